Background: an optimization exercise with open tools, aiming at small area. Do not read the settings as production practice. At most, simulation tests tie the RTL to the original design; equivalence was not proved. Runs are listed by start time; runs that overlapped did not see each other's results, and the first one shown may already differ from the original design. Some runs may be left out. An edit can pass the tests and still lose a function that they never use. Only the layout flow was run in run 4; the RTL was not checked for function there. Power figures rest on the tool's default switching activity, not on a simulated workload.

### flow/constraint.sdc
create_clock -name core_clock -period 10.0 [get_ports {clk}]
set_input_delay 2.0000 -clock core_clock [delete_from_list [all_inputs] [get_ports {clk}]]
set_output_delay 2.0000 -clock core_clock [all_outputs]
set_load 0.01 [all_outputs]
### flow/design.v
module pattern_encoder #(
    parameter int INDEX_WIDTH = 32,
    parameter int ADDR_WIDTH  = 48,
    parameter int DATA_WIDTH  = 64
) (
    input  logic                   clk,
    input  logic                   rst,
    input  logic                   start,
    input  logic [ADDR_WIDTH-1:0]  start_addr,
    input  logic                   index_push,
    input  logic [INDEX_WIDTH-1:0] row,
    input  logic [INDEX_WIDTH-1:0] col,
    output logic                   index_stall,
    input  logic                   finish,
    output logic                   wr_req,
    input  logic                   wr_stall,
    output logic [ADDR_WIDTH-1:0]  wr_addr,
    output logic [DATA_WIDTH-1:0]  wr_data,
    output logic                   done,
    output logic [ADDR_WIDTH-1:0]  word_count
);
    localparam int VW = INDEX_WIDTH + 1;
    localparam int LW = $clog2(VW + 1);
    localparam int BW = 2 * DATA_WIDTH;
    localparam int FW = $clog2(BW + 1);
    localparam int SH = $clog2(DATA_WIDTH / 8);
    typedef enum logic [2:0] {
        S_IDLE, S_RUN, S_COL2, S_FLUSH, S_DONE
    } state_t;
    state_t state_q, state_d;
    logic [BW-1:0]          buf_q, buf_d;
    logic [FW-1:0]          fill_q, fill_d;
    logic [INDEX_WIDTH-1:0] prow_q, prow_d;
    logic [VW-1:0]          pcol_q, pcol_d;
    logic [VW-1:0]          pend_q, pend_d;
    logic                   fin_q, fin_d;
    logic                   end_q, end_d;
    logic [ADDR_WIDTH-1:0]  base_q, base_d;
    logic [ADDR_WIDTH-1:0]  cnt_q, cnt_d;
    logic                   wr_req_q, wr_req_d;
    logic [ADDR_WIDTH-1:0]  wr_addr_q, wr_addr_d;
    logic [DATA_WIDTH-1:0]  wr_data_q, wr_data_d;
    logic          room, accept, row_up, bad;
    logic          emit_full, emit_part, emit;
    logic [VW-1:0] row_val, col_val, col_first;
    logic          app, app_t;
    logic [VW-1:0] app_v;
    function automatic logic [LW-1:0] bitlen(input logic [VW-1:0] v);
        logic [LW-1:0] n;
        n = '0;
        for (int i = 0; i < VW; i++)
            if (v[i]) n = LW'(i + 1);
        bitlen = n;
    endfunction
    function automatic logic [BW-1:0] mkcode(input logic t,
                                             input logic [VW-1:0] v);
        logic [BW-1:0] c;
        c = '0;
        c[0] = t;
        c[LW:1] = bitlen(v);
        c[LW+VW:LW+1] = v;
        mkcode = c;
    endfunction
    function automatic logic [FW-1:0] codelen(input logic [VW-1:0] v);
        codelen = FW'(LW + 1) + FW'(bitlen(v));
    endfunction
    assign room      = fill_q < FW'(DATA_WIDTH);
    assign accept    = (state_q == S_RUN) && room && index_push;
    assign row_up    = row > prow_q;
    assign row_val   = {1'b0, row} - {1'b0, prow_q};
    assign col_val   = {1'b0, col} - pcol_q;
    assign col_first = {1'b0, col} + VW'(1);
    assign emit_full = !room;
    assign emit_part = (state_q == S_FLUSH) && end_q
                    && (fill_q != '0) && room;
    assign emit      = (emit_full || emit_part) && !wr_stall;
    assign bad = 1'b0;
    always_ff @(posedge clk or posedge rst) begin
        if (rst) state_q <= S_IDLE;
        else     state_q <= state_d;
    end
    always_comb begin
        state_d = state_q;
        unique case (state_q)
            S_IDLE:  if (start) state_d = S_RUN;
            S_RUN: begin
                if (accept && !bad && row_up) state_d = S_COL2;
                else if (finish)              state_d = S_FLUSH;
            end
            S_COL2:  if (room) state_d = fin_q ? S_FLUSH : S_RUN;
            S_FLUSH: if (end_q && fill_q == '0) state_d = S_DONE;
            S_DONE:  state_d = S_IDLE;
            default: state_d = S_IDLE;
        endcase
    end
    always_comb begin
        index_stall = !rst && !((state_q == S_RUN) && room);
        done        = (state_q == S_DONE);
    end
    always_comb begin
        buf_d     = buf_q;
        fill_d    = fill_q;
        prow_d    = prow_q;
        pcol_d    = pcol_q;
        pend_d    = pend_q;
        fin_d     = fin_q;
        end_d     = end_q;
        base_d    = base_q;
        cnt_d     = cnt_q;
        wr_req_d  = 1'b0;
        wr_addr_d = wr_addr_q;
        wr_data_d = wr_data_q;
        app       = 1'b0;
        app_t     = 1'b0;
        app_v     = '0;
        unique case (state_q)
            S_IDLE: begin
                if (start) begin
                    buf_d  = '0;
                    fill_d = '0;
                    prow_d = '0;
                    pcol_d = '1;
                    fin_d  = 1'b0;
                    end_d  = 1'b0;
                    base_d = start_addr;
                    cnt_d  = '0;
                end
            end
            S_RUN: begin
                if (accept && !bad) begin
                    prow_d = row;
                    pcol_d = {1'b0, col};
                    app    = 1'b1;
                    if (row_up) begin
                        app_t  = 1'b1;
                        app_v  = row_val;
                        pend_d = col_first;
                        fin_d  = finish;
                    end else begin
                        app_v = col_val;
                    end
                end
            end
            S_COL2: begin
                if (room) begin
                    app   = 1'b1;
                    app_v = pend_q;
                end
            end
            S_FLUSH: begin
                if (!end_q && room) begin
                    app   = 1'b1;
                    app_t = 1'b1;
                    end_d = 1'b1;
                end
            end
            default: ;
        endcase
        if (app) begin
            buf_d  = buf_q | (mkcode(app_t, app_v) << fill_q);
            fill_d = fill_q + codelen(app_v);
        end
        if (emit) begin
            wr_req_d  = 1'b1;
            wr_data_d = buf_q[DATA_WIDTH-1:0];
            wr_addr_d = base_q + (cnt_q << SH);
            buf_d     = buf_q >> DATA_WIDTH;
            fill_d    = emit_full ? fill_q - FW'(DATA_WIDTH) : '0;
            cnt_d     = cnt_q + ADDR_WIDTH'(1);
        end
    end
    always_ff @(posedge clk or posedge rst) begin
        if (rst) begin
            buf_q     <= '0;
            fill_q    <= '0;
            prow_q    <= '0;
            pcol_q    <= '1;
            pend_q    <= '0;
            fin_q     <= 1'b0;
            end_q     <= 1'b0;
            base_q    <= '0;
            cnt_q     <= '0;
            wr_req_q  <= 1'b0;
            wr_addr_q <= '0;
            wr_data_q <= '0;
        end else begin
            buf_q     <= buf_d;
            fill_q    <= fill_d;
            prow_q    <= prow_d;
            pcol_q    <= pcol_d;
            pend_q    <= pend_d;
            fin_q     <= fin_d;
            end_q     <= end_d;
            base_q    <= base_d;
            cnt_q     <= cnt_d;
            wr_req_q  <= wr_req_d;
            wr_addr_q <= wr_addr_d;
            wr_data_q <= wr_data_d;
        end
    end
    assign wr_req     = wr_req_q;
    assign wr_addr    = wr_addr_q;
    assign wr_data    = wr_data_q;
    assign word_count = cnt_q;
endmodule
### flow/run.sh
#!/bin/bash
# synth_recipe.tcl (not shown) runs the flow's synth.tcl, then flattens the netlist and writes it again
# the make line also repeats each setting of config.mk as NAME=value (left out here)
make -C /OpenROAD-flow-scripts/flow DESIGN_CONFIG=/design/flow/config.mk WORK_HOME=/design/flow/orfs CLKGATE_MAP_FILE= SYNTH_SCRIPT=/design/flow/synth_recipe.tcl finish
### flow/config.mk
export PLATFORM = sky130hd
export DESIGN_NAME = pattern_encoder
export DESIGN_NICKNAME = pattern_encoder
export VERILOG_FILES = /design/flow/design.v
export SDC_FILE = /design/flow/constraint.sdc
export NUM_CORES = 4
export LEC_CHECK = 0
export CAP_MARGIN = 20
export CORE_MARGIN = 2
export CORE_UTILIZATION = 40
export SLEW_MARGIN = 20
==> summary.txt, run 1 <==
CTS hold repair buffers 0; Placed Area 0.0324 mm^2; Worst VDD drop 0.178 mV; commonest non-fill, non-tap cell in the layout nand2_1; Residual DRC 0; ratio of cells with drive above 1 in the final layout 7.20%; Ys Warns 1; Skew-Pair Late Insertion Delay 0.63 ns; count of final setup violators 0; vias in the first global route 24700; Post-synth EDFFs 0; most frequent cells in the layout 730 x nand2_1, 415 x dfrtp_1, 280 x clkdlybuf4s50_1; Routed WL 98500 um; DRT iter0 DRCs 2247; initial antenna violation count 3; post-synthesis adder-cell area fraction 5.60%; Req. time, crit path 10.51 ns; commonest register cell after synthesis dfrtp_1; largest net degree at the start of global routing 178; Tmin final 7.75 ns; worst-path maximum fanout 38; CTS root buf clkbuf_16; drt first pass iters 5; Clock Tree Buf Depth 3; Die H 272 um; Slew Viols, Final 0; unrepaired setup endpoints after global routing no; Post-CTS Resized 0; total global routing overflow 0; Vias/cell 5.77; Initial Util 40.3%; power density over cell area 368 mW/mm^2; Simple-Gate Fraction of Synth Area 21.4%; GPL Wtd Cong 0.971; Clock Skew 0.0372 ns; sequential area share after synthesis 39.2%; setup tns final 0 ns; Final Instance Area 0.0342 mm^2; Antenna Nets Post-Route 0; WS Path Type input port to flip-flop; largest family of logic cells by synthesized area compound AO/OA/AOI/OAI gates; Cells after Synth 3412; post-synthesis cell type count 111; count of input and output buffers 280; reg-to-reg slack, setup 3.73 ns; final core occ 48.0%; first-pass GRT wire length 152000 um; Placeable Area 0.0712 mm^2; Top Ports 281; Num CTS Buffers 55; Die ar. 0.0739 mm^2; net count after synthesis 3656; CTS Sinks 448; Critical Path AT 8.27 ns; final hold vios 0; CP Launch Type input port; Syn Area/Cell 8.41 um^2; XOR/XNOR Fraction of Synth Area 3.24%; die extent in x 272 um; total track usage 26.1%; Seq cells post-synth 448; share of synthesized area spent on multiplexers 3.56%; fraction of the mapped netlist area in compound gates 23.0%; CTS tree built; Fmax 129 MHz; DR WL/cell 21.4 um; # Post-CTS Setup Buffers 0; cell area after synthesis 0.0287 mm^2; num rows 98; async set-reset flop share out of synthesis 100%; area delta synth->final 19.3%; CP Capture Type flip-flop; via count 26600; post-route clock period utilization 77.5%; Max-Cap Viols 0; clk slew on worst S/H paths 0.06 ns; Worst slew margin 22.4%; DP HPWL 72400 um; Layout Nets 3850; worst-margin pin slew 1.16 ns; Leak Pwr 15.6 nW; H-tree levels 2; Worst Hold Class flip-flop to flip-flop; status finished clean
stage by stage:
| step | power [mW] | hold slack (ns) | setup slack (ns) | cells |
|---|---|---|---|---|
| floorplan | 7.94 | 0.430 | 1.97 | 3412 |
| global placement | 10.4 | 0.443 | 1.69 | 4497 |
| detailed placement | 10.4 | 0.453 | 1.65 | 4499 |
| CTS | 12.5 | 0.471 | 2.31 | 4601 |
| global route | 13.5 | 0.490 | 1.67 | 4603 |
| finish | 12.6 | 0.465 | 2.25 | 4604 |
synth_stat cells (10+ instances only):
cell type	number	area share [%]
o211ai_1	40	1.0
nor2_1	237	3.1
o22ai_1	16	0.35
a21boi_0	11	0.29
buf_1	24	0.31
mux2_2	25	0.98
mux2i_1	65	2.3
ha_1	122	5.3
nand2b_1	29	0.63
dfrtp_1	415	36
and4_1	11	0.34
nor2b_1	17	0.37
o21ai_1	19	0.33
nand3_1	94	1.6
nand2_1	732	9.6
xnor2_1	53	1.6
o21ai_0	253	4.4
nand4_1	21	0.46
nor3_1	56	0.98
xor2_1	53	1.6
or3_1	17	0.37
a211o_1	12	0.37
a221oi_1	24	0.73
clkbuf_1	143	1.9
a211oi_1	34	0.89
a22o_1	16	0.49
a21oi_1	168	2.9
nor3b_1	10	0.26
a221o_1	18	0.63
o21bai_1	11	0.29
and3_1	81	1.8
o31ai_1	60	1.6
dfstp_2	33	3.0
inv_1	106	1.4
and2_1	12	0.26
a31oi_1	59	1.3
buf_2	12	0.21
a21o_1	61	1.6
o21a_1	32	0.84
path summary, 6_finish.rpt:
kind	start	end	cells after the start
setup / recovery	row[10]	buf_q[8]	18
hold / removal	buf_q[51]	wr_data_q[51]	2
setup reg to reg	prow_q[12]	buf_q[8]	18
hold reg to reg	buf_q[51]	wr_data_q[51]	2
max in group asynchronous	rst	buf_q[55]	3
min in group asynchronous	rst	pend_q[0]	2
layout make-up:
type | count | area (um^2)
clock buffers | 86 | 1600
clock inverters | 16 | 243
fillers | 7020 | 37000
flip-flops and latches | 448 | 11300
multi-input cells | 2669 | 16300
diodes | 3 | 7.51
well taps | 950 | 1190
inverters | 111 | 423
repair buffers | 321 | 3180
critical path, stage by stage:
cell	delay, ns
clkdlybuf4s50_1	0.44
ha_1	0.40
a21oi_1	0.27
o211ai_1	0.16
a221oi_2	0.38
o21a_1	0.48
o21ai_4	0.24
nand2_2	0.50
buf_4	0.42
o21ai_0	0.17
a21oi_1	0.29
o211ai_1	0.25
nor4_4	0.42
a211oi_1	0.19
a2111oi_0	0.87
o21bai_1	0.27
o21ai_1	0.13
a221o_1	0.35
routing by layer:
layer	wire (um)	track usage [%]	up-vias
met4	4090	9.98	0
li1	-	-	12600
met2	44900	41.4	881
met1	44300	36.5	12800
met5	0	0	-
met3	5300	2.98	190
flip-flops by register name, indices dropped and copies added (netlist names):
name       cells
fill_q         8
buf_q        128
wr_data_q     64
wr_addr_q     48
state_q        3
pend_q        33
pcol_q        33
base_q        48
wr_req_q       1
end_q          1
cnt_q         48
prow_q        32
fin_q          1
power breakdown:
| group | internal (mW) | total (mW) | switching, mW |
|---|---|---|---|
| Combinational | 2.79 | 7.60 | 4.81 |
| Clock | 1.21 | 2.04 | 0.828 |
| Sequential | 2.53 | 2.95 | 0.421 |
cell families (layout without fill, tap and decap cells):
logic type / after synthesis / count (layout)
adder cells (fa/ha/maj): 126 / 126
flip-flops: 448 / 448
AND/OR/NAND/NOR: 1368 / 1368
XOR/XNOR: 106 / 106
multiplexers: 94 / 94
buffers and inverters: 295 / 534
AO/OA/AOI/OAI: 975 / 975
other: 0 / 3
==> run 2: changes to the inputs <==
==> flow/design.v (replaced) <==
module pattern_encoder #(
    parameter int INDEX_WIDTH = 32,
    parameter int ADDR_WIDTH  = 48,
    parameter int DATA_WIDTH  = 64
) (
    input  logic                   clk,
    input  logic                   rst,
    input  logic                   start,
    input  logic [ADDR_WIDTH-1:0]  start_addr,
    input  logic                   index_push,
    input  logic [INDEX_WIDTH-1:0] row,
    input  logic [INDEX_WIDTH-1:0] col,
    output logic                   index_stall,
    input  logic                   finish,
    output logic                   wr_req,
    input  logic                   wr_stall,
    output logic [ADDR_WIDTH-1:0]  wr_addr,
    output logic [DATA_WIDTH-1:0]  wr_data,
    output logic                   done,
    output logic [ADDR_WIDTH-1:0]  word_count
);
    localparam int IW = INDEX_WIDTH;
    localparam int VW = INDEX_WIDTH + 1;
    localparam int SH = $clog2(DATA_WIDTH / 8);
    typedef enum logic [2:0] {
        S_IDLE, S_TAKE, S_SUB, S_HDR, S_VAL, S_FLUSH, S_DONE
    } state_t;
    typedef enum logic [1:0] {
        C_ROW, C_COL, C_END
    } code_t;
    state_t state_q, state_d;
    code_t  ph_q, ph_d;
    logic [DATA_WIDTH-1:0] dat_q;      
    logic [5:0]            pos_q;      
    logic                  full_q;     
    logic                  wr_req_q;
    logic [ADDR_WIDTH-1:0] addr_q;
    logic [ADDR_WIDTH-1:0] cnt_q;
    logic [IW-1:0]         r_q;        
    logic [IW-1:0]         pr_q;       
    logic [VW-1:0]         c_q;        
    logic [IW-1:0]         pc_q;       
    logic                  prz_q;      
    logic                  neg_q;      
    logic                  fin_q;      
    logic                  bw_q;       
    logic [5:0]            k_q;        
    logic [5:0]            w_q;        
    logic       ld, take, sub_a, sub_b, dbit, bw_n;
    logic       em, em_bit, go, shift;
    logic [5:0] k_inc;
    logic       k_last;
    assign ld    = (state_q == S_IDLE) && start;
    assign take  = (state_q == S_TAKE) && index_push;
    assign go    = !full_q;
    assign k_inc = k_q + 6'd1;
    assign sub_a = (ph_q == C_ROW) ? r_q[0] : c_q[0];
    assign sub_b = (ph_q == C_ROW) ? (!prz_q && pr_q[0])
                                   : (neg_q || (!k_q[5] && pc_q[0]));
    assign dbit  = sub_a ^ sub_b ^ (bw_q && k_q != 6'd0);
    assign bw_n  = (!sub_a && sub_b) || (!(sub_a ^ sub_b) && bw_q && k_q != 6'd0);
    assign k_last = (ph_q == C_ROW) ? (k_q == 6'd31) : (k_q == 6'd32);
    always_comb begin
        em     = 1'b0;
        em_bit = 1'b0;
        unique case (state_q)
            S_HDR: begin
                em = go;
                unique case (k_q[2:0])
                    3'd0:    em_bit = (ph_q != C_COL);
                    3'd1:    em_bit = w_q[0];
                    3'd2:    em_bit = w_q[1];
                    3'd3:    em_bit = w_q[2];
                    3'd4:    em_bit = w_q[3];
                    3'd5:    em_bit = w_q[4];
                    default: em_bit = w_q[5];
                endcase
            end
            S_VAL: begin
                em     = go && (k_q != w_q);
                em_bit = (ph_q == C_ROW) ? r_q[0] : c_q[0];
            end
            S_FLUSH: begin
                em     = go && (pos_q != 6'd0);
                em_bit = 1'b0;
            end
            default: ;
        endcase
    end
    always_comb begin
        state_d = state_q;
        ph_d    = ph_q;
        unique case (state_q)
            S_IDLE: if (start) state_d = S_TAKE;
            S_TAKE: begin
                if (index_push) begin
                    state_d = S_SUB;
                    ph_d    = C_ROW;
                end else if (finish) begin
                    state_d = S_HDR;
                    ph_d    = C_END;
                end
            end
            S_SUB: begin
                if (k_last) begin
                    if (ph_q == C_ROW && w_q == 6'd0 && !dbit) ph_d = C_COL;
                    else                                       state_d = S_HDR;
                end
            end
            S_HDR: if (go && k_q == 6'd6) state_d = S_VAL;
            S_VAL: begin
                if (k_q == w_q) begin
                    unique case (ph_q)
                        C_ROW: begin
                            state_d = S_SUB;
                            ph_d    = C_COL;
                        end
                        C_COL: begin
                            if (fin_q) begin
                                state_d = S_HDR;
                                ph_d    = C_END;
                            end else begin
                                state_d = S_TAKE;
                            end
                        end
                        default: state_d = S_FLUSH;
                    endcase
                end
            end
            S_FLUSH: if (go && pos_q == 6'd0) state_d = S_DONE;
            S_DONE:  state_d = S_IDLE;
            default: state_d = S_IDLE;
        endcase
    end
    assign index_stall = (state_q != S_TAKE);
    assign done        = (state_q == S_DONE);
    assign shift       = em;
    always_ff @(posedge clk or posedge rst) begin
        if (rst) begin
            state_q  <= S_IDLE;
            full_q   <= 1'b0;
            wr_req_q <= 1'b0;
            cnt_q    <= '0;
        end else begin
            state_q  <= state_d;
            full_q   <= (full_q && wr_stall) || (shift && pos_q == 6'd63);
            wr_req_q <= full_q && !wr_stall;
            if (ld)
                cnt_q <= '0;
            else if (full_q && !wr_stall)
                cnt_q <= cnt_q + ADDR_WIDTH'(1);
        end
    end
    always_ff @(posedge clk) begin
        ph_q <= ph_d;
        if (ld) begin
            addr_q <= start_addr;
        end else if (wr_req_q) begin
            addr_q <= addr_q + (ADDR_WIDTH'(1) << SH);
        end
        if (ld) pos_q <= '0;
        else if (shift) pos_q <= pos_q + 6'd1;
        if (shift) dat_q <= {em_bit, dat_q[DATA_WIDTH-1:1]};
        if (ld) begin
            prz_q <= 1'b1;
            neg_q <= 1'b1;
        end
        if (take) begin
            r_q   <= row;
            c_q   <= {1'b0, col};
            fin_q <= finish;
        end
        if (state_q == S_TAKE || (state_q == S_SUB && k_last)
            || (state_q == S_HDR && go && k_q == 6'd6)
            || (state_q == S_VAL && k_q == w_q))
            k_q <= '0;
        else if (state_q == S_SUB || (em && state_q != S_FLUSH))
            k_q <= k_inc;
        if (state_q == S_TAKE)
            w_q <= '0;
        else if (state_q == S_VAL && k_q == w_q && ph_q == C_COL)
            w_q <= '0;
        else if (state_q == S_SUB && (dbit || k_q == 6'd0))
            w_q <= dbit ? k_inc : 6'd0;
        if (state_q == S_SUB) begin
            bw_q <= bw_n;
            if (ph_q == C_ROW) begin
                r_q  <= {dbit, r_q[IW-1:1]};
                pr_q <= {r_q[0], pr_q[IW-1:1]};
                if (k_last) begin
                    prz_q <= 1'b0;
                    if (w_q != 6'd0 || dbit) neg_q <= 1'b1;
                end
            end else begin
                c_q <= {dbit, c_q[VW-1:1]};
                if (!k_q[5]) pc_q <= {c_q[0], pc_q[IW-1:1]};
                if (k_last) neg_q <= 1'b0;
            end
        end
        if (state_q == S_VAL && em) begin
            if (ph_q == C_ROW) r_q <= {1'b0, r_q[IW-1:1]};
            else               c_q <= {1'b0, c_q[VW-1:1]};
        end
    end
    assign wr_req     = wr_req_q;
    assign wr_addr    = addr_q;
    assign wr_data    = dat_q;
    assign word_count = cnt_q;
endmodule
==> run 2 against run 1 <==
First-iteration DRC count is 72% lower; critical path depth is 13 lower; non-clock buffer count is 33 lower; critical endpoint is now addr_q[44]; highest routed layer unchanged.
==> summary.txt, run 2 <==
clk slew on worst S/H paths 0.06 ns (about the same); Antenna Nets Post-Route 0 (unchanged); CP cell instances clkdlybuf4s50_1, nand3b_1, inv_4, buf_4, o21ai_0 (was clkdlybuf4s50_1, ha_1, a21oi_1, o211ai_1, a221oi_2, o21a_1, o21ai_4, nand2_2, buf_4, o21ai_0, a21oi_1, o211ai_1, nor4_4, a211oi_1, a2111oi_0, o21bai_1, o21ai_1, a221o_1); worst setup margin 5.87 ns (was 2.25 ns); R2R depth 9 (was 18); Seq cells post-synth 318 (was 448); commonest non-fill, non-tap cell in the layout clkdlybuf4s50_1 (was nand2_1); status finished clean (unchanged); worst-margin pin slew 0.799 ns (was 1.16 ns); Ys Warns 1 (unchanged); commonest register cell after synthesis edfxtp_1 (was dfrtp_1); count leader, synth edfxtp_1 (was nand2_1); post-synthesis cell type count 71 (was 111); Hold Path End pr_q[27] (was wr_data_q[51]); async set-reset flop share out of synthesis 16.7% (was 100%); Slew Viols, Final 0 (unchanged); Yosys top cell area share 39.9% (was 36.2%); Top Ports 281 (unchanged); count of final setup violators 0 (unchanged); Fmax 242 MHz (was 129 MHz); XOR/XNOR Fraction of Synth Area 6.08% (was 3.24%); num rows 67 (was 98); final std cells w/o fill 1931 (was 4604); total global routing overflow 0 (unchanged); H-tree levels 2 (unchanged); Cells after DPL 1865 (was 4499); largest cells by area after synthesis edfxtp_1 40%, dfxtp_1 13%, dfrtp_1 9.8%, mux2i_1 5.1%, nand2_1 4.7% (was dfrtp_1 36%, nand2_1 9.6%, ha_1 5.3%, o21ai_0 4.4%, nor2_1 3.1%); CP Capture Type flip-flop (unchanged); Ant. Diodes 0 (was 3); Hold Startpoint pr_q[28] (was buf_q[51]); switch share 31.4% (was 48.1%); GR Util met3 4.79% (was 2.98%); DP Worst Slack 5.12 ns (was 1.65 ns); switching power 1.51 mW (was 6.05 mW); initial antenna violation count 0 (was 3); Tot Pwr 4.81 mW (was 12.6 mW); ratio of cells with drive above 1 in the final layout 6.54% (was 7.20%); synth cell count leaders 180 x edfxtp_1, 171 x nand2_1, 122 x o21ai_0, 92 x nor2_1, 85 x dfxtp_1 (was 732 x nand2_1, 415 x dfrtp_1, 253 x o21ai_0, 237 x nor2_1, 168 x a21oi_1); die extent in x 188 um (was 272 um); largest family of logic cells by synthesized area simple AND/OR/NAND/NOR gates (was compound AO/OA/AOI/OAI gates); share of synthesized area spent on multiplexers 5.10% (was 3.56%); CP max-delay cell buf_4 (was a2111oi_0); Max-Cap Viols 0 (unchanged); sequential area share after synthesis 62.2% (was 39.2%); most frequent cells in the layout 280 x clkdlybuf4s50_1, 180 x edfxtp_1, 171 x nand2_1 (was 730 x nand2_1, 415 x dfrtp_1, 280 x clkdlybuf4s50_1); CTS tree built (unchanged); DRT iter0 DRCs 640 (was 2247); Worst slew margin 46.7% (was 22.4%); Syn Area/Cell 11.5 um^2 (was 8.41 um^2); DP HPWL 20900 um (was 72400 um); largest net degree at the start of global routing 76 (was 178); final hold vios 0 (unchanged); total track usage 16.8% (was 26.1%); hold depth 0 (was 2); reg-to-reg slack, setup 6.89 ns (was 3.73 ns); Largest Register dat_q (was buf_q); Post-synth EDFFs 180 (was 0); CTS hold repair buffers 0 (unchanged); first-pass GRT wire length 48700 um (was 152000 um); Clock Skew 0.0239 ns (was 0.0372 ns); M1 GR Usage 23.0% (was 36.5%); Post-CTS Resized 0 (unchanged); biggest regs dat_q x64, addr_q x48, cnt_q x48 (was buf_q x128, wr_data_q x64); Simple-Gate Fraction of Synth Area 15.3% (was 21.4%); count of input and output buffers 280 (unchanged); unrepaired setup endpoints after global routing no (unchanged); cell area after synthesis 0.0135 mm^2 (was 0.0287 mm^2); Clock Tree Buf Depth 3 (unchanged); Vias/cell 4.97 (was 5.77); Flop pwr share 44.7% (was 23.4%); post-synthesis adder-cell area fraction 1.02% (was 5.60%); Reg2Reg Launch Point ph_q[1] (was prow_q[12]); worst flop-to-flop path endpoint neg_q (was buf_q[8]); Die ar. 0.0354 mm^2 (was 0.0739 mm^2); vias in the first global route 9291 (was 24700); Worst Path Buf+Inv 3 (was 2); CTS root buf clkbuf_16 (unchanged); internal cell power 3.30 mW (was 6.52 mW); grt peak-use layer met2 (unchanged); Worst Hold Class flip-flop to flip-flop (unchanged); CP Launch Type input port (unchanged); slowest stage delay, CP 0.68 ns (was 0.87 ns); Die H 188 um (was 272 um); post-route clock period utilization 41.3% (was 77.5%); Initial Util 40.5% (was 40.3%); Routed WL 30400 um (was 98500 um); number of flip-flops under the largest register name 64 (was 128); Comb pwr share 28.1% (was 60.4%); via count 9603 (was 26600); Layout Nets 1584 (was 3850); # Post-CTS Setup Buffers 0 (unchanged); family with the most delay on the worst path buffers and inverters (was compound AO/OA/AOI/OAI gates); Num CTS Buffers 36 (was 55); net count after synthesis 1312 (was 3656); clock share of power 27.2% (was 16.2%); Critical Path AT 4.34 ns (was 8.27 ns); Residual DRC 0 (unchanged); fraction of the mapped netlist area in compound gates 7.70% (was 23.0%); Cells after Synth 1183 (was 3412); CTS Sinks 318 (was 448); Skew-Pair Late Insertion Delay 0.51 ns (was 0.63 ns); Placeable Area 0.0334 mm^2 (was 0.0712 mm^2); power density over cell area 268 mW/mm^2 (was 368 mW/mm^2); DR WL/cell 15.7 um (was 21.4 um); GR Util met2 26.4% (was 41.4%); area delta synth->final 32.5% (was 19.3%); GPL Wtd Cong 0.792 (was 0.971); WS Path Type input port to flip-flop (unchanged); Worst VDD drop 0.169 mV (was 0.178 mV); WP depth 5 (was 18); drt first pass iters 5 (unchanged); Tmin final 4.13 ns (was 7.75 ns); Leak Pwr 6.21 nW (was 15.6 nW); worst-path maximum fanout 75 (was 38); Req. time, crit path 10.21 ns (was 10.51 ns); Yosys top cell by area edfxtp_1 (was dfrtp_1); setup tns final 0 ns (unchanged)
## run 2: worst reg2reg max path, cell delays in order (launching register included)
cell and delay, ns:
edfxtp_1 0.44, nor2_2 0.41, clkinv_1 0.38, mux2i_1 0.25, ha_1 0.30, inv_1 0.06, xnor2_1 0.55, nor2_1 0.15
nor4_1 0.32, o32a_1 0.19
## run 2: routing by layer
layer | up-vias | part of all wire [%]
met5 | - | 0
met4 | 0 | 1.8
met3 | 39 | 7.8
met2 | 278 | 45
met1 | 4544 | 45
li1 | 4742 | -
## run 2: worst max path at each step
stage	from	to
detailed placement	start	addr_q[20]
finish	start	addr_q[44]
CTS	start	addr_q[11]
global placement	start	addr_q[20]
floorplan	k_q[0]	pos_q[3]
global route	start	addr_q[44]
## run 2: cell type report
| cell class | instances | area (um^2) |
|---|---|---|
| repair buffers | 288 | 2860 |
| multi-input cells | 785 | 4800 |
| fillers | 2903 | 15500 |
| clock buffers | 52 | 1050 |
| inverters | 26 | 100 |
| well taps | 448 | 561 |
| clock inverters | 14 | 138 |
| flip-flops and latches | 318 | 8430 |
## run 2: kinds of logic after synthesis
| logic type | after synthesis |
|---|---|
| simple gates | 425 |
| flops | 318 |
| compound gates | 186 |
| xor+xnor | 94 |
| buf+inv | 80 |
| mux | 69 |
| fa+ha+maj | 11 |
## run 2: power by group through the flow
stage                     Sequential [mW]  Clock [mW]  Combinational [mW]
final                                2.15        1.31                1.35
after global routing                 2.20        1.40                1.51
after CTS                            2.16        1.36                1.38
after detailed placement             2.17           0                1.37
after global placement               2.17           0                1.35
after floorplan                      2.18           0               0.779
## run 2: per-stage QoR
stage | cell area (um^2) | util (%) | hold slack (ns)
after floorplan | 13500 | - | 0.400
after global placement | 16800 | 50.1 | 0.405
after detailed placement | 16800 | 50.1 | 0.405
after CTS | 17900 | 53.7 | 0.412
after global routing | 17900 | 53.7 | 0.416
final | 17900 | 53.7 | 0.414
==> run 3: changes to the inputs <==
==> flow/flow/run.sh (new file) <==
#!/bin/bash
# Standard ORFS layout, with the smallest buffer on each port and small
# clock buffers without dummy loads in CTS.
set -euo pipefail
export BUFFER_PORTS_ARGS="-buffer_cell sky130_fd_sc_hd__buf_1"
export CTS_ARGS="-sink_clustering_enable -repair_clock_nets -dont_use_dummy_load -buf_list {sky130_fd_sc_hd__clkbuf_2 sky130_fd_sc_hd__clkbuf_4}"
bash standard.sh > standard.log 2>&1
==> flow/standard.sh (new file) <==
#!/bin/bash
# synth_recipe.tcl (not shown) runs the flow's synth.tcl, then flattens the netlist and writes it again
# the make line also repeats each setting of config.mk as NAME=value (left out here)
make -C /OpenROAD-flow-scripts/flow DESIGN_CONFIG=/design/flow/config.mk WORK_HOME=/design/flow/orfs CLKGATE_MAP_FILE= SYNTH_SCRIPT=/design/flow/synth_recipe.tcl "${@:-finish}"
--- a/flow/config.mk
+++ b/flow/config.mk
@@ -7,5 +7,5 @@
 export LEC_CHECK = 0
 export CAP_MARGIN = 20
 export CORE_MARGIN = 2
-export CORE_UTILIZATION = 40
+export CORE_UTILIZATION = 60
 export SLEW_MARGIN = 20
removed: flow/run.sh
==> run 3 against run 2 <==
Total power shrank 15%; sequential cell count is the same; synthesized area is the same; routed wire length shrank 7.9%; cell count shrank 7.8%; worst hold slack lost 0.021 ns; critical path type is now flip-flop to output port.
==> summary.txt, run 3 <==
CTS root buf clkbuf_4 (was clkbuf_16); hold_ws 0.393 ns (was 0.414 ns); largest net degree at the start of global routing 110 (was 76); biggest regs dat_q x64, addr_q x48, cnt_q x48 (unchanged); Comb pwr share 28.2% (was 28.1%); Initial Util 61.5% (was 40.5%); Req. time, crit path 8.00 ns (was 10.21 ns); post-synthesis cell type count 71 (unchanged); slowest stage delay, CP 0.65 ns (was 0.68 ns); sequential area share after synthesis 62.2% (unchanged); Tot Pwr 4.11 mW (was 4.81 mW); Critical Path AT 1.80 ns (was 4.34 ns); CP Capture Type output port (was flip-flop); Placed Area 0.0148 mm^2 (was 0.0168 mm^2); unrepaired setup endpoints after global routing no (unchanged); Post-CTS Resized 0 (unchanged); Num CTS Buffers 81 (was 36); clk slew on worst S/H paths 0.06 ns (about the same); filler instances 1763 (was 2903); CP cell instances nor2_1, nand2_1, buf_1 (was clkdlybuf4s50_1, nand3b_1, inv_4, buf_4, o21ai_0); count of input and output buffers 280 (unchanged); Vias/cell 5.52 (was 4.97); initial antenna violation count 1 (was 0); first-pass GRT wire length 45800 um (was 48700 um); worst-path maximum fanout 17 (was 75); Worst VDD drop 0.164 mV (was 0.169 mV); Seq. cell area 0.00843 mm^2 (unchanged); Slew Viols, Final 0 (unchanged); num rows 54 (was 67); CP Launch Type flip-flop (was input port); Flop pwr share 52.2% (was 44.7%); setup tns final 0 ns (unchanged); CTS Sinks 318 (unchanged); Seq cells post-synth 318 (unchanged); net count after synthesis 1312 (unchanged); GPL Wtd Cong 0.881 (was 0.792); Die ar. 0.0238 mm^2 (was 0.0354 mm^2); CTS hold repair buffers 0 (unchanged); power density over cell area 266 mW/mm^2 (was 268 mW/mm^2); switch share 34.7% (was 31.4%); Yosys top cell by area edfxtp_1 (unchanged); Final Instance Area 0.0154 mm^2 (was 0.0179 mm^2); Ys Warns 1 (unchanged); H-tree levels 3 (was 2); Largest Register dat_q (unchanged); clock share of power 19.5% (was 27.2%); CP max-delay cell dfrtp_1 (was buf_4); count leader, synth edfxtp_1 (unchanged); worst flop-to-flop path endpoint neg_q (unchanged); Placeable Area 0.0220 mm^2 (was 0.0334 mm^2); total global routing overflow 0 (unchanged); cell area after synthesis 0.0135 mm^2 (unchanged); CTS tree built (unchanged); Top Ports 281 (unchanged); Multi-input gate area 0.00480 mm^2 (unchanged); number of flip-flops under the largest register name 64 (unchanged); commonest non-fill, non-tap cell in the layout buf_1 (was clkdlybuf4s50_1); via count 9829 (was 9603); Syn Area/Cell 11.5 um^2 (unchanged); count of final setup violators 0 (unchanged); ratio of cells with drive above 1 in the final layout 8.21% (was 6.54%); Max-Cap Viols 0 (unchanged); Skew-Pair Late Insertion Delay 0.67 ns (was 0.51 ns); status finished clean (unchanged); final hold vios 0 (unchanged); worst-margin pin slew 0.936 ns (was 0.799 ns); async set-reset flop share out of synthesis 16.7% (unchanged); # Post-CTS Setup Buffers 0 (unchanged); Residual DRC 0 (unchanged); Post-synth EDFFs 180 (unchanged); post-route clock period utilization 38.0% (was 41.3%); die extent in x 154 um (was 188 um); Clock Skew 0.0636 ns (was 0.0239 ns); Leak Pwr 5.27 nW (was 6.21 nW); Routed WL 28000 um (was 30400 um); Layout Nets 1630 (was 1584); Fmax 263 MHz (was 242 MHz); largest cells by area after synthesis edfxtp_1 40%, dfxtp_1 13%, dfrtp_1 9.8%, mux2i_1 5.1%, nand2_1 4.7% (unchanged); reg-to-reg slack, setup 6.77 ns (was 6.89 ns); vias in the first global route 9379 (was 9291); Reg2Reg Launch Point ph_q[1] (unchanged); Tmin final 3.80 ns (was 4.13 ns); DP HPWL 19100 um (was 20900 um); Worst slew margin 37.6% (was 46.7%); Yosys top cell area share 39.9% (unchanged); drt first pass iters 5 (unchanged); R2R depth 9 (unchanged); switching power 1.43 mW (was 1.51 mW); Antenna Nets Post-Route 0 (unchanged); synth cell count leaders 180 x edfxtp_1, 171 x nand2_1, 122 x o21ai_0, 92 x nor2_1, 85 x dfxtp_1 (unchanged); Clock Tree Buf Depth 3 (unchanged); worst setup path start state_q[1] (was start); Die H 154 um (was 188 um); total track usage 23.5% (was 16.8%); DR WL/cell 15.7 um (about the same); WS Path Type flip-flop to output port (was input port to flip-flop); commonest register cell after synthesis edfxtp_1 (unchanged); internal cell power 2.68 mW (was 3.30 mW); Cells after Synth 1183 (unchanged); area delta synth->final 13.9% (was 32.5%); Worst Hold Class flip-flop to flip-flop (unchanged); DRT iter0 DRCs 706 (was 640); most frequent cells in the layout 280 x buf_1, 180 x edfxtp_1, 171 x nand2_1 (was 280 x clkdlybuf4s50_1, 180 x edfxtp_1, 171 x nand2_1); crit path capture index_stall (was addr_q[44])
[run 3: cell count changes in the layout (fill, tap and decap cells not counted), sizes merged]
cell and change:
clkinvlp -2, diode +2, clkbuf +29, buf +281, bufinv -2, clkinv -10
clkdlybuf4s50 -280
[run 3: kinds of logic (layout without fill, tap and decap cells)]
family,after synthesis,after routing,share of synthesized area [%]
buffers and inverters,80,396,2.60
and+or+nand+nor,425,425,15.3
AOI/OAI and AO/OA,186,186,7.70
muxes,69,69,5.10
adders and majority gates,11,11,1.02
xor gates and xnor gates,94,94,6.08
DFF,318,318,62.2
other,0,2,0
[run 3: layer usage]
metal	vias to the layer above	part of all wire, %	GRT usage (%)
met5	-	0	0
met1	4581	45	32.8
met2	350	46	36.3
li1	4842	-	-
met4	0	2.4	9.30
met3	56	7.1	5.24
[run 3: final cells by class]
type | count | share of cell area (%)
diodes | 2 | 0.0324
clock buffers | 81 | 3.94
inverters | 26 | 0.648
multi-input cells | 785 | 31.1
flip-flops and latches | 318 | 54.6
well taps | 280 | 2.27
repair buffers | 289 | 7.38
[run 3: power by group through the flow]
stage / logic (mW) / clock network (mW) / registers, mW
2_1_floorplan: 0.779 / 0 / 2.18
3_3_place_gp: 1.13 / 0 / 2.16
3_5_place_dp: 1.17 / 0 / 2.17
4_1_cts: 1.17 / 0.838 / 2.15
5_1_grt: 1.31 / 0.897 / 2.20
6_report: 1.16 / 0.802 / 2.15
[run 3: through the flow]
step                      cells  worst slack, ns  utilization [%]
after floorplan            1183             5.00                -
after global placement     1697             5.81             67.2
after detailed placement   1697             5.69             67.2
after CTS                  1778             6.16             69.9
after global routing       1781             6.01             70.1
final                      1781             6.20             70.1
[run 3: critical path, delay by kind of cell (launching register included)]
kind / cells / cell delay [ns]
buf+inv: 1 / 0.20
flops: 1 / 0.65
simple gates: 2 / 0.31
[run 3: worst min path at each step]
stage	start	end	slack, ns	cells after the start
finish	pc_q[9]	pc_q[8]	0.39	0
global route	pc_q[31]	pc_q[30]	0.40	0
CTS	pc_q[9]	pc_q[8]	0.39	0
detailed placement	pr_q[9]	pr_q[8]	0.40	0
global placement	pr_q[18]	pr_q[17]	0.40	0
floorplan	pc_q[1]	pc_q[0]	0.40	0
==> run 4: changes to the inputs <==
==> flow/design.v (replaced) <==
module pattern_encoder #(
    parameter int INDEX_WIDTH = 32,
    parameter int ADDR_WIDTH  = 48,
    parameter int DATA_WIDTH  = 64
) (
    input  logic                   clk,
    input  logic                   rst,
    input  logic                   start,
    input  logic [ADDR_WIDTH-1:0]  start_addr,
    input  logic                   index_push,
    input  logic [INDEX_WIDTH-1:0] row,
    input  logic [INDEX_WIDTH-1:0] col,
    output logic                   index_stall,
    input  logic                   finish,
    output logic                   wr_req,
    input  logic                   wr_stall,
    output logic [ADDR_WIDTH-1:0]  wr_addr,
    output logic [DATA_WIDTH-1:0]  wr_data,
    output logic                   done,
    output logic [ADDR_WIDTH-1:0]  word_count
);
    localparam int IW = INDEX_WIDTH;    
    localparam int SH = $clog2(DATA_WIDTH / 8);
    localparam int AW = ADDR_WIDTH - SH;
    typedef enum logic [2:0] {
        S_IDLE, S_TAKE, S_SUB, S_HDR, S_VAL, S_SYNC, S_FLUSH, S_DONE
    } state_t;
    typedef enum logic [1:0] {
        C_ROW, C_COL, C_END
    } code_t;
    state_t state_q, state_d;
    code_t  ph_q, ph_d;
    logic [4:0]            p_q;        
    logic [DATA_WIDTH-1:0] dat_q;      
    logic [5:0]            pos_q;      
    logic                  full_q;     
    logic                  wr_req_q;
    logic [SH-1:0]         alo_q;      
    logic [AW-1:0]         ahi_q;      
    logic                  acy_q;      
    logic [ADDR_WIDTH-1:0] cnt_q;
    logic [IW-1:0]         r_q;        
    logic [IW-1:0]         pr_q;       
    logic [IW-1:0]         c_q;        
    logic [IW-1:0]         pc_q;       
    logic                  prz_q;      
    logic                  neg_q;      
    logic                  fin_q;      
    logic                  bw_q;       
    logic [5:0]            k_q;        
    logic [5:0]            w_q;        
    logic [ADDR_WIDTH:0] cy;
    logic       ld, take, sub_r, sub_c, sub_a, sub_b, dbit, bw_n, v32;
    logic       em, em_bit, go, wr, arot, p_end, kw;
    logic [5:0] p_inc;
    assign p_inc = {1'b0, p_q} + 6'd1;
    assign p_end = (p_q == 5'd31);
    assign ld    = (state_q == S_IDLE) && start;
    assign take  = (state_q == S_TAKE);
    assign go    = !full_q;
    assign wr    = full_q && !wr_stall;
    assign kw    = (k_q == w_q);
    assign sub_r = (state_q == S_SUB) && (ph_q == C_ROW);
    assign sub_c = (state_q == S_SUB) && (ph_q != C_ROW);
    assign sub_a = sub_r ? r_q[0] : c_q[0];
    assign sub_b = sub_r ? (!prz_q && pr_q[0]) : (neg_q || pc_q[0]);
    assign dbit  = sub_a ^ sub_b ^ (bw_q && p_q != 5'd0);
    assign bw_n  = (!sub_a && sub_b) || (!(sub_a ^ sub_b) && bw_q && p_q != 5'd0);
    assign v32   = neg_q && !bw_n;
    always_comb begin
        em     = 1'b0;
        em_bit = 1'b0;
        unique case (state_q)
            S_HDR: begin
                em = go;
                unique case (k_q[2:0])
                    3'd0:    em_bit = (ph_q != C_COL);
                    3'd1:    em_bit = w_q[0];
                    3'd2:    em_bit = w_q[1];
                    3'd3:    em_bit = w_q[2];
                    3'd4:    em_bit = w_q[3];
                    3'd5:    em_bit = w_q[4];
                    default: em_bit = w_q[5];
                endcase
                if (k_q[2:0] != 3'd0 && ph_q == C_END) em_bit = 1'b0;
            end
            S_VAL: begin
                em     = go && !kw && (k_q[5] || p_q == k_q[4:0]);
                em_bit = k_q[5] || ((ph_q == C_ROW) ? r_q[0] : c_q[0]);
            end
            S_FLUSH: begin
                em     = go && (pos_q != 6'd0);
                em_bit = 1'b0;
            end
            default: ;
        endcase
    end
    always_comb begin
        state_d = state_q;
        ph_d    = ph_q;
        unique case (state_q)
            S_IDLE: if (start) state_d = S_TAKE;
            S_TAKE: begin
                if (p_end) begin
                    if (index_push) begin
                        state_d = S_SUB;
                        ph_d    = C_ROW;
                    end else if (finish) begin
                        state_d = S_HDR;
                        ph_d    = C_END;
                    end
                end
            end
            S_SUB: begin
                if (p_end) begin
                    if (ph_q == C_ROW && w_q == 6'd0 && !dbit) ph_d = C_COL;
                    else                                       state_d = S_HDR;
                end
            end
            S_HDR: if (go && k_q == 6'd6) state_d = (ph_q == C_END) ? S_FLUSH : S_VAL;
            S_VAL: begin
                if (kw) begin
                    unique case (ph_q)
                        C_ROW: begin
                            state_d = S_SYNC;
                            ph_d    = C_COL;
                        end
                        default: begin
                            if (fin_q) begin
                                state_d = S_HDR;
                                ph_d    = C_END;
                            end else begin
                                state_d = S_TAKE;
                            end
                        end
                    endcase
                end
            end
            S_SYNC:  if (p_end) state_d = S_SUB;
            S_FLUSH: if (go && pos_q == 6'd0) state_d = S_DONE;
            S_DONE:  state_d = S_IDLE;
            default: state_d = S_IDLE;
        endcase
    end
    assign index_stall = !((state_q == S_TAKE) && p_end);
    assign done        = (state_q == S_DONE);
    assign arot        = em && (pos_q < 6'd45);
    always_comb begin
        cy[0] = wr;
        for (int i = 0; i < ADDR_WIDTH; i++) cy[i+1] = cy[i] && cnt_q[i];
    end
    always_ff @(posedge clk or posedge rst) begin
        if (rst) begin
            state_q  <= S_IDLE;
            p_q      <= '0;
            full_q   <= 1'b0;
            wr_req_q <= 1'b0;
            cnt_q    <= '0;
        end else begin
            state_q  <= state_d;
            p_q      <= p_inc[4:0];
            full_q   <= (full_q && wr_stall) || (em && pos_q == 6'd63);
            wr_req_q <= wr;
            if (ld) cnt_q <= '0;
            else    cnt_q <= cnt_q ^ cy[ADDR_WIDTH-1:0];
        end
    end
    always_ff @(posedge clk) begin
        ph_q <= ph_d;
        if (ld) begin
            alo_q <= start_addr[SH-1:0];
            ahi_q <= start_addr[ADDR_WIDTH-1:SH];
            acy_q <= 1'b0;
        end else begin
            if (wr) acy_q <= 1'b1;
            else if (arot) acy_q <= acy_q && ahi_q[0];
            if (arot) ahi_q <= {ahi_q[0] ^ acy_q, ahi_q[AW-1:1]};
        end
        if (ld) pos_q <= '0;
        else if (em) pos_q <= pos_q + 6'd1;
        if (em) dat_q <= {em_bit, dat_q[DATA_WIDTH-1:1]};
        if (ld) begin
            prz_q <= 1'b1;
            neg_q <= 1'b1;
        end
        if (take) begin
            r_q   <= row;
            c_q   <= col;
            fin_q <= finish;
        end else begin
            r_q <= {sub_r ? dbit : r_q[0], r_q[IW-1:1]};
            c_q <= {sub_c ? dbit : c_q[0], c_q[IW-1:1]};
        end
        pr_q <= {sub_r ? r_q[0] : pr_q[0], pr_q[IW-1:1]};
        pc_q <= {sub_c ? c_q[0] : pc_q[0], pc_q[IW-1:1]};
        if (state_q == S_TAKE || state_q == S_SYNC
            || (state_q == S_HDR && go && k_q == 6'd6)
            || (state_q == S_VAL && kw))
            k_q <= '0;
        else if (em && state_q != S_FLUSH)
            k_q <= k_q + 6'd1;
        if (sub_c && p_end && v32)
            w_q <= 6'd33;
        else if (state_q == S_SUB && (dbit || p_q == 5'd0))
            w_q <= dbit ? p_inc : 6'd0;
        if (state_q == S_SUB) begin
            bw_q <= bw_n;
            if (p_end) begin
                if (sub_r) begin
                    prz_q <= 1'b0;
                    if (w_q != 6'd0 || dbit) neg_q <= 1'b1;
                end else begin
                    neg_q <= 1'b0;
                end
            end
        end
    end
    assign wr_req     = wr_req_q;
    assign wr_addr    = {ahi_q, alo_q};
    assign wr_data    = dat_q;
    assign word_count = cnt_q;
endmodule
==> flow/flow/run.sh (replaced) <==
#!/bin/bash
# Standard ORFS layout, with the smallest buffer on each port and a clock
# tree of a few small buffers without dummy loads.
set -euo pipefail
export BUFFER_PORTS_ARGS="-buffer_cell sky130_fd_sc_hd__buf_1"
export CTS_ARGS="-sink_clustering_enable -repair_clock_nets -dont_use_dummy_load -sink_clustering_size 16 -sink_clustering_max_diameter 60 -buf_list {sky130_fd_sc_hd__clkbuf_8}"
bash standard.sh > standard.log 2>&1
--- a/flow/config.mk
+++ b/flow/config.mk
@@ -7,5 +7,5 @@
 export LEC_CHECK = 0
 export CAP_MARGIN = 20
 export CORE_MARGIN = 2
-export CORE_UTILIZATION = 60
+export CORE_UTILIZATION = 70
 export SLEW_MARGIN = 20
==> run 4 against run 3 <==
Utilization up 13 points; still clean on timing, DRC and antenna; setup slack got worse by 6.1 ns; cell count down 24%; clock skew down 0.0015 ns; non-clock buffer count shrank 3.
==> summary.txt, run 4 <==
biggest regs dat_q x64, cnt_q x48, ahi_q x45 (was dat_q x64, addr_q x48, cnt_q x48); Ys Warns 1 (unchanged); WL met3 1450 um (was 2000 um); Worst Hold Class flip-flop to flip-flop (unchanged); largest cells by area after synthesis edfxtp_1 30%, dfxtp_1 26%, dfrtp_1 13%, ha_1 6.4%, mux2_2 6.4% (was edfxtp_1 40%, dfxtp_1 13%, dfrtp_1 9.8%, mux2i_1 5.1%, nand2_1 4.7%); commonest non-fill, non-tap cell in the layout buf_1 (unchanged); vias in the first global route 7195 (was 9379); number of flip-flops under the largest register name 64 (unchanged); Critical Path AT 10.23 ns (was 1.80 ns); clk slew on worst S/H paths 0.09 ns (was 0.06 ns); Clock Tree Buf Depth 3 (unchanged); cell area after synthesis 0.0115 mm^2 (was 0.0135 mm^2); total track usage 25.5% (was 23.5%); Worst slew margin 30.9% (was 37.6%); Routed WL 23500 um (was 28000 um); slowest stage delay, CP 0.19 ns (was 0.65 ns); Top Ports 281 (unchanged); Layout Nets 1315 (was 1630); CTS Sinks 323 (was 318); worst-margin pin slew 1.03 ns (was 0.936 ns); die extent in x 132 um (was 154 um); met2 routed WL 11800 um (was 12800 um); Tmin final 9.87 ns (was 3.80 ns); Yosys top cell by area edfxtp_1 (unchanged); Residual DRC 0 (unchanged); total global routing overflow 0 (unchanged); hold_ws 0.310 ns (was 0.393 ns); area delta synth->final 15.1% (was 13.9%); Cells after Synth 860 (was 1183); Req. time, crit path 10.36 ns (was 8.00 ns); count leader, synth nand2_1 (was edfxtp_1); num rows 46 (was 54); Vias/cell 5.46 (was 5.52); net count after synthesis 1037 (was 1312); Initial Util 71.9% (was 61.5%); DP HPWL 16000 um (was 19100 um); CP max-delay cell ha_1 (was dfrtp_1); first-pass GRT wire length 36100 um (was 45800 um); Post-synth EDFFs 116 (was 180); WS Path Type input port to flip-flop (was flip-flop to output port); M1 WL 9510 um (was 12500 um); most frequent cells in the layout 279 x buf_1, 160 x nand2_1, 149 x dfxtp_1 (was 280 x buf_1, 180 x edfxtp_1, 171 x nand2_1); via count 7379 (was 9829); Skew-Pair Late Insertion Delay 0.57 ns (was 0.67 ns); post-route clock period utilization 98.7% (was 38.0%); commonest register cell after synthesis dfxtp_1 (was edfxtp_1); CTS hold repair buffers 0 (unchanged); Placeable Area 0.0160 mm^2 (was 0.0220 mm^2); status finished clean (unchanged); # Post-CTS Setup Buffers 0 (unchanged); CP Capture Type flip-flop (was output port); count of final setup violators 0 (unchanged); drt first pass iters 5 (unchanged); Seq cells post-synth 323 (was 318); Die H 132 um (was 154 um); count of input and output buffers 280 (unchanged); Worst VDD drop 0.211 mV (was 0.164 mV); largest net degree at the start of global routing 98 (was 110); most used cell, CP ha_2; Leak Pwr 5.35 nW (was 5.27 nW); Die ar. 0.0175 mm^2 (was 0.0238 mm^2); DR WL/cell 17.3 um (was 15.7 um); Max Used Layer met4 (unchanged); CTS tree built (unchanged); Largest Register dat_q (unchanged); DP Worst Slack -0.601 ns (was 5.69 ns); DRT iter0 DRCs 469 (was 706); synth cell count leaders 161 x nand2_1, 149 x dfxtp_1, 116 x edfxtp_1, 65 x mux2_2, 59 x ha_1 (was 180 x edfxtp_1, 171 x nand2_1, 122 x o21ai_0, 92 x nor2_1, 85 x dfxtp_1); async set-reset flop share out of synthesis 18.0% (was 16.7%); GPL Wtd Cong 0.838 (was 0.881); Num CTS Buffers 24 (was 81); Syn Area/Cell 13.4 um^2 (was 11.5 um^2); sequential area share after synthesis 68.8% (was 62.2%); Antenna Nets Post-Route 0 (unchanged); H-tree levels 1 (was 3); final hold vios 0 (unchanged); power density over cell area 295 mW/mm^2 (was 266 mW/mm^2); initial antenna violation count 0 (was 1); Slew Viols, Final 0 (unchanged); CTS root buf clkbuf_8 (was clkbuf_4); post-synthesis cell type count 51 (was 71); Clock Skew 0.0620 ns (was 0.0636 ns); Tot Pwr 3.91 mW (was 4.11 mW); worst setup margin 0.135 ns (was 6.20 ns); Fmax 101 MHz (was 263 MHz); worst-path maximum fanout 2 (was 17); Ant. Diodes 0 (was 2); Max-Cap Viols 0 (unchanged); Yosys top cell area share 30.3% (was 39.9%); CP Launch Type input port (was flip-flop); ratio of cells with drive above 1 in the final layout 13.2% (was 8.21%)
==> run 4: cells by family after synthesis <==
group	share of synthesized area, %
simple gates	11.3
mux	7.40
xor+xnor	1.14
compound gates	3.22
buf+inv	1.73
flops	68.8
fa+ha+maj	6.42
==> run 4: what timing repair did <==
action / in CTS / in global routing
pin swaps: 1 / 1
endpoints found under the setup margin: 2 / 3
gates resized for setup: 4 / 16
gates cloned: 0 / 0
==> run 4: worst max-delay path, delay by kind of cell <==
family	cells	cell delay, ns
xor+xnor	1	0.12
fa+ha+maj	47	7.86
buf+inv	1	0.10
simple gates	2	0.09
==> run 4: worst paths after layout <==
kind / from / end / slack [ns] / cells past startpoint
min: pr_q[19] / pr_q[18] / 0.31 / 0
min in group asynchronous: rst / state_q[0] / 1.61 / 3
max reg2reg: full_q / cnt_q[47] / 1.01 / 51
max: wr_stall / cnt_q[47] / 0.13 / 51
min reg2reg: pr_q[19] / pr_q[18] / 0.31 / 0
max in group asynchronous: rst / cnt_q[37] / 7.86 / 3
==> run 4: metrics by stage <==
step	TNS (ns)	util, %	cell area [um^2]	std cells
after floorplan	0	-	11600	860
after global placement	-0.871	80.2	12800	1328
after detailed placement	-1.88	80.2	12800	1328
after CTS	0	82.3	13200	1352
after global routing	-0.163	82.8	13300	1352
final	0	82.8	13300	1352
==> run 4: metal layers <==
metal,up-vias,track usage (%)
met1,3538,33.5
met2,291,43.9
met5,-,0
li1,3502,-
met3,48,4.81
met4,0,7.35
==> run 4: layout make-up <==
cell class              count  area (um^2)
clock buffers              24          330
fillers                   957         2750
inverters                  15         56.3
multi-input cells         488         3580
flip-flops and latches    323         7920
well taps                 216          270
repair buffers            286         1100
==> run 4: power by group <==
part / switching [mW] / internal (mW) / total, mW
registers: 0.222 / 1.96 / 2.18
logic: 0.700 / 0.438 / 1.14
clock network: 0.370 / 0.216 / 0.586
==> run 5: changes to the inputs <==
--- a/flow/design.v
+++ b/flow/design.v
@@ -147,7 +147,14 @@
     assign arot        = em && (pos_q < 6'd45);
     always_comb begin
         cy[0] = wr;
-        for (int i = 0; i < ADDR_WIDTH; i++) cy[i+1] = cy[i] && cnt_q[i];
+        for (int i = 0; i < ADDR_WIDTH; i++)
+            cy[i+1] = cy[i] && cnt_q[i];
+        cy[16] = wr && (&cnt_q[15:0]);
+        for (int i = 16; i < ADDR_WIDTH; i++)
+            cy[i+1] = cy[i] && cnt_q[i];
+        cy[32] = wr && (&cnt_q[31:0]);
+        for (int i = 32; i < ADDR_WIDTH; i++)
+            cy[i+1] = cy[i] && cnt_q[i];
     end
     always_ff @(posedge clk or posedge rst) begin
         if (rst) begin
--- a/flow/config.mk
+++ b/flow/config.mk
@@ -7,5 +7,5 @@
 export LEC_CHECK = 0
 export CAP_MARGIN = 20
 export CORE_MARGIN = 2
-export CORE_UTILIZATION = 70
+export CORE_UTILIZATION = 80
 export SLEW_MARGIN = 20
==> run 5 against run 4 <==
Worst hold slack gained 0.0066 ns; synthesized cell count up 2.4%; clock-buffer cell count stayed put; non-clock buffer count shrank 2; critical path depth is 28 lower; clock skew decreased by 0.0074 ns; design area decreased by 0.92%; cell count down 0.96%; global-route usage increased by 9.4 points; fmax increased by 83%; sequential cell count unchanged; critical path type unchanged; critical endpoint unchanged.
==> summary.txt, run 5 <==
CP Capture Type flip-flop (unchanged); sequential area share after synthesis 68.1% (was 68.8%); Clock Tree Buf Depth 3 (unchanged); commonest non-fill, non-tap cell in the layout buf_1 (unchanged); Antenna Nets Post-Route 0 (unchanged); worst-path maximum fanout 4 (was 2); GR Util met3 6.87% (was 4.81%); async set-reset flop share out of synthesis 18.0% (unchanged); Die H 125 um (was 132 um); CTS tree built (unchanged); Clock Skew 0.0546 ns (was 0.0620 ns); Die ar. 0.0155 mm^2 (was 0.0175 mm^2); Cells after Synth 881 (was 860); die extent in x 125 um (was 132 um); post-route clock period utilization 53.8% (was 98.7%); final hold vios 0 (unchanged); DP HPWL 18200 um (was 16000 um); Initial Util 80.9% (was 71.9%); GR Util met2 61.7% (was 43.9%); cell area after synthesis 0.0116 mm^2 (was 0.0115 mm^2); Vias/cell 5.96 (was 5.46); vias in the first global route 8031 (was 7195); H-tree levels 1 (unchanged); initial antenna violation count 0 (unchanged); Largest Register dat_q (unchanged); drt first pass iters 5 (unchanged); Yosys top cell area share 30.0% (was 30.3%); largest net degree at the start of global routing 100 (was 98); Syn Area/Cell 13.2 um^2 (was 13.4 um^2); unrepaired setup endpoints after global routing no; Layout Nets 1331 (was 1315); Fmax 186 MHz (was 101 MHz); Worst slew margin 29.2% (was 30.9%); grt peak-use layer met2 (unchanged); Req. time, crit path 10.40 ns (was 10.36 ns); count of input and output buffers 280 (unchanged); GPL Wtd Cong 0.852 (was 0.838); Residual DRC 0 (unchanged); first-pass GRT wire length 42800 um (was 36100 um); commonest register cell after synthesis dfxtp_1 (unchanged); CTS hold repair buffers 0 (unchanged); CP Launch Type input port (unchanged); Skew-Pair Late Insertion Delay 0.55 ns (was 0.57 ns); DRT iter0 DRCs 655 (was 469); Worst Hold Class flip-flop to flip-flop (unchanged); post-synthesis cell type count 55 (was 51); Top Ports 281 (unchanged); count of final setup violators 0 (unchanged); clk slew on worst S/H paths 0.10 ns (was 0.09 ns); ratio of cells with drive above 1 in the final layout 8.75% (was 13.2%); Slew Viols, Final 0 (unchanged); status finished clean (unchanged); most frequent cells in the layout 280 x buf_1, 163 x nand2_1, 149 x dfxtp_1 (was 279 x buf_1, 160 x nand2_1, 149 x dfxtp_1); total global routing overflow 0 (unchanged); Seq cells post-synth 323 (unchanged); total track usage 34.9% (was 25.5%); number of flip-flops under the largest register name 64 (unchanged); DR WL/cell 20.4 um (was 17.3 um); largest cells by area after synthesis edfxtp_1 30%, dfxtp_1 26%, dfrtp_1 12%, mux2_2 6.3%, ha_1 6.1% (was edfxtp_1 30%, dfxtp_1 26%, dfrtp_1 13%, ha_1 6.4%, mux2_2 6.4%); num rows 44 (was 46); area delta synth->final 13.0% (was 15.1%); biggest regs dat_q x64, cnt_q x48, ahi_q x45 (unchanged); Num CTS Buffers 24 (unchanged); Routed WL 27300 um (was 23500 um); WS Path Type input port to flip-flop (unchanged); worst-margin pin slew 1.06 ns (was 1.03 ns); Post-CTS Resized 0 (was 4); count leader, synth nand2_1 (unchanged); Tmin final 5.38 ns (was 9.87 ns); Post-synth EDFFs 116 (unchanged); CTS Sinks 323 (unchanged); via count 7986 (was 7379); Yosys top cell by area edfxtp_1 (unchanged); Critical Path AT 5.78 ns (was 10.23 ns); # Post-CTS Setup Buffers 0 (unchanged); Max-Cap Viols 0 (unchanged); net count after synthesis 1056 (was 1037); M1 GR Usage 42.6% (was 33.5%); Placeable Area 0.0144 mm^2 (was 0.0160 mm^2); synth cell count leaders 164 x nand2_1, 149 x dfxtp_1, 116 x edfxtp_1, 65 x mux2_2, 58 x dfrtp_1 (was 161 x nand2_1, 149 x dfxtp_1, 116 x edfxtp_1, 65 x mux2_2, 59 x ha_1); CTS root buf clkbuf_8 (unchanged); setup tns final 0 ns (unchanged); Ys Warns 1 (unchanged)
[run 5: cell count changes after synthesis, sizes merged, moves of 4 or more]
cell	before	now
nand3	12	8
nand4	4	11
a21oi	8	15
nor3	9	3
and2	49	3
o21ai	12	16
o211ai	2	6
xor2	6	11
mux2i	12	7
nor2b	3	50
[run 5: worst paths after layout]
path / from / end / slack [ns] / cells after the start
hold reg to reg: pc_q[9] / pc_q[8] / 0.32 / 0
hold / removal: pc_q[9] / pc_q[8] / 0.32 / 0
setup / recovery: wr_stall / cnt_q[47] / 4.62 / 23
setup reg to reg: full_q / cnt_q[47] / 5.65 / 22
max in group asynchronous: rst / full_q / 7.86 / 3
min in group asynchronous: rst / cnt_q[46] / 1.64 / 3
[run 5: layout make-up]
class	instances	area, um^2
diodes	1	2.50
inverters	15	60.1
repair buffers	284	1080
well taps	184	230
flip-flops and latches	323	7920
fillers	541	1240
multi-input cells	508	3510
clock buffers	24	330
[run 5: logic make-up after synthesis]
family          after synthesis  share of synthesized area (%)
flops                       323                           68.1
buf+inv                      50                           1.78
compound gates               71                           4.16
mux                          72                           6.90
xor+xnor                     18                           1.36
fa+ha+maj                    57                           6.14
simple gates                290                           11.5
[run 5: through the flow]
stage,setup WS [ns],instances,cell area [um^2],util [%],hold slack (ns)
2_1_floorplan,4.63,881,11600,-,0.310
3_3_place_gp,4.32,1314,12800,89.1,0.311
3_5_place_dp,4.14,1314,12800,89.1,0.312
4_1_cts,4.63,1338,13100,91.4,0.319
5_1_grt,4.36,1338,13100,91.4,0.325
6_report,4.62,1339,13100,91.4,0.317
[run 5: per-layer routing]
metal	wire length, um	vias to the layer above	part of all wire (%)
li1	-	3576	-
met5	0	-	0
met1	9900	3843	36
met4	1140	0	4.2
met3	2190	98	8.0
met2	14000	469	51
[run 5: worst max-delay path: stages]
cell     delay (ns)
buf_1          0.11
nor2b_1        0.10
and3_1         0.21
nand3_1        0.10
nor4_1         0.07
and2_1         0.17
ha_1           0.19
ha_1           0.19
ha_1           0.18
ha_1           0.20
ha_1           0.19
ha_1           0.20
ha_1           0.19
ha_1           0.19
ha_1           0.20
ha_1           0.19
ha_1           0.18
ha_1           0.18
ha_1           0.17
ha_1           0.18
ha_1           0.19
xnor2_1        0.17
nor2_1         0.06
Power of run 5 is not shown: the default activity estimate is doubtful for this run.
==> run 6: changes to the inputs <==
--- a/flow/config.mk
+++ b/flow/config.mk
@@ -7,5 +7,5 @@
 export LEC_CHECK = 0
 export CAP_MARGIN = 20
 export CORE_MARGIN = 2
-export CORE_UTILIZATION = 80
+export CORE_UTILIZATION = 70
 export SLEW_MARGIN = 20
==> run 6 against run 5 <==
Setup slack better by 0.17 ns; critical path depth decreased by 1; global-route usage down 8.7 points; sequential share of layout area is 0.19 points lower; register-to-register slack better by 0.11 ns; fmax increased by 3.2%; non-clock buffer count stayed put; synthesized area is the same; routed wire length is 15% lower; cell count grew 2.6%; worst hold slack got worse by 0.041 ns; clock skew is 0.0023 ns lower.
==> summary.txt, run 6 <==
Max-Cap Viols 0 (unchanged); Fmax 192 MHz (was 186 MHz); Cells after Synth 881 (unchanged); GPL Wtd Cong 0.841 (was 0.852); Ys Warns 1 (unchanged); Clock Skew 0.0523 ns (was 0.0546 ns); Die ar. 0.0176 mm^2 (was 0.0155 mm^2); Yosys top cell area share 30.0% (unchanged); largest cells by area after synthesis edfxtp_1 30%, dfxtp_1 26%, dfrtp_1 12%, mux2_2 6.3%, ha_1 6.1% (unchanged); Post-synth EDFFs 116 (unchanged); CTS tree built (unchanged); Post-CTS Resized 0 (unchanged); Placed Area 0.0128 mm^2 (about the same); largest net degree at the start of global routing 102 (was 100); most used cell, CP ha_1 (unchanged); CP max-delay cell ha_1 (was and3_1); count leader, synth nand2_1 (unchanged); drt first pass iters 5 (unchanged); slowest stage delay, CP 0.26 ns (was 0.21 ns); Critical Path AT 5.61 ns (was 5.78 ns); sequential area share after synthesis 68.1% (unchanged); count of final setup violators 0 (unchanged); cell area after synthesis 0.0116 mm^2 (unchanged); worst-path maximum fanout 4 (unchanged); reg-to-reg slack, setup 5.76 ns (was 5.65 ns); # Post-CTS Setup Buffers 0 (unchanged); Placeable Area 0.0164 mm^2 (was 0.0144 mm^2); Num CTS Buffers 24 (unchanged); clk slew on worst S/H paths 0.10 ns (about the same); Residual DRC 0 (unchanged); commonest register cell after synthesis dfxtp_1 (unchanged); Ant. Diodes 0 (was 1); CP Capture Type flip-flop (unchanged); area delta synth->final 13.3% (was 13.0%); CP cell instances buf_1, nor2b_1, and3_1, nand3_1, nor4_1, and2_1, ha_1, ha_1, ha_1, ha_1, ha_1, ha_1, ha_1, ha_1, ha_1, ha_1, ha_1, ha_1, ha_1, ha_1, ha_1, nor2b_1 (was buf_1, nor2b_1, and3_1, nand3_1, nor4_1, and2_1, ha_1, ha_1, ha_1, ha_1, ha_1, ha_1, ha_1, ha_1, ha_1, ha_1, ha_1, ha_1, ha_1, ha_1, ha_1, xnor2_1, nor2_1); synth cell count leaders 164 x nand2_1, 149 x dfxtp_1, 116 x edfxtp_1, 65 x mux2_2, 58 x dfrtp_1 (unchanged); Largest Register dat_q (unchanged); Worst slew margin 28.3% (was 29.2%); WS Path Type input port to flip-flop (unchanged); initial antenna violation count 0 (unchanged); CTS hold repair buffers 0 (unchanged); Yosys top cell by area edfxtp_1 (unchanged); Multi-input gate area 0.00351 mm^2 (unchanged); Seq. cell area 0.00792 mm^2 (unchanged); final hold vios 0 (unchanged); Skew-Pair Late Insertion Delay 0.55 ns (about the same); Initial Util 70.8% (was 80.9%); num rows 47 (was 44); total track usage 26.2% (was 34.9%); biggest regs dat_q x64, cnt_q x48, ahi_q x45 (unchanged); Clock Tree Buf Depth 3 (unchanged); net count after synthesis 1056 (unchanged); die extent in x 133 um (was 125 um); filler instances 990 (was 541); post-route clock period utilization 52.1% (was 53.8%); Layout Nets 1331 (unchanged); Tmin final 5.21 ns (was 5.38 ns); Worst Hold Class flip-flop to flip-flop (unchanged); Slew Viols, Final 0 (unchanged); Seq cells post-synth 323 (unchanged); vias in the first global route 7162 (was 8031); post-synthesis cell type count 55 (unchanged); setup tns final 0 ns (unchanged); Die H 133 um (was 125 um); DRT iter0 DRCs 460 (was 655); Syn Area/Cell 13.2 um^2 (unchanged); count of input and output buffers 280 (unchanged); Req. time, crit path 10.40 ns (about the same); H-tree levels 1 (unchanged); first-pass GRT wire length 37200 um (was 42800 um); DR WL/cell 16.9 um (was 20.4 um); CTS root buf clkbuf_8 (unchanged); via count 7482 (was 7986); Vias/cell 5.45 (was 5.96); Routed WL 23200 um (was 27300 um); unrepaired setup endpoints after global routing no (unchanged); CTS Sinks 323 (unchanged); CP Launch Type input port (unchanged); DP HPWL 15900 um (was 18200 um); commonest non-fill, non-tap cell in the layout buf_1 (unchanged); most frequent cells in the layout 280 x buf_1, 163 x nand2_1, 149 x dfxtp_1 (unchanged); async set-reset flop share out of synthesis 18.0% (unchanged); total global routing overflow 0 (unchanged); Top Ports 281 (unchanged); Antenna Nets Post-Route 0 (unchanged); Final Instance Area 0.0132 mm^2 (was 0.0131 mm^2); status finished clean (unchanged); ratio of cells with drive above 1 in the final layout 8.75% (unchanged); number of flip-flops under the largest register name 64 (unchanged); worst-margin pin slew 1.07 ns (was 1.06 ns)
## run 6: per-stage QoR
step	hold WS (ns)	instances	util, %	setup slack, ns
floorplan	0.310	881	-	4.63
global placement	0.311	1350	78.3	4.30
detailed placement	0.312	1350	78.3	4.20
CTS	0.278	1374	80.3	4.78
global route	0.271	1374	80.3	4.48
finish	0.276	1374	80.3	4.79
## run 6: routing by layer
metal  part of all wire (%)  global-route usage (%)  up-vias
met2                     47                    42.6      296
li1                       -                       -     3584
met4                    3.1                    8.84        0
met1                     42                    35.6     3552
met5                      0                       0        -
met3                    7.4                    5.59       50
## run 6: critical path: cells and delay by family
kind                       cells  cell delay [ns]
adders and majority gates     15             2.82
buffers and inverters          1             0.09
and+or+nand+nor                6             0.70
## run 6: worst paths after layout
| check | start | to | cells past startpoint |
|---|---|---|---|
| setup / recovery | wr_stall | cnt_q[46] | 22 |
| hold / removal | pr_q[31] | pr_q[30] | 0 |
| setup reg to reg | full_q | cnt_q[46] | 21 |
| hold reg to reg | pr_q[31] | pr_q[30] | 0 |
| max in group asynchronous | rst | cnt_q[24] | 3 |
| min in group asynchronous | rst | cnt_q[27] | 3 |
## run 6: kinds of logic (layout without fill, tap and decap cells)
| logic type | after synthesis | after routing | share of synthesized area [%] |
|---|---|---|---|
| xor+xnor | 18 | 18 | 1.36 |
| compound gates | 71 | 71 | 4.16 |
| mux | 72 | 72 | 6.90 |
| buf+inv | 50 | 323 | 1.78 |
| flops | 323 | 323 | 68.1 |
| fa+ha+maj | 57 | 57 | 6.14 |
| simple gates | 290 | 290 | 11.5 |
## run 6: layout make-up
cell class,count,share of cell area [%]
clock buffers,24,2.51
repair buffers,284,8.21
well taps,220,2.09
flip-flops and latches,323,60.1
multi-input cells,508,26.6
inverters,15,0.447
Power of run 6 is not shown: the default activity estimate is doubtful for this run.

-- re-timing with driven ports --
Ports are ideal in the flow. The routed layouts listed here were re-timed in OpenROAD. Step 1, drivers: a clkbuf_16 drives clk and a buf_2 each remaining input, both assumed. Step 2 times the ports against the registers' clock, not the clock port: input delays grow and output delays shrink by t, the midpoint of the rising clock arrivals with the driver on. a / b / c = no drivers / after step 1 / after step 2; a / b = the first two.
run	shift t [ns]	setup WS [ns]	worst slew at a driven data input, ns
run 1	0.681	2.245 / 2.288 / 1.607	0.13
run 2	0.551	5.875 / 5.834 / 5.282	0.09
run 3	0.672	6.202 / 6.163 / 5.687	0.08
run 4	0.575	0.135 / 0.119 / -0.456	0.06
run 5	0.564	4.617 / 4.612 / 4.049	0.08
run 6	0.565	4.786 / 4.775 / 4.211	0.06
With both steps, setup timing fails in run 4, where it was met with ideal ports. For run 1, which loses most, drivers alone change the setup slack by +0.043 ns; drivers and shift together by -0.638 ns.
